Context: an optimization exercise on an open-source flow, tuned for a short achievable clock period and few clock cycles. The choices shown serve that exercise and are no tape-out recipe. In this exercise RTL edits were held to simulation tests only and were not proved equivalent to the original. Runs are listed by start time; runs that overlapped did not see each other's results, and the first one shown may already differ from the original design. Not every run is shown, and edits may drop behaviour that the tests do not exercise. Power is estimated from default activity; no workload was simulated.

## flow/flow/run.sh

```bash
#!/bin/bash
set -euo pipefail
bash standard.sh SETUP_SLACK_MARGIN=11 finish > standard_flow.log 2>&1
```

## flow/standard.sh

```bash
#!/bin/bash
# synth_recipe.tcl (not shown) runs the flow's synth.tcl, then flattens the netlist and writes it again
# the make line also repeats each setting of config.mk as NAME=value (left out here)
make -C /OpenROAD-flow-scripts/flow DESIGN_CONFIG=/design/flow/config.mk WORK_HOME=/design/flow/orfs CLKGATE_MAP_FILE= SYNTH_SCRIPT=/design/flow/synth_recipe.tcl "${@:-finish}"
```

## flow/config.mk

```make
export PLATFORM = sky130hd
export DESIGN_NAME = rv_core
export DESIGN_NICKNAME = rv_core
export VERILOG_FILES = /design/flow/design.v
export SDC_FILE = /design/flow/constraint.sdc
export NUM_CORES = 4
export LEC_CHECK = 0
export CAP_MARGIN = 20
export CELL_PAD_IN_SITES_DETAIL_PLACEMENT = 1
export CELL_PAD_IN_SITES_GLOBAL_PLACEMENT = 2
export CORE_MARGIN = 2
export CORE_UTILIZATION = 30
export SLEW_MARGIN = 20
```

## flow/constraint.sdc

```tcl
create_clock -name core_clock -period 16.0 [get_ports {clk}]
set_input_delay 3.2000 -clock core_clock [delete_from_list [all_inputs] [get_ports {clk}]]
set_output_delay 3.2000 -clock core_clock [all_outputs]
set_load 0.01 [all_outputs]
```

## flow/design.v

```verilog
`default_nettype none
package rv_pkg;
  localparam int XLEN = 32;
  localparam int REG_ADDR_W = 5;
  typedef logic [XLEN-1:0] word_t;
  typedef logic [REG_ADDR_W-1:0] reg_addr_t;
  localparam logic [6:0] OP_REG    = 7'b0110011;
  localparam logic [6:0] OP_IMM    = 7'b0010011;
  localparam logic [6:0] OP_LOAD   = 7'b0000011;
  localparam logic [6:0] OP_STORE  = 7'b0100011;
  localparam logic [6:0] OP_BRANCH = 7'b1100011;
  localparam logic [6:0] OP_LUI    = 7'b0110111;
  localparam logic [6:0] OP_AUIPC  = 7'b0010111;
  localparam logic [6:0] OP_JAL    = 7'b1101111;
  localparam logic [6:0] OP_JALR   = 7'b1100111;
  localparam logic [2:0] F3_BYTE = 3'b000;
  localparam logic [2:0] F3_WORD = 3'b010;
  typedef enum logic [3:0] {
    ALU_ADD, ALU_SUB, ALU_SLL, ALU_SRL, ALU_SRA, ALU_AND,
    ALU_OR, ALU_XOR, ALU_SLT, ALU_SLTU, ALU_PASS_B
  } alu_op_t;
  typedef enum logic [2:0] {
    BR_EQ  = 3'b000,
    BR_NE  = 3'b001,
    BR_LT  = 3'b100,
    BR_GE  = 3'b101,
    BR_LTU = 3'b110,
    BR_GEU = 3'b111
  } branch_t;
  typedef enum logic [1:0] {WB_ALU, WB_MEM, WB_LINK} wb_sel_t;
  typedef struct packed {
    logic [6:0] funct7;
    logic [4:0] rs2;
    logic [4:0] rs1;
    logic [2:0] funct3;
    logic [4:0] rd;
    logic [6:0] opcode;
  } r_fmt_t;
  typedef struct packed {
    logic [11:0] imm;
    logic [4:0] rs1;
    logic [2:0] funct3;
    logic [4:0] rd;
    logic [6:0] opcode;
  } i_fmt_t;
  typedef struct packed {
    logic [6:0] imm_hi;
    logic [4:0] rs2;
    logic [4:0] rs1;
    logic [2:0] funct3;
    logic [4:0] imm_lo;
    logic [6:0] opcode;
  } s_fmt_t;
  typedef struct packed {
    logic imm12;
    logic [5:0] imm10_5;
    logic [4:0] rs2;
    logic [4:0] rs1;
    logic [2:0] funct3;
    logic [3:0] imm4_1;
    logic imm11;
    logic [6:0] opcode;
  } b_fmt_t;
  typedef struct packed {
    logic [19:0] imm20;
    logic [4:0] rd;
    logic [6:0] opcode;
  } u_fmt_t;
  typedef struct packed {
    logic imm20;
    logic [9:0] imm10_1;
    logic imm11;
    logic [7:0] imm19_12;
    logic [4:0] rd;
    logic [6:0] opcode;
  } j_fmt_t;
  typedef union packed {
    r_fmt_t r;
    i_fmt_t i;
    s_fmt_t s;
    b_fmt_t b;
    u_fmt_t u;
    j_fmt_t j;
  } inst_u;
endpackage
`default_nettype wire
`default_nettype none
module reg_file (
  input  logic              clk,
  input  logic              rst,
  input  rv_pkg::reg_addr_t rs1_addr,
  input  rv_pkg::reg_addr_t rs2_addr,
  input  logic              wa_en,
  input  rv_pkg::reg_addr_t wa_addr,
  input  rv_pkg::word_t     wa_data,
  input  logic              wb_en,
  input  rv_pkg::reg_addr_t wb_addr,
  input  rv_pkg::word_t     wb_data,
  output rv_pkg::word_t     rs1_data,
  output rv_pkg::word_t     rs2_data
);
  rv_pkg::word_t regs [1:31];  
  logic [31:0] written;        
  assign rs1_data = written[rs1_addr] ? regs[rs1_addr] : '0;
  assign rs2_data = written[rs2_addr] ? regs[rs2_addr] : '0;
  always_ff @(posedge clk or posedge rst) begin
    if (rst) begin
      written <= '0;
    end else begin
      for (int i = 1; i < 32; i++) begin
        if ((wa_en && wa_addr == i[4:0]) || (wb_en && wb_addr == i[4:0])) begin
          written[i] <= 1'b1;
        end
      end
    end
  end
  always_ff @(posedge clk) begin
    for (int i = 1; i < 32; i++) begin
      if (wa_en && wa_addr == i[4:0]) begin
        regs[i] <= wa_data;
      end else if (wb_en && wb_addr == i[4:0]) begin
        regs[i] <= wb_data;
      end
    end
  end
endmodule
`default_nettype wire
`default_nettype none
module rv_core (
  input  logic          clk,
  input  logic          rst,
  output rv_pkg::word_t imem_addr,
  input  rv_pkg::word_t imem_data,
  output logic          wb_cyc,
  output logic          wb_stb,
  output logic          wb_we,
  output rv_pkg::word_t wb_adr,
  output rv_pkg::word_t wb_dat_w,
  output logic [3:0]    wb_sel,
  input  rv_pkg::word_t wb_dat_r,
  input  logic          wb_ack
);
  rv_pkg::word_t pc;
  logic          d_valid, d_btb;
  rv_pkg::word_t d_ir, d_pc;
  localparam int BN = 4;
  logic          b_valid [BN];
  logic [29:0]   b_tag [BN], b_tgt [BN];
  logic [1:0]    b_next;
  logic          e_valid;
  rv_pkg::word_t e_a, e_b, e_s, e_alt;
  logic [4:0]    e_rd;
  logic          e_we, e_ldw, e_load, e_store, e_byte, e_br, e_jalr, e_pred;
  logic [2:0]    e_f3;
  logic [9:0]    e_op;
  logic          e_inv;
  logic          c_valid, c_we, c_byte, c_wen;
  logic [29:0]   c_adr;
  logic [3:0]    c_sel;
  rv_pkg::word_t c_dat;
  logic [4:0]    c_rd;
  logic [1:0]    c_off;
  localparam int QN = 4;
  localparam int QB = 2;
  logic [QB-1:0] q_rp, q_wp;
  logic [QB:0]   q_cnt;
  logic          q_we [QN], q_byte [QN], q_pw [QN];
  logic [29:0]   q_adr [QN];
  logic [3:0]    q_sel [QN];
  rv_pkg::word_t q_dat [QN];
  logic [4:0]    q_rd [QN];
  logic [1:0]    q_off [QN];
  logic          l_valid, l_byte;
  logic [4:0]    l_rd;
  logic [1:0]    l_off;
  rv_pkg::word_t l_raw;
  assign imem_addr = pc;
  assign wb_cyc = c_valid;
  assign wb_stb = c_valid;
  assign wb_we = c_we;
  assign wb_adr = {c_adr, 2'b00};
  assign wb_sel = c_sel;
  assign wb_dat_w = c_dat;
  logic [6:0] opc;
  logic [2:0] f3;
  logic [4:0] rs1, rs2, rd;
  logic is_reg, is_imm, is_load, is_store, is_br, is_lui, is_auipc, is_jal, is_jalr;
  logic uses_rs1, uses_rs2, wr_rd, alt_sub, pred;
  rv_pkg::word_t imm_i, imm_s, imm_b, imm_u, imm_j, imm, tgt, pc4_d;
  logic [9:0] op_f3, op;
  logic inv;
  assign opc = d_ir[6:0];
  assign f3 = d_ir[14:12];
  assign rd = d_ir[11:7];
  assign rs1 = d_ir[19:15];
  assign rs2 = d_ir[24:20];
  assign is_reg   = opc == rv_pkg::OP_REG;
  assign is_imm   = opc == rv_pkg::OP_IMM;
  assign is_load  = opc == rv_pkg::OP_LOAD && (f3 == rv_pkg::F3_BYTE || f3 == rv_pkg::F3_WORD);
  assign is_store = opc == rv_pkg::OP_STORE && (f3 == rv_pkg::F3_BYTE || f3 == rv_pkg::F3_WORD);
  assign is_br    = opc == rv_pkg::OP_BRANCH;
  assign is_lui   = opc == rv_pkg::OP_LUI;
  assign is_auipc = opc == rv_pkg::OP_AUIPC;
  assign is_jal   = opc == rv_pkg::OP_JAL;
  assign is_jalr  = opc == rv_pkg::OP_JALR;
  assign uses_rs1 = is_reg | is_imm | is_load | is_store | is_br | is_jalr;
  assign uses_rs2 = is_reg | is_store | is_br;
  assign wr_rd = (is_reg | is_imm | is_load | is_lui | is_auipc | is_jal | is_jalr) && rd != 5'd0;
  assign imm_i = {{20{d_ir[31]}}, d_ir[31:20]};
  assign imm_s = {{20{d_ir[31]}}, d_ir[31:25], d_ir[11:7]};
  assign imm_b = {{20{d_ir[31]}}, d_ir[7], d_ir[30:25], d_ir[11:8], 1'b0};
  assign imm_u = {d_ir[31:12], 12'd0};
  assign imm_j = {{12{d_ir[31]}}, d_ir[19:12], d_ir[20], d_ir[30:21], 1'b0};
  assign imm = is_store ? imm_s : (is_lui | is_auipc) ? imm_u : imm_i;
  assign alt_sub = is_reg && d_ir[30];
  always_comb begin
    case (f3)
      3'b000:  op_f3 = 10'b0000000001;
      3'b001:  op_f3 = 10'b0000000010;
      3'b010:  op_f3 = 10'b0010000000;
      3'b011:  op_f3 = 10'b0100000000;
      3'b100:  op_f3 = 10'b0001000000;
      3'b101:  op_f3 = d_ir[30] ? 10'b0000001000 : 10'b0000000100;
      3'b110:  op_f3 = 10'b0000100000;
      default: op_f3 = 10'b0000010000;
    endcase
  end
  assign op = (is_reg | is_imm) ? op_f3 : is_jalr ? 10'b1000000000 : 10'b0000000001;
  assign inv = is_br || (is_reg && f3 == 3'b000 && d_ir[30]) ||
               ((is_reg || is_imm) && (f3 == 3'b010 || f3 == 3'b011));
  assign pred = is_jal | (is_br & d_ir[31]);
  assign tgt = d_pc + (is_jal ? imm_j : imm_b);
  assign pc4_d = d_pc + 32'd4;
  rv_pkg::word_t rf1, rf2, rs1_v, rs2_v, ex_res, l_val;
  logic ex_wr;
  logic [7:0] l_lane;
  reg_file u_regs (
    .clk(clk), .rst(rst), .rs1_addr(rs1), .rs2_addr(rs2),
    .wa_en(ex_wr), .wa_addr(e_rd), .wa_data(ex_res),
    .wb_en(l_valid), .wb_addr(l_rd), .wb_data(l_val),
    .rs1_data(rf1), .rs2_data(rf2)
  );
  always_comb begin
    case (l_off)
      2'd0:    l_lane = l_raw[7:0];
      2'd1:    l_lane = l_raw[15:8];
      2'd2:    l_lane = l_raw[23:16];
      default: l_lane = l_raw[31:24];
    endcase
  end
  assign l_val = l_byte ? {{24{l_lane[7]}}, l_lane} : l_raw;
  logic fa_ex, fb_ex, a_rs1, b_rs2;
  rv_pkg::word_t rs1_o, rs2_o, a_oth, b_oth;
  assign fa_ex = ex_wr && e_rd == rs1;
  assign fb_ex = ex_wr && e_rd == rs2;
  assign rs1_o = (l_valid && l_rd == rs1) ? l_val : rf1;
  assign rs2_o = (l_valid && l_rd == rs2) ? l_val : rf2;
  assign rs2_v = fb_ex ? ex_res : rs2_o;
  assign a_rs1 = !(is_auipc || is_jal || is_lui);
  assign b_rs2 = is_reg || is_br;
  assign a_oth = (is_auipc || is_jal) ? d_pc : is_lui ? '0 : rs1_o;
  assign b_oth = (b_rs2 ? rs2_o : is_jal ? 32'd4 : imm) ^ {32{inv}};
  logic pend1, pend2, q_full;
  always_comb begin
    pend1 = (e_valid && e_load && e_rd == rs1) || (c_valid && c_wen && c_rd == rs1);
    pend2 = (e_valid && e_load && e_rd == rs2) || (c_valid && c_wen && c_rd == rs2);
    for (int i = 0; i < QN; i++) begin
      pend1 = pend1 || (q_pw[i] && q_rd[i] == rs1);
      pend2 = pend2 || (q_pw[i] && q_rd[i] == rs2);
    end
    pend1 = pend1 && rs1 != 5'd0;
    pend2 = pend2 && rs2 != 5'd0;
  end
  assign q_full = (e_valid && (e_load || e_store)) ? (q_cnt >= (QB+1)'(QN - 1)) : (q_cnt >= (QB+1)'(QN));
  logic stall;
  assign stall = d_valid &&
                 ((uses_rs1 && pend1) || (uses_rs2 && pend2) || ((is_load || is_store) && q_full));
  rv_pkg::word_t sum, sll_r, srl_r, sra_r, ex_oth;
  logic cout;
  logic lt, ltu, eq, cond, ex_redirect, ex_mem;
  rv_pkg::word_t ex_target;
  logic [3:0] ex_sel;
  rv_pkg::word_t ex_dat;
  assign {cout, sum} = {1'b0, e_a} + {1'b0, e_b} + {32'd0, e_inv};
  assign sll_r = e_a << e_b[4:0];
  assign srl_r = e_a >> e_b[4:0];
  assign sra_r = $signed(e_a) >>> e_b[4:0];
  assign lt = (e_a[31] == e_b[31]) ? e_a[31] : sum[31];
  assign ltu = !cout;
  assign eq = &(e_a ^ e_b);
  assign ex_oth = ({32{e_op[1]}} & sll_r) |
                  ({32{e_op[2]}} & srl_r) |
                  ({32{e_op[3]}} & sra_r) |
                  ({32{e_op[4]}} & (e_a & e_b)) |
                  ({32{e_op[5]}} & (e_a | e_b)) |
                  ({32{e_op[6]}} & (e_a ^ e_b)) |
                  {31'd0, e_op[7] & lt} |
                  {31'd0, e_op[8] & ltu} |
                  ({32{e_op[9]}} & e_s);
  assign ex_res = e_op[0] ? sum : ex_oth;
  always_comb begin
    case (e_f3)
      rv_pkg::BR_EQ:  cond = eq;
      rv_pkg::BR_NE:  cond = !eq;
      rv_pkg::BR_LT:  cond = lt;
      rv_pkg::BR_GE:  cond = !lt;
      rv_pkg::BR_LTU: cond = ltu;
      rv_pkg::BR_GEU: cond = !ltu;
      default: cond = 1'b0;
    endcase
  end
  assign ex_wr = e_valid && e_we;
  assign ex_redirect = e_valid && (e_jalr || (e_br && cond != e_pred));
  assign ex_target = e_jalr ? {sum[31:1], 1'b0} : e_alt;
  assign ex_mem = e_valid && (e_load || e_store);
  assign ex_sel = e_byte ? (4'b0001 << sum[1:0]) : 4'b1111;
  assign ex_dat = e_byte ? {4{e_s[7:0]}} : e_s;
  logic free, c_wen_k, direct, push, pop;
  assign free = !c_valid || wb_ack;
  assign c_wen_k = c_wen && !(ex_wr && e_rd == c_rd);
  assign direct = ex_mem && free && q_cnt == '0;
  assign push = ex_mem && !direct;
  assign pop = free && q_cnt != '0;
  always_ff @(posedge clk or posedge rst) begin
    if (rst) begin
      c_valid <= 1'b0;
      l_valid <= 1'b0;
      q_rp <= '0;
      q_wp <= '0;
      q_cnt <= '0;
      for (int i = 0; i < QN; i++) q_pw[i] <= 1'b0;
    end else begin
      l_valid <= c_valid && wb_ack && c_wen_k;
      if (free) c_valid <= pop || ex_mem;
      if (pop) q_rp <= q_rp + 1'b1;
      if (push) q_wp <= q_wp + 1'b1;
      q_cnt <= q_cnt + (QB+1)'(push) - (QB+1)'(pop);
      for (int i = 0; i < QN; i++) begin
        if (push && q_wp == i[QB-1:0]) q_pw[i] <= e_ldw;
        else if ((pop && q_rp == i[QB-1:0]) || (ex_wr && e_rd == q_rd[i])) q_pw[i] <= 1'b0;
      end
    end
  end
  always_ff @(posedge clk) begin
    l_raw <= wb_dat_r;
    l_rd <= c_rd;
    l_byte <= c_byte;
    l_off <= c_off;
    if (free) begin
      if (q_cnt != '0) begin
        c_we <= q_we[q_rp]; c_byte <= q_byte[q_rp];
        c_wen <= q_pw[q_rp] && !(ex_wr && e_rd == q_rd[q_rp]);
        c_adr <= q_adr[q_rp]; c_sel <= q_sel[q_rp]; c_dat <= q_dat[q_rp];
        c_rd <= q_rd[q_rp]; c_off <= q_off[q_rp];
      end else begin
        c_we <= e_store; c_byte <= e_byte; c_wen <= e_ldw; c_adr <= sum[31:2];
        c_sel <= ex_sel; c_dat <= ex_dat; c_rd <= e_rd; c_off <= sum[1:0];
      end
    end else begin
      c_wen <= c_wen_k;
    end
    for (int i = 0; i < QN; i++) begin
      if (ex_mem && q_wp == i[QB-1:0]) begin
        q_we[i] <= e_store; q_byte[i] <= e_byte; q_adr[i] <= sum[31:2];
        q_sel[i] <= ex_sel; q_dat[i] <= ex_dat; q_rd[i] <= e_rd; q_off[i] <= sum[1:0];
      end
    end
  end
  logic btb_hit, id_redir;
  logic [29:0] btb_tgt;
  always_comb begin
    btb_hit = 1'b0;
    btb_tgt = '0;
    for (int i = 0; i < BN; i++) begin
      if (b_valid[i] && b_tag[i] == pc[31:2]) begin
        btb_hit = 1'b1;
        btb_tgt = btb_tgt | b_tgt[i];
      end
    end
  end
  assign id_redir = d_valid && (pred != d_btb);
  always_ff @(posedge clk or posedge rst) begin
    if (rst) begin
      pc <= '0;
      d_valid <= 1'b0;
      d_btb <= 1'b0;
      e_valid <= 1'b0;
      b_next <= '0;
      for (int i = 0; i < BN; i++) b_valid[i] <= 1'b0;
    end else if (ex_redirect) begin
      pc <= ex_target;
      d_valid <= 1'b0;
      e_valid <= 1'b0;
    end else if (stall) begin
      e_valid <= 1'b0;
    end else begin
      e_valid <= d_valid;
      if (id_redir) begin
        pc <= pred ? tgt : pc4_d;
        d_valid <= 1'b0;
        if (pred) begin
          b_valid[b_next] <= 1'b1;
          b_next <= b_next + 2'd1;
        end
      end else begin
        pc <= btb_hit ? {btb_tgt, 2'b00} : pc + 32'd4;
        d_valid <= 1'b1;
        d_btb <= btb_hit;
      end
    end
  end
  always_ff @(posedge clk) begin
    if (!stall && id_redir && pred) begin
      b_tag[b_next] <= d_pc[31:2];
      b_tgt[b_next] <= tgt[31:2];
    end
  end
  always_ff @(posedge clk) begin
    if (!stall) begin
      d_ir <= imem_data;
      d_pc <= pc;
    end
    e_a <= (a_rs1 && fa_ex) ? ex_res : a_oth;
    e_b <= (b_rs2 && fb_ex) ? (ex_res ^ {32{inv}}) : b_oth;
    e_inv <= inv;
    e_s <= is_jalr ? pc4_d : rs2_v;
    e_alt <= pred ? pc4_d : tgt;
    e_rd <= rd;
    e_we <= wr_rd && !is_load;
    e_ldw <= wr_rd && is_load;
    e_load <= is_load;
    e_store <= is_store;
    e_byte <= f3 == rv_pkg::F3_BYTE;
    e_br <= is_br;
    e_jalr <= is_jalr;
    e_pred <= pred;
    e_f3 <= f3;
    e_op <= op;
  end
endmodule
`default_nettype wire
```

==> results of run 1 <==
cells in the final DEF, fill, tap and decap left out, types with 28 or more instances in the layout:
cell / count
ha_1: 101
or2_2: 39
diode_2: 33
a221oi_1: 38
nor2_4: 87
clkinv_2: 36
xnor2_1: 231
clkbuf_16: 236
nor4_1: 28
nand4_1: 188
a22oi_1: 895
o211ai_1: 52
nor2b_1: 35
dfrtp_1: 66
or3_1: 34
mux4_2: 81
o21ai_0: 428
clkdlybuf4s50_1: 66
nor3_1: 95
nor2_1: 1126
a211oi_1: 106
edfxtp_1: 1671
a21o_1: 120
nand3_1: 153
dfxtp_1: 175
a31oi_1: 49
o21ai_4: 40
a222oi_1: 140
dlygate4sd2_1: 71
and3_1: 45
nand2_1: 710
a21oi_1: 1053
nand2b_1: 30
xor2_1: 118
mux2i_1: 61
clkinv_1: 57
clkbuf_1: 54
o21ai_1: 31
buf_4: 476
inv_1: 162
through the flow:
step	setup WS [ps]	utilization (%)	instance area (µm²)
after floorplan	10040	-	101000
after global placement	9980	32.6	110000
after detailed placement	9970	32.7	110000
after CTS	10870	35.1	118000
after global routing	10970	35.3	119000
final	10840	35.3	119000
flip-flops by register name, summed over array words and instances (netlist names), 120 cells and up:
name,cells
q_adr,120
u_regs.regs,992
b_tag,120
q_dat,128
b_tgt,120
logic make-up after synthesis:
| kind of cell | after synthesis | share of synthesized area (%) |
|---|---|---|
| xor gates and xnor gates | 357 | 3.09 |
| muxes | 164 | 2.66 |
| DFF | 1952 | 55.4 |
| and+or+nand+nor | 2719 | 11.9 |
| other | 1 | 0.00370 |
| AOI/OAI and AO/OA | 3258 | 20.8 |
| adders and majority gates | 118 | 1.49 |
| buffers and inverters | 1107 | 4.58 |
metal layers:
| layer | part of all wire [%] | global-route usage [%] |
|---|---|---|
| met4 | 8.0 | 23.4 |
| met2 | 44 | 53.3 |
| met1 | 37 | 42.9 |
| met5 | 0.023 | 0 |
| met3 | 11 | 9.31 |
power by group through the flow:
stage	logic (mW)	clock network (mW)	registers, mW
6_report	7.40	5.38	7.07
2_1_floorplan	3.94	0	7.02
4_1_cts	7.20	5.43	7.06
5_1_grt	7.81	5.59	7.09
3_5_place_dp	7.03	0	7.21
3_3_place_gp	6.85	0	7.20
worst min path at each step:
stage                  start        to  depth (start not counted)
finish              c_off[0]  l_off[0]                          0
global route        c_off[0]  l_off[0]                          0
CTS                 c_off[0]  l_off[0]                          0
detailed placement  c_off[0]  l_off[0]                          0
global placement      c_byte    l_byte                          0
floorplan             c_byte    l_byte                          0
cell type report:
class	instances	area [µm²]
fillers	36652	218000
clock buffers	290	6050
well taps	4515	5650
inverters	175	687
multi-input cells	6620	42600
repair buffers	691	6030
flip-flops and latches	1952	56300
diodes	33	82.6
clock inverters	140	1350
repair_timing:
item                       4_1_cts  5_1_grt
pin swaps                        9       10
setup endpoints to repair      321      358
cloned                           3        4
gates resized for setup        260       77
setup buffers                   41       22
critical path, delay by kind of cell, from the launching register on:
family	cells	cell delay (ps)
buffers and inverters	3	1470
AND/OR/NAND/NOR	5	1470
AO/OA/AOI/OAI	4	1280
XOR/XNOR	1	360
flip-flops	1	330
==> metrics.md, run 1 <==
| Metric | Value |
|---|---|
| Warnings, synthesis | 44 |
| Unrepaired setup endpoints after global routing | yes |
| Final number of setup-violating endpoints | 0 |
| Mapped cell area | 0.101 mm² |
| Register bit total from synthesis | 1952 |
| Placed cell count | 13.9k |
| Deepest clock path buffer count | 4 |
| Outcome | finished clean |
| Syn_area_per_cell | 10.5 µm² |
| TritonRoute pass-1 iters | 10 |
| Internal power | 11.9 mW |
| Port bufs | 167 |
| Critical Path Fanout Max | 22 |
| Share of post-route cells with drive strength above 1 | 13.6% |
| Synth async-reset ratio | 4.35% |
| # nets final | 9855 |
| Layout Skew | 80.9 ps |
| Synth Instances | 9676 |
| Number of synthesized flops with an enable pin | 1671 |
| Largest net degree at the start of global routing | 81 |
| Iteration-0 DRC Markers | 15.7k |
| Worst path required time | 16790 ps |
| Die Outline Area | 0.343 mm² |
| Final Cycle Share | 32.2% |
| CP Capture Type | register |
| Antenna-violating nets left | 0 |
| Reg2reg end | e_b[1] |
| Worst reg2reg startpoint | d_ir[23] |
| Max Slew Vio Count | 0 |
| Total chip power | 19.9 mW |
| Hold Fails Final Rpt | 0 |
| Num rows | 213 |
| Area grow syn2layout | 17.1% |
| Setup TNS | 0 ps |
| Total gr overflow | 0 |
| Worst slew margin | 16.9% |
| CTS tree | built |
| Post-synth top area cell | edfxtp_1 |
| Drc violations | 0 |
| PwrDens | 167 mW/mm² |
| Sw frac | 39.9% |
| Max stage delay on crit path | 770 ps |
| Final hold slack | 390 ps |
| VDD IR max | 0.136 mV |
| Worst-margin pin slew | 1240 ps |
| MaxCap Viol Count | 0 |
| Leakage power | 40.8 nW |
| Most used cell, CP | buf_4 |
| Final Wtd Congestion | 0.961 |
| Worst R2R Path Depth | 13 |
| Critical Path AT | 5950 ps |
| Clk Latency, worst-skew pair | 990 ps |
| Vias per std cell | 6.46 |
| Placeable Area | 0.337 mm² |
| Total Routing Usage GR | 34.8% |
| CTS root buffer | clkbuf_16 |
| DR WL/cell | 42.8 µm |
| Reg power frac | 35.6% |
| Highest Clock Rate | 194 MHz |
| Crit-path cells | buf_4 > buf_4 > nand3b_1 > nor2_4 > buf_4 > a22oi_1 > nand4_1 > nor2_1 > nand2_1 > o211ai_1 > a31oi_1 > a21oi_1 > xnor2_1 |
| H-tree lvl count | 4 |
| CP Launch Type | register |
| Critical Path Start | d_ir[23] |
| Combinational Power Share | 37.3% |
| Slowest CP cell | buf_4 |
| Post-synthesis cell type count | 102 |
| Worst-path clk slew | 60 ps |
| Clock Sinks | 1952 |
| Total number of vias | 93.2k |
| Die width | 586 µm |
| Count leader, synth | edfxtp_1 |
| Commonest cells post-synth | edfxtp_1, nor2_1, a21oi_1 |
| IO Count | 170 |
| Fin crit period | 5160 ps |
| Main synth FF type | edfxtp_1 |
| Net Switching | 7.93 mW |
| Clock network power share | 27.1% |
| Critical path class | reg -> reg |
| Initial core utilization | 30.1% |
| Initial antenna violation count | 39 |
| Routed WL | 617000 µm |
| Global-route wire length before repair | 813000 µm |
| CP endpoint | e_b[1] |
| HPWL after detailed placement | 380000 µm |
| Setup slack, reg-to-reg | 10840 ps |
| CTS buffer count | 230 |
| Vias in the first global route | 88.7k |
| Post-route insts no fill | 14.4k |
| Top post-synthesis cells by area | edfxtp_1, a22oi_1, a21oi_1 |
| Post-synth top area share | 49.5% |
| Post-synthesis sequential area ratio | 55.4% |
| Chip Height | 586 µm |
| Hold buffers post-CTS | 0 |
| Hold Path Class | reg -> reg |
Testbench counts, summed over its fixed seeds: cycles 5,872.
==> inputs of run 2 (changes only) <==
--- a/flow/design.v
+++ b/flow/design.v
@@ -253,8 +253,21 @@
   rv_pkg::word_t rs1_o, rs2_o, a_oth, b_oth;
   assign fa_ex = ex_wr && e_rd == rs1;
   assign fb_ex = ex_wr && e_rd == rs2;
-  assign rs1_o = (l_valid && l_rd == rs1) ? l_val : rf1;
-  assign rs2_o = (l_valid && l_rd == rs2) ? l_val : rf2;
+  logic a_hit;
+  logic [7:0] a_lane;
+  rv_pkg::word_t a_val;
+  assign a_hit = c_valid && wb_ack && c_wen;
+  always_comb begin
+    case (c_off)
+      2'd0:    a_lane = wb_dat_r[7:0];
+      2'd1:    a_lane = wb_dat_r[15:8];
+      2'd2:    a_lane = wb_dat_r[23:16];
+      default: a_lane = wb_dat_r[31:24];
+    endcase
+  end
+  assign a_val = c_byte ? {{24{a_lane[7]}}, a_lane} : wb_dat_r;
+  assign rs1_o = (a_hit && c_rd == rs1) ? a_val : (l_valid && l_rd == rs1) ? l_val : rf1;
+  assign rs2_o = (a_hit && c_rd == rs2) ? a_val : (l_valid && l_rd == rs2) ? l_val : rf2;
   assign rs2_v = fb_ex ? ex_res : rs2_o;
   assign a_rs1 = !(is_auipc || is_jal || is_lui);
   assign b_rs2 = is_reg || is_br;
@@ -262,8 +275,8 @@
   assign b_oth = (b_rs2 ? rs2_o : is_jal ? 32'd4 : imm) ^ {32{inv}};
   logic pend1, pend2, q_full;
   always_comb begin
-    pend1 = (e_valid && e_load && e_rd == rs1) || (c_valid && c_wen && c_rd == rs1);
-    pend2 = (e_valid && e_load && e_rd == rs2) || (c_valid && c_wen && c_rd == rs2);
+    pend1 = (e_valid && e_load && e_rd == rs1) || (c_valid && c_wen && !wb_ack && c_rd == rs1);
+    pend2 = (e_valid && e_load && e_rd == rs2) || (c_valid && c_wen && !wb_ack && c_rd == rs2);
     for (int i = 0; i < QN; i++) begin
       pend1 = pend1 || (q_pw[i] && q_rd[i] == rs1);
       pend2 = pend2 || (q_pw[i] && q_rd[i] == rs2);
==> metrics.md, run 2 <==
| Metric | Value |
|---|---|
| VDD IR max | 0.0995 mV (was 0.136 mV) |
| Worst-margin pin slew | 1270 ps (was 1240 ps) |
| Final Wtd Congestion | 0.975 (was 0.961) |
| Leakage power | 42.5 nW (was 40.8 nW) |
| Chip Height | 591 µm (was 586 µm) |
| Clock Sinks | 1952 (unchanged) |
| Syn_area_per_cell | 10.4 µm² (was 10.5 µm²) |
| Fillers | 37.4k (was 36.7k) |
| Die width | 591 µm (was 586 µm) |
| Routed WL | 647000 µm (was 617000 µm) |
| CP Capture Type | register (unchanged) |
| Warnings, synthesis | 44 (unchanged) |
| Initial antenna violation count | 64 (was 39) |
| Port bufs | 167 (unchanged) |
| Share of post-route cells with drive strength above 1 | 14.2% (was 13.6%) |
| Mapped cell area | 0.103 mm² (was 0.101 mm²) |
| Commonest cells post-synth | edfxtp_1, nor2_1, a21oi_1 (unchanged) |
| Vias in the first global route | 91.8k (was 88.7k) |
| Total number of vias | 96.1k (was 93.2k) |
| Iteration-0 DRC Markers | 16.1k (was 15.7k) |
| Post-synthesis sequential area ratio | 54.5% (was 55.4%) |
| Pre-CTS WS | 9580 ps (was 9970 ps) |
| PwrDens | 171 mW/mm² (was 167 mW/mm²) |
| Critical Path AT | 5990 ps (was 5950 ps) |
| Critical Path Fanout Max | 19 (was 22) |
| HPWL after detailed placement | 401000 µm (was 380000 µm) |
| Worst-path clk slew | 60 ps (about the same) |
| Commonest cells after routing, fill and taps aside | edfxtp_1, nor2_1, a21oi_1 (unchanged) |
| Total Routing Usage GR | 35.8% (was 34.8%) |
| Critical path class | reg -> reg (unchanged) |
| Layout Skew | 87.0 ps (was 80.9 ps) |
| Clk Latency, worst-skew pair | 970 ps (was 990 ps) |
| Final hold slack | 454 ps (was 390 ps) |
| H-tree lvl count | 4 (unchanged) |
| Global-route wire length before repair | 852000 µm (was 813000 µm) |
| Count leader, synth | edfxtp_1 (unchanged) |
| Reg power frac | 34.5% (was 35.6%) |
| Post-synthesis cell type count | 98 (was 102) |
| DR WL/cell | 44.1 µm (was 42.8 µm) |
| Number of synthesized flops with an enable pin | 1671 (unchanged) |
| Main synth FF type | edfxtp_1 (unchanged) |
| Initial core utilization | 30.1% (about the same) |
| Total gr overflow | 0 (unchanged) |
| Synth Instances | 9964 (was 9676) |
| MaxCap Viol Count | 0 (unchanged) |
| Clock network power share | 27.0% (was 27.1%) |
| Final Cycle Share | 32.5% (was 32.2%) |
| Highest Clock Rate | 193 MHz (was 194 MHz) |
| Post-synth top area cell | edfxtp_1 (unchanged) |
| Num rows | 215 (was 213) |
| Worst R2R Path Depth | 13 (unchanged) |
| Outcome | finished clean (unchanged) |
| Synth async-reset ratio | 4.35% (unchanged) |
| Hold Fails Final Rpt | 0 (unchanged) |
| Net Switching | 8.35 mW (was 7.93 mW) |
| CP Launch Type | register (unchanged) |
| Largest net degree at the start of global routing | 79 (was 81) |
| IO Count | 170 (unchanged) |
| Worst path required time | 16790 ps (about the same) |
| Max Slew Vio Count | 0 (unchanged) |
| Placeable Area | 0.343 mm² (was 0.337 mm²) |
| Post-synth top area share | 48.6% (was 49.5%) |
| CTS tree | built (unchanged) |
| Area grow syn2layout | 17.2% (was 17.1%) |
| Deepest clock path buffer count | 4 (unchanged) |
| # nets final | 10.1k (was 9855) |
| Vias per std cell | 6.55 (was 6.46) |
| Commonest non-fill, non-tap cell in the layout | edfxtp_1 (unchanged) |
| Final number of setup-violating endpoints | 0 (unchanged) |
| Top reg by flops | u_regs.regs (unchanged) |
| Setup slack, reg-to-reg | 10810 ps (was 10840 ps) |
| Setup TNS | 0 ps (unchanged) |
| Hold Path Depth | 0 (unchanged) |
| Hold Path Class | reg -> reg (unchanged) |
| Post-layout worst setup margin | 10810 ps (was 10840 ps) |
| Unrepaired setup endpoints after global routing | yes (unchanged) |
| Hold buffers post-CTS | 0 (unchanged) |
| Worst slew margin | 14.7% (was 16.9%) |
| Drc violations | 0 (unchanged) |
| Combinational Power Share | 38.5% (was 37.3%) |
| Top post-synthesis cells by area | edfxtp_1, a22oi_1, a21oi_1 (unchanged) |
| Register bit total from synthesis | 1952 (unchanged) |
| TritonRoute pass-1 iters | 7 (was 10) |
| Biggest regs | u_regs.regs x992, q_dat x128 (unchanged) |
| CTS buffer count | 231 (was 230) |
| Max FFs per register | 992 (unchanged) |
| Internal power | 12.4 mW (was 11.9 mW) |
| Sw frac | 40.3% (was 39.9%) |
| CTS root buffer | clkbuf_16 (unchanged) |
| Fin crit period | 5190 ps (was 5160 ps) |
| Die Outline Area | 0.349 mm² (was 0.343 mm²) |
| Antenna-violating nets left | 0 (unchanged) |
[run 2: layout make-up]
| cell class | instances | area [µm²] | share of cell area [%] |
|---|---|---|---|
| Antenna cell | 24 | 60.1 | 0.0496 |
| Clock buffer | 276 | 6160 | 5.09 |
| Clock inverter | 148 | 1590 | 1.32 |
| Inverter | 170 | 677 | 0.560 |
| Multi-Input combinational cell | 6872 | 44600 | 36.8 |
| Sequential cell | 1952 | 56300 | 46.6 |
| Tap cell | 4557 | 5700 | 4.71 |
| Timing Repair Buffer | 673 | 5860 | 4.85 |
| Timing Repair inverter | 1 | 5.00 | 0.00414 |
[run 2: cells by family after synthesis]
logic type	after synthesis	synth area share (%)
AO/OA/AOI/OAI	3365	21.4
XOR/XNOR	365	3.10
adder cells (fa/ha/maj)	118	1.47
buffers and inverters	1145	4.42
flip-flops	1952	54.5
multiplexers	181	2.72
other	1	0.00363
AND/OR/NAND/NOR	2837	12.4
[run 2: worst paths after layout]
| path | start | endpoint |
|---|---|---|
| min in group asynchronous | rst | u_regs.written[9] |
| max in group asynchronous | rst | pc[27] |
| max | d_ir[24] | e_b[24] |
| min | d_pc[5] | b_tag[0][3] |
| max reg2reg | d_ir[24] | e_b[24] |
| min reg2reg | d_pc[5] | b_tag[0][3] |
[run 2: stage by stage]
step	cells	cell area, µm²	util (%)	total power, mW
finish	14673	121000	35.3	20.7
global route	14652	121000	35.3	21.4
CTS	14627	120000	35.1	20.5
detailed placement	14164	112000	32.6	14.8
global placement	14162	112000	32.6	14.6
floorplan	9965	103000	-	11.3
[run 2: repair_timing]
item | CTS | global route
pin swaps | 12 | 15
endpoints found under the setup margin | 654 | 181
resized for setup | 320 | 95
gates cloned | 7 | 3
setup buffers | 32 | 18
[run 2: per-layer routing]
metal  GRT usage, %  share of wire, %  vias to the layer above
li1               -                 -                    37556
met1           44.8                38                    49533
met2           54.7                44                     6971
met3           8.58                10                     2037
met4           24.3               8.2                       36
met5              0             0.068                        -
[run 2: worst max-delay path: stages (launching register included)]
cell and delay (ps):
edfxtp_1 320, buf_4 230, buf_4 570, nand2b_1 590, nor2_4 740, buf_4 760, a221oi_1 210, nand3_1 140
nor4_1 80, a211o_1 530, a22o_1 280, mux2i_1 240, o21ai_1 150, xnor2_1 140
[run 2: power groups by stage]
stage	Clock (mW)	Combinational, mW	Sequential (mW)
after floorplan	0	4.29	7.05
after CTS	5.63	7.74	7.13
after global routing	5.79	8.44	7.16
after detailed placement	0	7.57	7.28
final	5.59	7.97	7.14
after global placement	0	7.37	7.27
Testbench counts for the RTL of run 2, summed over its fixed seeds: cycles 5,828.
==> inputs of run 3 (changes only) <==
--- a/flow/design.v
+++ b/flow/design.v
@@ -88,8 +88,8 @@
 module reg_file (
   input  logic              clk,
   input  logic              rst,
-  input  rv_pkg::reg_addr_t rs1_addr,
-  input  rv_pkg::reg_addr_t rs2_addr,
+  input  logic [31:0]       rs1_sel,    
+  input  logic [31:0]       rs2_sel,
   input  logic              wa_en,
   input  rv_pkg::reg_addr_t wa_addr,
   input  rv_pkg::word_t     wa_data,
@@ -101,8 +101,14 @@
 );
   rv_pkg::word_t regs [1:31];  
   logic [31:0] written;        
-  assign rs1_data = written[rs1_addr] ? regs[rs1_addr] : '0;
-  assign rs2_data = written[rs2_addr] ? regs[rs2_addr] : '0;
+  always_comb begin
+    rs1_data = '0;
+    rs2_data = '0;
+    for (int i = 1; i < 32; i++) begin
+      rs1_data = rs1_data | ({32{rs1_sel[i] && written[i]}} & regs[i]);
+      rs2_data = rs2_data | ({32{rs2_sel[i] && written[i]}} & regs[i]);
+    end
+  end
   always_ff @(posedge clk or posedge rst) begin
     if (rst) begin
       written <= '0;
@@ -143,6 +149,7 @@
   rv_pkg::word_t pc;
   logic          d_valid, d_btb;
   rv_pkg::word_t d_ir, d_pc;
+  logic [31:0]   d_rs1_sel, d_rs2_sel;  
   localparam int BN = 4;
   logic          b_valid [BN];
   logic [29:0]   b_tag [BN], b_tgt [BN];
@@ -235,7 +242,7 @@
   logic ex_wr;
   logic [7:0] l_lane;
   reg_file u_regs (
-    .clk(clk), .rst(rst), .rs1_addr(rs1), .rs2_addr(rs2),
+    .clk(clk), .rst(rst), .rs1_sel(d_rs1_sel), .rs2_sel(d_rs2_sel),
     .wa_en(ex_wr), .wa_addr(e_rd), .wa_data(ex_res),
     .wb_en(l_valid), .wb_addr(l_rd), .wb_data(l_val),
     .rs1_data(rf1), .rs2_data(rf2)
@@ -431,6 +438,8 @@
   always_ff @(posedge clk) begin
     if (!stall) begin
       d_ir <= imem_data;
+      d_rs1_sel <= 32'd1 << imem_data[19:15];
+      d_rs2_sel <= 32'd1 << imem_data[24:20];
       d_pc <= pc;
     end
     e_a <= (a_rs1 && fa_ex) ? ex_res : a_oth;
==> flow/flow/run.sh (replaced) <==
#!/bin/bash
set -euo pipefail
bash standard.sh SETUP_SLACK_MARGIN=11.5 finish > standard_flow.log 2>&1
==> metrics.md, run 3 <==
| Metric | Value |
|---|---|
| Die Outline Area | 0.351 mm² (was 0.349 mm²) |
| Final number of setup-violating endpoints | 0 (unchanged) |
| Post-synthesis sequential area ratio | 55.9% (was 54.5%) |
| Total number of vias | 94.8k (was 96.1k) |
| PwrDens | 170 mW/mm² (was 171 mW/mm²) |
| Post-synth top area share | 50.1% (was 48.6%) |
| Top post-synthesis cells by area | edfxtp_1, a21oi_1, nor2_1 (was edfxtp_1, a22oi_1, a21oi_1) |
| Number of synthesized flops with an enable pin | 1733 (was 1671) |
| HPWL after detailed placement | 378000 µm (was 401000 µm) |
| Global-route wire length before repair | 827000 µm (was 852000 µm) |
| Commonest non-fill, non-tap cell in the layout | edfxtp_1 (unchanged) |
| Num rows | 216 (was 215) |
| Crit-path cells | buf_12 > buf_6 (was buf_4 > buf_4 > nand2b_1 > nor2_4 > buf_4 > a221oi_1 > nand3_1 > nor4_1 > a211o_1 > a22o_1 > mux2i_1 > o21ai_1 > xnor2_1) |
| CTS buffer count | 233 (was 231) |
| IO Count | 170 (unchanged) |
| Area grow syn2layout | 17.9% (was 17.2%) |
| Iteration-0 DRC Markers | 15.4k (was 16.1k) |
| Drc violations | 0 (unchanged) |
| Gr busiest metal | met2 (unchanged) |
| Vias per std cell | 6.53 (was 6.55) |
| Hold Path Class | reg -> reg (unchanged) |
| Commonest cells post-synth | edfxtp_1, nor2_1, a21oi_1 (unchanged) |
| Setup TNS | 0 ps (unchanged) |
| Layout Skew | 90.7 ps (was 87.0 ps) |
| Fin crit period | 4840 ps (was 5190 ps) |
| Total chip power | 20.9 mW (was 20.7 mW) |
| Worst-path clk slew | 60 ps (about the same) |
| Worst path required time | 12800 ps (was 16790 ps) |
| Biggest regs | u_regs.regs x992, q_dat x128 (unchanged) |
| TritonRoute pass-1 iters | 10 (was 7) |
| Critical Path AT | 1640 ps (was 5990 ps) |
| CTS root buffer | clkbuf_16 (unchanged) |
| Main synth FF type | edfxtp_1 (unchanged) |
| M3 GR Usage | 8.97% (was 8.58%) |
| Met2 Usage GRT | 52.1% (was 54.7%) |
| H-tree lvl count | 4 (unchanged) |
| Worst-margin pin slew | 1330 ps (was 1270 ps) |
| Placeable Area | 0.345 mm² (was 0.343 mm²) |
| Deepest clock path buffer count | 4 (unchanged) |
| # nets final | 9917 (was 10.1k) |
| Combinational family with the most area after synthesis | compound AO/OA/AOI/OAI gates (unchanged) |
| Final Cycle Share | 30.3% (was 32.5%) |
| Clock Sinks | 2014 (was 1952) |
| Adder-Cell Fraction of Synth Area | 1.46% (was 1.47%) |
| Worst slew margin | 11.1% (was 14.7%) |
| XOR/XNOR Fraction of Synth Area | 3.05% (was 3.10%) |
| Critical path class | reg -> out (was reg -> reg) |
| Share of post-route cells with drive strength above 1 | 16.5% (was 14.2%) |
| MaxCap Viol Count | 0 (unchanged) |
| Top reg by flops | u_regs.regs (unchanged) |
| Highest Clock Rate | 207 MHz (was 193 MHz) |
| Syn_area_per_cell | 10.7 µm² (was 10.4 µm²) |
| VDD IR max | 0.105 mV (was 0.0995 mV) |
| Hold Fails Final Rpt | 0 (unchanged) |
| Total gr overflow | 0 (unchanged) |
| Final Wtd Congestion | 0.951 (was 0.975) |
| Antenna-violating nets left | 0 (unchanged) |
| CP Capture Type | output pin (was register) |
| Outcome | finished clean (unchanged) |
| Register bit total from synthesis | 2014 (was 1952) |
| Die width | 592 µm (was 591 µm) |
| Slowest CP cell | dfrtp_1 (was buf_4) |
| Post-synthesis mux area share | 2.58% (was 2.72%) |
| CTS tree | built (unchanged) |
| Initial core utilization | 30.1% (about the same) |
| Total Routing Usage GR | 34.5% (was 35.8%) |
| Post-synthesis compound-gate area fraction | 21.2% (was 21.4%) |
| Leakage power | 42.7 nW (was 42.5 nW) |
| Critical Path Fanout Max | 2 (was 19) |
| Count leader, synth | edfxtp_1 (unchanged) |
| Clk Latency, worst-skew pair | 1000 ps (was 970 ps) |
| Synth async-reset ratio | 4.22% (was 4.35%) |
| Max Slew Vio Count | 0 (unchanged) |
| Post-synthesis cell type count | 105 (was 98) |
| Vias in the first global route | 90.5k (was 91.8k) |
| Warnings, synthesis | 12 (was 44) |
| Chip Height | 592 µm (was 591 µm) |
| Port bufs | 167 (unchanged) |
| Initial antenna violation count | 52 (was 64) |
| Synth Instances | 9736 (was 9964) |
| Commonest cells after routing, fill and taps aside | edfxtp_1, nor2_1, a21oi_1 (unchanged) |
| DR WL/cell | 43.2 µm (was 44.1 µm) |
| CP Launch Type | register (unchanged) |
| Fillers | 37.4k (about the same) |
| Max FFs per register | 992 (unchanged) |
| Mapped cell area | 0.104 mm² (was 0.103 mm²) |
| Largest net degree at the start of global routing | 82 (was 79) |
| GR met1 Demand/Resource | 43.5% (was 44.8%) |
| Max stage delay on crit path | 400 ps (was 760 ps) |
| Post-synth top area cell | edfxtp_1 (unchanged) |
| Unrepaired setup endpoints after global routing | yes (unchanged) |
| Simple-gate share of the synthesized area | 11.3% (was 12.4%) |
| Routed WL | 627000 µm (was 647000 µm) |
run 3: critical path: cells and delay by family, from the launching register on:
kind                   cells  cell delay [ps]
DFF                        1              400
buffers and inverters      2              270
run 3: what timing repair did:
item | in CTS | in global routing
resized for setup | 737 | 80
setup buffers | 96 | 34
setup endpoints to repair | 1288 | 516
hold buffers | 0 | 0
gates cloned | 39 | 4
pin swaps | 30 | 33
run 3: cells by family (layout without fill, tap and decap cells):
kind of cell / Yosys count / count (layout)
AND/OR/NAND/NOR: 2621 / 2636
buffers and inverters: 1170 / 1338
XOR/XNOR: 360 / 360
other: 1 / 25
adder cells (fa/ha/maj): 118 / 118
multiplexers: 179 / 179
flip-flops: 2014 / 2014
AO/OA/AOI/OAI: 3273 / 3273
run 3: through the flow:
step | utilization, % | instance area (µm²) | hold WS (ps) | worst slack [ps] | std cells
after global placement | 32.4 | 112000 | 447 | 8430 | 13902
final | 35.5 | 122000 | 473 | 11160 | 14521
after floorplan | - | 104000 | 346 | 10050 | 9737
after detailed placement | 32.4 | 112000 | 460 | 8330 | 13902
after global routing | 35.4 | 122000 | 493 | 11050 | 14504
after CTS | 35.2 | 122000 | 474 | 11110 | 14460
run 3: final cells by class:
class	count	area [µm²]	area share, %
clock buffer	309	6300	5.15
multi-input combinational	6568	43400	35.5
clock inverter	114	1170	0.954
antenna	23	57.6	0.0470
tap	4578	5730	4.68
timing repair buffer	737	6910	5.64
timing repair inverter	2	13.8	0.0112
inverter	176	701	0.572
sequential	2014	58200	47.5
run 3: final timing paths:
| path | start | to | slack [ps] | depth (start not counted) |
|---|---|---|---|---|
| min in group asynchronous | rst | u_regs.written[22] | 2870 | 2 |
| worst max-delay path | pc[27] | imem_addr[27] | 11160 | 2 |
| worst min-delay path | b_valid[3] | b_valid[3] | 470 | 1 |
| worst max register to register | e_b[1] | pc[12] | 11270 | 25 |
| worst min register to register | b_valid[3] | b_valid[3] | 470 | 1 |
| max in group asynchronous | rst | pc[25] | 11910 | 3 |
run 3: power breakdown:
| part | switching (mW) | leakage (nW) | internal, mW |
|---|---|---|---|
| Combinational | 5.62 | 20.3 | 2.51 |
| Clock | 2.39 | 3.65 | 3.08 |
| Sequential | 0.430 | 18.7 | 6.86 |
run 3: layer usage:
metal | vias up | share of wire [%]
met1 | 48582 | 38
li1 | 37082 | -
met4 | 22 | 8.1
met5 | - | 0.022
met3 | 2052 | 11
met2 | 7073 | 43
Testbench counts for the RTL of run 3, summed over its fixed seeds: cycles 5,828.
==> inputs of run 4 (changes only) <==
--- a/flow/design.v
+++ b/flow/design.v
@@ -399,14 +399,25 @@
     end
   end
   assign id_redir = d_valid && (pred != d_btb);
+  logic btb_ins;
+  assign btb_ins = id_redir && pred;
+  always_ff @(posedge clk or posedge rst) begin
+    if (rst) begin
+      b_next <= '0;
+      for (int i = 0; i < BN; i++) b_valid[i] <= 1'b0;
+    end else begin
+      if (btb_ins) begin
+        b_valid[b_next] <= 1'b1;
+        b_next <= b_next + 2'd1;
+      end
+    end
+  end
   always_ff @(posedge clk or posedge rst) begin
     if (rst) begin
       pc <= '0;
       d_valid <= 1'b0;
       d_btb <= 1'b0;
       e_valid <= 1'b0;
-      b_next <= '0;
-      for (int i = 0; i < BN; i++) b_valid[i] <= 1'b0;
     end else if (ex_redirect) begin
       pc <= ex_target;
       d_valid <= 1'b0;
@@ -418,10 +429,6 @@
       if (id_redir) begin
         pc <= pred ? tgt : pc4_d;
         d_valid <= 1'b0;
-        if (pred) begin
-          b_valid[b_next] <= 1'b1;
-          b_next <= b_next + 2'd1;
-        end
       end else begin
         pc <= btb_hit ? {btb_tgt, 2'b00} : pc + 32'd4;
         d_valid <= 1'b1;
@@ -430,7 +437,7 @@
     end
   end
   always_ff @(posedge clk) begin
-    if (!stall && id_redir && pred) begin
+    if (btb_ins) begin
       b_tag[b_next] <= d_pc[31:2];
       b_tgt[b_next] <= tgt[31:2];
     end
==> metrics.md, run 4 <==
| Metric | Value |
|---|---|
| MaxCap Viol Count | 0 (unchanged) |
| Warnings, synthesis | 12 (unchanged) |
| Hold Path Depth | 1 (unchanged) |
| H-tree lvl count | 4 (unchanged) |
| Clock Sinks | 2014 (unchanged) |
| Hold Path Class | reg -> reg (unchanged) |
| Reg2reg end | e_a[5] (was pc[12]) |
| Met2 WL post-DR | 277000 µm (was 269000 µm) |
| Post-DP Area | 0.112 mm² (about the same) |
| Final Cycle Share | 30.6% (was 30.3%) |
| Share of post-route cells with drive strength above 1 | 17.2% (was 16.5%) |
| Biggest regs | u_regs.regs x992, q_dat x128 (unchanged) |
| Critical Path Fanout Max | 2 (unchanged) |
| Routed WL | 644000 µm (was 627000 µm) |
| CTS tree | built (unchanged) |
| Highest Clock Rate | 204 MHz (was 207 MHz) |
| PwrDens | 174 mW/mm² (was 170 mW/mm²) |
| Critical Path AT | 1690 ps (was 1640 ps) |
| Post-synthesis sequential area ratio | 56.0% (was 55.9%) |
| Max stage delay on crit path | 410 ps (was 400 ps) |
| Synth Instances | 9702 (was 9736) |
| Deepest clock path buffer count | 4 (unchanged) |
| Layout Skew | 90.8 ps (was 90.7 ps) |
| Max FFs per register | 992 (unchanged) |
| Final number of setup-violating endpoints | 0 (unchanged) |
| Clk Latency, worst-skew pair | 1020 ps (was 1000 ps) |
| Top post-synthesis cells by area | edfxtp_1, a21oi_1, nor2_1 (unchanged) |
| Worst-path clk slew | 60 ps (about the same) |
| DR WL/cell | 44.3 µm (was 43.2 µm) |
| Util after Layout | 35.9% (was 35.5%) |
| Count leader, synth | edfxtp_1 (unchanged) |
| Design area | 0.123 mm² (was 0.122 mm²) |
| Worst path required time | 12800 ps (about the same) |
| Commonest cells after routing, fill and taps aside | edfxtp_1, nor2_1, a21oi_1 (unchanged) |
| CP Capture Type | output pin (unchanged) |
| Final Wtd Congestion | 0.949 (was 0.951) |
| Initial core utilization | 30.2% (was 30.1%) |
| Port bufs | 167 (unchanged) |
| Drc violations | 0 (unchanged) |
| WL met3 | 72200 µm (was 68600 µm) |
| Top reg by flops | u_regs.regs (unchanged) |
| Register bit total from synthesis | 2014 (unchanged) |
| VDD IR max | 0.135 mV (was 0.105 mV) |
| Initial antenna violation count | 46 (was 52) |
| Worst reg2reg startpoint | l_rd[1] (was e_b[1]) |
| CP Launch Type | register (unchanged) |
| Worst hold start | b_valid[1] (was b_valid[3]) |
| Total gr overflow | 0 (unchanged) |
| Die width | 592 µm (about the same) |
| Die Outline Area | 0.350 mm² (was 0.351 mm²) |
| Critical path class | reg -> out (unchanged) |
| Largest net degree at the start of global routing | 68 (was 82) |
| IO Count | 170 (unchanged) |
| Outcome | finished clean (unchanged) |
| Main synth FF type | edfxtp_1 (unchanged) |
| Slowest CP cell | dfrtp_1 (unchanged) |
| Vias in the first global route | 91.2k (was 90.5k) |
| Vias per std cell | 6.60 (was 6.53) |
| TritonRoute pass-1 iters | 9 (was 10) |
| Num rows | 215 (was 216) |
| Chip Height | 592 µm (about the same) |
| Max Slew Vio Count | 0 (unchanged) |
| Largest delay share family, worst path | flip-flops (unchanged) |
| Post-synth top area cell | edfxtp_1 (unchanged) |
| Antenna-violating nets left | 0 (unchanged) |
| Metal-1 WL | 241000 µm (was 238000 µm) |
| Hold worst-path end | b_valid[1] (was b_valid[3]) |
| Leakage power | 43.6 nW (was 42.7 nW) |
| Unrepaired setup endpoints after global routing | yes (unchanged) |
| Top sig layer | met5 (unchanged) |
| Worst-margin pin slew | 1370 ps (was 1330 ps) |
| Area grow syn2layout | 18.8% (was 17.9%) |
| Worst R2R Path Depth | 10 (was 25) |
| Total number of vias | 95.8k (was 94.8k) |
| Hold Fails Final Rpt | 0 (unchanged) |
| Total Routing Usage GR | 35.4% (was 34.5%) |
| Syn_area_per_cell | 10.7 µm² (about the same) |
| Worst Path Buf+Inv | 2 (unchanged) |
| Fin crit period | 4890 ps (was 4840 ps) |
| Crit-path cells | buf_12 > buf_6 (unchanged) |
| Total chip power | 21.4 mW (was 20.9 mW) |
| Worst slew margin | 8.65% (was 11.1%) |
| HPWL after detailed placement | 389000 µm (was 378000 µm) |
| Commonest non-fill, non-tap cell in the layout | edfxtp_1 (unchanged) |
| Mapped cell area | 0.104 mm² (about the same) |
| Commonest cells post-synth | edfxtp_1, nor2_1, a21oi_1 (unchanged) |
| Global-route wire length before repair | 845000 µm (was 827000 µm) |
| Post-synthesis cell type count | 98 (was 105) |
| Setup TNS | 0 ps (unchanged) |
| CTS root buffer | clkbuf_16 (unchanged) |
| Post-synth top area share | 50.2% (was 50.1%) |
| CTS buffer count | 243 (was 233) |
| Synth async-reset ratio | 4.22% (unchanged) |
| # nets final | 9912 (was 9917) |
| Iteration-0 DRC Markers | 15.5k (was 15.4k) |
| Placeable Area | 0.344 mm² (was 0.345 mm²) |
| Number of synthesized flops with an enable pin | 1733 (unchanged) |
| Setup slack, reg-to-reg | 11230 ps (was 11270 ps) |
## run 4: layout make-up
| cell class | instances | area [µm²] |
|---|---|---|
| Timing Repair inverter | 4 | 57.6 |
| Antenna cell | 25 | 62.6 |
| Clock inverter | 168 | 1540 |
| Sequential cell | 2014 | 58200 |
| Clock buffer | 286 | 6330 |
| Tap cell | 4557 | 5700 |
| Fill cell | 37136 | 220000 |
| Timing Repair Buffer | 733 | 6790 |
| Multi-Input combinational cell | 6541 | 43800 |
| Inverter | 190 | 776 |
## run 4: repair_timing
action,4_1_cts,5_1_grt
pin swaps,40,48
cloned,25,7
hold endpoints to repair,0,0
hold buffers,0,0
setup buffers,68,31
endpoints found under the setup margin,1033,399
resized for setup,686,190
## run 4: worst max path at each step
stage	start	to	cells past startpoint
2_1_floorplan	wb_ack	pc[14]	11
3_3_place_gp	wb_ack	d_rs2_sel[24]	11
3_5_place_dp	wb_ack	d_rs1_sel[24]	10
4_1_cts	pc[21]	imem_addr[21]	2
5_1_grt	pc[4]	imem_addr[4]	1
6_report	pc[21]	imem_addr[21]	2
## run 4: report_power, final
| part | leakage (nW) | switching [mW] | total (mW) | internal (mW) |
|---|---|---|---|---|
| Sequential | 18.7 | 0.486 | 7.36 | 6.87 |
| Combinational | 21.0 | 5.72 | 8.34 | 2.62 |
| Clock | 3.87 | 2.52 | 5.69 | 3.17 |
## run 4: cell families (layout without fill, tap and decap cells)
kind of cell / count (synthesis) / in the layout / synth area share (%)
AO/OA/AOI/OAI: 3276 / 3280 / 21.4
buffers and inverters: 1153 / 1381 / 4.34
XOR/XNOR: 359 / 359 / 3.03
adder cells (fa/ha/maj): 118 / 118 / 1.46
multiplexers: 179 / 179 / 2.56
flip-flops: 2014 / 2014 / 56.0
AND/OR/NAND/NOR: 2602 / 2603 / 11.2
other: 1 / 27 / 0.00362
## run 4: metal layers
metal  up-vias  GRT usage, %
met3      2167          9.27
met5         -         0.122
li1      37088             -
met1     49195          44.5
met2      7267          53.5
met4        36          24.0
## run 4: per-stage QoR
| step | hold slack [ps] | instances | worst slack (ps) |
|---|---|---|---|
| after floorplan | 346 | 9703 | 10950 |
| after global placement | 452 | 13906 | 8580 |
| after detailed placement | 463 | 13906 | 8490 |
| after CTS | 477 | 14453 | 11050 |
| after global routing | 493 | 14499 | 11080 |
| final | 477 | 14518 | 11110 |
Testbench counts for the RTL of run 4, summed over its fixed seeds: cycles 5,828.
==> inputs of run 5 (changes only) <==
--- a/flow/design.v
+++ b/flow/design.v
@@ -399,25 +399,14 @@
     end
   end
   assign id_redir = d_valid && (pred != d_btb);
-  logic btb_ins;
-  assign btb_ins = id_redir && pred;
-  always_ff @(posedge clk or posedge rst) begin
-    if (rst) begin
-      b_next <= '0;
-      for (int i = 0; i < BN; i++) b_valid[i] <= 1'b0;
-    end else begin
-      if (btb_ins) begin
-        b_valid[b_next] <= 1'b1;
-        b_next <= b_next + 2'd1;
-      end
-    end
-  end
   always_ff @(posedge clk or posedge rst) begin
     if (rst) begin
       pc <= '0;
       d_valid <= 1'b0;
       d_btb <= 1'b0;
       e_valid <= 1'b0;
+      b_next <= '0;
+      for (int i = 0; i < BN; i++) b_valid[i] <= 1'b0;
     end else if (ex_redirect) begin
       pc <= ex_target;
       d_valid <= 1'b0;
@@ -429,6 +418,10 @@
       if (id_redir) begin
         pc <= pred ? tgt : pc4_d;
         d_valid <= 1'b0;
+        if (pred) begin
+          b_valid[b_next] <= 1'b1;
+          b_next <= b_next + 2'd1;
+        end
       end else begin
         pc <= btb_hit ? {btb_tgt, 2'b00} : pc + 32'd4;
         d_valid <= 1'b1;
@@ -437,7 +430,7 @@
     end
   end
   always_ff @(posedge clk) begin
-    if (btb_ins) begin
+    if (!stall && id_redir && pred) begin
       b_tag[b_next] <= d_pc[31:2];
       b_tgt[b_next] <= tgt[31:2];
     end
==> flow/flow/run.sh (replaced) <==
#!/bin/bash
set -euo pipefail
bash standard.sh SETUP_SLACK_MARGIN=12 finish > standard_flow.log 2>&1
==> metrics.md, run 5 <==
| Metric | Value |
|---|---|
| Fin crit period | 4920 ps (was 4890 ps) |
| Share of post-route cells with drive strength above 1 | 21.1% (was 17.2%) |
| Deepest clock path buffer count | 4 (unchanged) |
| Critical Path Fanout Max | 2 (unchanged) |
| PwrDens | 171 mW/mm² (was 174 mW/mm²) |
| MaxCap Viol Count | 0 (unchanged) |
| DR WL/cell | 44.3 µm (about the same) |
| Leakage power | 44.5 nW (was 43.6 nW) |
| Post-synthesis cell type count | 105 (was 98) |
| Mapped cell area | 0.104 mm² (about the same) |
| Worst path required time | 12800 ps (about the same) |
| # nets final | 10.1k (was 9912) |
| Worst-margin pin slew | 1430 ps (was 1370 ps) |
| Number of synthesized flops with an enable pin | 1733 (unchanged) |
| Register Area | 0.0582 mm² (about the same) |
| Hold buffers post-CTS | 0 (unchanged) |
| Clock Sinks | 2014 (unchanged) |
| Hold Path Class | reg -> reg (unchanged) |
| Final Wtd Congestion | 0.940 (was 0.949) |
| Total gr overflow | 0 (unchanged) |
| Warnings, synthesis | 12 (unchanged) |
| Synth async-reset ratio | 4.22% (unchanged) |
| Placeable Area | 0.345 mm² (was 0.344 mm²) |
| Syn_area_per_cell | 10.7 µm² (about the same) |
| Top reg by flops | u_regs.regs (unchanged) |
| Outcome | finished clean (unchanged) |
| Worst slew margin | 5.00% (was 8.65%) |
| Antenna-violating nets left | 0 (unchanged) |
| Post-synth top area share | 50.1% (was 50.2%) |
| CTS buffer count | 239 (was 243) |
| Top post-synthesis cells by area | edfxtp_1, a21oi_1, nor2_1 (unchanged) |
| IO Count | 170 (unchanged) |
| Iteration-0 DRC Markers | 15.8k (was 15.5k) |
| Commonest non-fill, non-tap cell in the layout | edfxtp_1 (unchanged) |
| Final Cycle Share | 30.7% (was 30.6%) |
| Initial core utilization | 30.1% (was 30.2%) |
| Post-route insts no fill | 14.7k (was 14.5k) |
| Final number of setup-violating endpoints | 0 (unchanged) |
| Port bufs | 167 (unchanged) |
| Num rows | 216 (was 215) |
| HPWL after detailed placement | 382000 µm (was 389000 µm) |
| CTS tree | built (unchanged) |
| Routed WL | 653000 µm (was 644000 µm) |
| Global-route wire length before repair | 858000 µm (was 845000 µm) |
| CP Capture Type | output pin (unchanged) |
| Count leader, synth | edfxtp_1 (unchanged) |
| Max FFs per register | 992 (unchanged) |
| Post-synthesis sequential area ratio | 55.9% (was 56.0%) |
| Max Slew Vio Count | 0 (unchanged) |
| Commonest cells after routing, fill and taps aside | edfxtp_1, nor2_1, a21oi_1 (unchanged) |
| Register bit total from synthesis | 2014 (unchanged) |
| Total Routing Usage GR | 36.0% (was 35.4%) |
| Chip Height | 592 µm (about the same) |
| CP Launch Type | register (unchanged) |
| Vias in the first global route | 92.5k (was 91.2k) |
| Placed cell count | 13.9k (about the same) |
| Post-DP Area | 0.112 mm² (about the same) |
| Die width | 592 µm (about the same) |
| Total number of vias | 97.0k (was 95.8k) |
| Setup TNS | 0 ps (unchanged) |
| Fillers | 37.1k (about the same) |
| Critical Path AT | 1720 ps (was 1690 ps) |
| Worst-path clk slew | 70 ps (was 60 ps) |
| Synth Instances | 9736 (was 9702) |
| Initial antenna violation count | 52 (was 46) |
| TritonRoute pass-1 iters | 9 (unchanged) |
| Main synth FF type | edfxtp_1 (unchanged) |
| Hold Fails Final Rpt | 0 (unchanged) |
| Design area | 0.127 mm² (was 0.123 mm²) |
| Layout Skew | 114 ps (was 90.8 ps) |
| Commonest cells post-synth | edfxtp_1, nor2_1, a21oi_1 (unchanged) |
| Unrepaired setup endpoints after global routing | yes (unchanged) |
| Vias per std cell | 6.58 (was 6.60) |
| Die Outline Area | 0.351 mm² (was 0.350 mm²) |
| CTS root buffer | clkbuf_16 (unchanged) |
| Area grow syn2layout | 22.7% (was 18.8%) |
| Highest Clock Rate | 203 MHz (was 204 MHz) |
| Critical path class | reg -> out (unchanged) |
| VDD IR max | 0.122 mV (was 0.135 mV) |
| Post-layout worst setup margin | 11080 ps (was 11110 ps) |
| Clk Latency, worst-skew pair | 1020 ps (about the same) |
| Biggest regs | u_regs.regs x992, q_dat x128 (unchanged) |
| Pre-CTS WS | 9120 ps (was 8490 ps) |
| Multi-input gate area | 0.0454 mm² (was 0.0438 mm²) |
| Largest net degree at the start of global routing | 82 (was 68) |
| H-tree lvl count | 4 (unchanged) |
| Drc violations | 0 (unchanged) |
| Post-synth top area cell | edfxtp_1 (unchanged) |
-- run 5: cells by family after synthesis --
| kind of cell | share of synthesized area [%] |
|---|---|
| muxes | 2.58 |
| buffers and inverters | 4.48 |
| adders and majority gates | 1.46 |
| DFF | 55.9 |
| other | 0.00361 |
| xor gates and xnor gates | 3.05 |
| AOI/OAI and AO/OA | 21.2 |
| and+or+nand+nor | 11.3 |
-- run 5: metal layers --
metal / global-route usage [%] / up-vias / wire length, µm
li1: - / 37562 / -
met1: 45.4 / 50045 / 246000
met2: 53.5 / 7313 / 276000
met3: 10.1 / 2085 / 75700
met4: 24.7 / 28 / 55400
met5: 0 / - / 183
-- run 5: critical path, stage by stage, from the launching register on --
cell and delay (ps):
dfrtp_1 420, buf_12 160, buf_6 120
-- run 5: what timing repair did --
action / 4_1_cts / 5_1_grt
resized for setup: 1120 / 346
setup buffers: 209 / 74
pin swaps: 106 / 118
cloned: 67 / 8
endpoints found under the setup margin: 1780 / 1029
endpoints found under the hold margin: 0 / 0
-- run 5: worst paths after layout --
path	startpoint	slack (ps)	end	cells after the start
max in group asynchronous	rst	12200	pc[4]	3
min	d_pc[3]	450	b_tag[3][1]	0
min reg2reg	d_pc[3]	450	b_tag[3][1]	0
max reg2reg	e_b[2]	11210	pc[3]	26
max	pc[14]	11080	imem_addr[14]	2
min in group asynchronous	rst	3030	u_regs.written[26]	2
-- run 5: final cells by class --
class                           instances  share of cell area (%)
Clock inverter                        120                   0.854
Tap cell                             4578                    4.50
Timing Repair inverter                  2                 0.00982
Inverter                              176                   0.539
Sequential cell                      2014                    45.7
Timing Repair Buffer                  926                    7.62
Antenna cell                           22                  0.0432
Multi-Input combinational cell       6576                    35.6
Clock buffer                          322                    5.16
-- run 5: per-stage QoR --
step           total power [mW]  utilization [%]  hold WS, ps
5_1_grt                    22.5             36.9          475
6_report                   21.8             36.9          454
3_5_place_dp               15.1             32.5          443
3_3_place_gp               14.9             32.4          431
2_1_floorplan              11.5                -          346
4_1_cts                    21.2             36.2          458
-- run 5: report_power, final --
| part | leakage, nW | switching [mW] | internal, mW | total [mW] |
|---|---|---|---|---|
| registers | 18.7 | 0.466 | 6.86 | 7.32 |
| clock network | 3.72 | 2.45 | 3.10 | 5.55 |
| logic | 22.1 | 6.04 | 2.91 | 8.95 |
Testbench counts for the RTL of run 5, summed over its fixed seeds: cycles 5,828.
==> inputs of run 6 (changes only) <==
==> flow/flow/run.sh (replaced) <==
#!/bin/bash
set -euo pipefail
bash standard.sh SETUP_SLACK_MARGIN=11.5 finish > standard_flow.log 2>&1
--- a/flow/config.mk
+++ b/flow/config.mk
@@ -9,5 +9,5 @@
 export CELL_PAD_IN_SITES_DETAIL_PLACEMENT = 1
 export CELL_PAD_IN_SITES_GLOBAL_PLACEMENT = 2
 export CORE_MARGIN = 2
-export CORE_UTILIZATION = 30
+export CORE_UTILIZATION = 40
 export SLEW_MARGIN = 20
==> metrics.md, run 6 <==
| Metric | Value |
|---|---|
| Routed WL | 623000 µm (was 653000 µm) |
| Crit-path cells | buf_6 (was buf_12 > buf_6) |
| CTS root buffer | clkbuf_16 (unchanged) |
| MaxCap Viol Count | 0 (unchanged) |
| Worst-margin pin slew | 1380 ps (was 1430 ps) |
| DR WL/cell | 46.6 µm (was 44.3 µm) |
| Slowest CP cell | dfrtp_4 (was dfrtp_1) |
| Clk Latency, worst-skew pair | 940 ps (was 1020 ps) |
| CTS tree | built (unchanged) |
| Initial core utilization | 40.1% (was 30.1%) |
| Placeable Area | 0.259 mm² (was 0.345 mm²) |
| Worst slew margin | 8.19% (was 5.00%) |
| TritonRoute pass-1 iters | 10 (was 9) |
| Top reg by flops | u_regs.regs (unchanged) |
| Total gr overflow | 0 (unchanged) |
| Warnings, synthesis | 12 (unchanged) |
| # nets final | 9906 (was 10.1k) |
| Unrepaired setup endpoints after global routing | yes (unchanged) |
| Commonest non-fill, non-tap cell in the layout | edfxtp_1 (unchanged) |
| Commonest cells after routing, fill and taps aside | edfxtp_1, nor2_1, a21oi_1 (unchanged) |
| Iteration-0 DRC Markers | 17.3k (was 15.8k) |
| Worst R2R Path Depth | 24 (was 26) |
| Fillers | 27.2k (was 37.1k) |
| CP endpoint | imem_addr[3] (was imem_addr[14]) |
| Mapped cell area | 0.104 mm² (unchanged) |
| Post-synth top area cell | edfxtp_1 (unchanged) |
| CP Capture Type | output pin (unchanged) |
| Deepest clock path buffer count | 3 (was 4) |
| Syn_area_per_cell | 10.7 µm² (unchanged) |
| Vias per std cell | 7.26 (was 6.58) |
| Count leader, synth | edfxtp_1 (unchanged) |
| PwrDens | 172 mW/mm² (was 171 mW/mm²) |
| CP Launch Type | register (unchanged) |
| Hold Path Class | reg -> reg (unchanged) |
| Layout Skew | 81.1 ps (was 114 ps) |
| Critical Path Start | pc[3] (was pc[14]) |
| H-tree lvl count | 4 (unchanged) |
| Die Outline Area | 0.264 mm² (was 0.351 mm²) |
| Synth async-reset ratio | 4.22% (unchanged) |
| Initial antenna violation count | 55 (was 52) |
| Die width | 514 µm (was 592 µm) |
| Max stage delay on crit path | 570 ps (was 420 ps) |
| Final Wtd Congestion | 0.959 (was 0.940) |
| Worst Path Buf+Inv | 1 (was 2) |
| Top post-synthesis cells by area | edfxtp_1, a21oi_1, nor2_1 (unchanged) |
| Chip Height | 514 µm (was 592 µm) |
| Post-synthesis sequential area ratio | 55.9% (unchanged) |
| Reg2reg end | pc[29] (was pc[3]) |
| Setup TNS | 0 ps (unchanged) |
| Critical Path Fanout Max | 2 (unchanged) |
| Total number of vias | 97.0k (unchanged) |
| Critical path class | reg -> out (unchanged) |
| Vias in the first global route | 91.5k (was 92.5k) |
| Antenna-violating nets left | 0 (unchanged) |
| Drc violations | 0 (unchanged) |
| Final hold slack | 459 ps (was 454 ps) |
| Area grow syn2layout | 16.8% (was 22.7%) |
| Synth Instances | 9736 (unchanged) |
| Worst path required time | 12800 ps (about the same) |
| Port bufs | 167 (unchanged) |
| Biggest regs | u_regs.regs x992, q_dat x128 (unchanged) |
| Highest Clock Rate | 208 MHz (was 203 MHz) |
| Num rows | 187 (was 216) |
| Worst-path clk slew | 60 ps (was 70 ps) |
| Fin crit period | 4820 ps (was 4920 ps) |
| Hold Path Depth | 0 (unchanged) |
| Main synth FF type | edfxtp_1 (unchanged) |
| Clock Sinks | 2014 (unchanged) |
| Final Cycle Share | 30.1% (was 30.7%) |
| Register bit total from synthesis | 2014 (unchanged) |
| VDD IR max | 0.151 mV (was 0.122 mV) |
| Commonest cells post-synth | edfxtp_1, nor2_1, a21oi_1 (unchanged) |
| Total Routing Usage GR | 45.8% (was 36.0%) |
| Largest net degree at the start of global routing | 82 (unchanged) |
| Hold Fails Final Rpt | 0 (unchanged) |
| Post-synthesis cell type count | 105 (unchanged) |
| Largest delay share family, worst path | flip-flops (unchanged) |
| Path length in cells of the critical path | 1 (was 2) |
| Share of post-route cells with drive strength above 1 | 16.8% (was 21.1%) |
| Worst reg2reg startpoint | e_a[0] (was e_b[2]) |
| HPWL after detailed placement | 375000 µm (was 382000 µm) |
| Number of synthesized flops with an enable pin | 1733 (unchanged) |
| Max Slew Vio Count | 0 (unchanged) |
| Global-route wire length before repair | 822000 µm (was 858000 µm) |
| Outcome | finished clean (unchanged) |
| Max FFs per register | 992 (unchanged) |
| IO Count | 170 (unchanged) |
| Setup slack, reg-to-reg | 11290 ps (was 11210 ps) |
| Critical Path AT | 1620 ps (was 1720 ps) |
| CTS buffer count | 227 (was 239) |
| Post-synth top area share | 50.1% (unchanged) |
| Leakage power | 42.6 nW (was 44.5 nW) |
| Final number of setup-violating endpoints | 0 (unchanged) |
-- run 6: cell counts after synthesis --
Identical to the previous run, type by type.
-- run 6: power by group --
group | total, mW | leakage [nW] | internal (mW) | switching, mW
clock network | 5.37 | 3.61 | 2.97 | 2.40
logic | 8.07 | 20.3 | 2.48 | 5.58
registers | 7.39 | 18.7 | 6.86 | 0.521
total | 20.8 | 42.6 | 12.3 | 8.50
-- run 6: how the worst min path moves through the flow --
| stage | start | to |
|---|---|---|
| 5_1_grt | d_pc[22] | b_tag[2][20] |
| 3_5_place_dp | d_pc[7] | b_tag[3][5] |
| 6_report | d_pc[22] | b_tag[2][20] |
| 3_3_place_gp | d_pc[20] | b_tag[2][18] |
| 2_1_floorplan | d_ir[12] | e_f3[0] |
| 4_1_cts | b_valid[2] | b_valid[2] |
-- run 6: layout make-up --
| type | count | area (µm²) | area share [%] |
|---|---|---|---|
| Timing Repair Buffer | 731 | 6740 | 5.56 |
| Clock buffer | 283 | 5970 | 4.93 |
| Antenna cell | 38 | 95.1 | 0.0784 |
| Timing Repair inverter | 2 | 10.0 | 0.00825 |
| Inverter | 176 | 697 | 0.575 |
| Tap cell | 3402 | 4260 | 3.51 |
| Sequential cell | 2014 | 58200 | 48.0 |
| Multi-Input combinational cell | 6569 | 43800 | 36.1 |
| Clock inverter | 142 | 1500 | 1.23 |
-- run 6: what timing repair did --
action                                   CTS  global route
setup buffers                            108            23
gates cloned                              36             0
hold buffers                               0             0
endpoints found under the setup margin  1399           343
pin swaps                                 40            31
gates resized for setup                  736           101
-- run 6: kinds of logic after synthesis --
logic type	after synthesis	share of synthesized area (%)
and+or+nand+nor	2621	11.3
other	1	0.00361
AOI/OAI and AO/OA	3273	21.2
muxes	179	2.58
buffers and inverters	1170	4.48
DFF	2014	55.9
xor gates and xnor gates	360	3.05
adders and majority gates	118	1.46
-- run 6: per-stage QoR --
step	instance area, µm²	std cells	power, mW	setup WS (ps)	util, %
after global placement	110000	12719	14.7	8880	42.6
after detailed placement	110000	12721	14.9	8840	42.7
after global routing	121000	13323	21.4	11150	46.8
after floorplan	104000	9737	11.5	10050	-
after CTS	120000	13290	20.4	11160	46.4
final	121000	13357	20.8	11180	46.8
-- run 6: routing by layer --
metal / wire (µm) / global-route usage [%] / vias up
li1: - / - / 37085
met1: 224000 / 56.3 / 49224
met2: 262000 / 66.4 / 8239
met3: 77200 / 14.6 / 2449
met4: 59500 / 35.6 / 36
met5: 424 / 0.347 / -
-- run 6: worst reg2reg max path, stage by stage, from the launching register on --
cell and delay [ps]:
dfxtp_4 350, fa_2 400, a21o_4 240, a221oi_4 330, a211oi_2 110, a31oi_1 240
a41o_2 270, a22oi_2 80, a21oi_2 170, nor2b_1 60, o21ai_1 120, nand2b_1 100
fa_2 380, xnor2_2 150, nand3b_1 100, o31ai_2 80, a211oi_2 220, mux2i_2 310
a211oi_4 70, buf_6 180, buf_12 140, buf_12 130, buf_12 130, a211oi_2 170
a31oi_1 90
==> inputs of run 7 (changes only) <==
--- a/flow/config.mk
+++ b/flow/config.mk
@@ -9,5 +9,5 @@
 export CELL_PAD_IN_SITES_DETAIL_PLACEMENT = 1
 export CELL_PAD_IN_SITES_GLOBAL_PLACEMENT = 2
 export CORE_MARGIN = 2
-export CORE_UTILIZATION = 40
+export CORE_UTILIZATION = 50
 export SLEW_MARGIN = 20
==> metrics.md, run 7 <==
| Metric | Value |
|---|---|
| Hold worst-path end | b_tag[0][24] (was b_tag[2][20]) |
| Deepest clock path buffer count | 3 (unchanged) |
| Iteration-0 DRC Markers | 21.0k (was 17.3k) |
| IO Count | 170 (unchanged) |
| CP Launch Type | register (unchanged) |
| Biggest regs | u_regs.regs x992, q_dat x128 (unchanged) |
| Util after Layout | 57.9% (was 46.8%) |
| Count leader, synth | edfxtp_1 (unchanged) |
| Worst path required time | 12800 ps (about the same) |
| Post-synthesis sequential area ratio | 55.9% (unchanged) |
| Max Slew Vio Count | 0 (unchanged) |
| VDD IR max | 0.206 mV (was 0.151 mV) |
| CTS tree | built (unchanged) |
| Register Area | 0.0582 mm² (about the same) |
| Top post-synthesis cells by area | edfxtp_1, a21oi_1, nor2_1 (unchanged) |
| Vias per std cell | 7.96 (was 7.26) |
| Post-synthesis cell type count | 105 (unchanged) |
| Setup TNS | 0 ps (unchanged) |
| DR WL/cell | 46.4 µm (was 46.6 µm) |
| Main synth FF type | edfxtp_1 (unchanged) |
| CP Capture Type | output pin (unchanged) |
| Critical Path Fanout Max | 2 (unchanged) |
| Final Cycle Share | 30.2% (was 30.1%) |
| Post-synthesis compound-gate area fraction | 21.2% (unchanged) |
| Highest Clock Rate | 207 MHz (was 208 MHz) |
| Fin crit period | 4830 ps (was 4820 ps) |
| Initial antenna violation count | 53 (was 55) |
| TritonRoute pass-1 iters | 11 (was 10) |
| Worst-path clk slew | 60 ps (about the same) |
| Die Outline Area | 0.211 mm² (was 0.264 mm²) |
| Commonest non-fill, non-tap cell in the layout | edfxtp_1 (unchanged) |
| Routed WL | 586000 µm (was 623000 µm) |
| Critical Path AT | 1630 ps (was 1620 ps) |
| Commonest cells after routing, fill and taps aside | edfxtp_1, nor2_1, a21oi_1 (unchanged) |
| Number of synthesized flops with an enable pin | 1733 (unchanged) |
| Max FFs per register | 992 (unchanged) |
| Design area | 0.120 mm² (was 0.121 mm²) |
| Fillers | 21.2k (was 27.2k) |
| Chip Height | 460 µm (was 514 µm) |
| # nets final | 9870 (was 9906) |
| Layout Skew | 64.7 ps (was 81.1 ps) |
| Outcome | finished clean (unchanged) |
| Worst hold start | d_pc[26] (was d_pc[22]) |
| Placeable Area | 0.207 mm² (was 0.259 mm²) |
| Top reg by flops | u_regs.regs (unchanged) |
| Post-DP Area | 0.109 mm² (was 0.110 mm²) |
| Synth Instances | 9736 (unchanged) |
| Drc violations | 0 (unchanged) |
| Total chip power | 20.6 mW (was 20.8 mW) |
| Setup slack, reg-to-reg | 11270 ps (was 11290 ps) |
| Hold buffers post-CTS | 0 (unchanged) |
| Antenna-violating nets left | 0 (unchanged) |
| Global-route wire length before repair | 781000 µm (was 822000 µm) |
| Post-synth top area share | 50.1% (unchanged) |
| Post-synth top area cell | edfxtp_1 (unchanged) |
| Share of post-route cells with drive strength above 1 | 16.4% (was 16.8%) |
| Multi-input gate area | 0.0436 mm² (was 0.0438 mm²) |
| Total number of vias | 101k (was 97.0k) |
| Mapped cell area | 0.104 mm² (unchanged) |
| XOR/XNOR Fraction of Synth Area | 3.05% (unchanged) |
| Area grow syn2layout | 15.3% (was 16.8%) |
| Worst-margin pin slew | 1330 ps (was 1380 ps) |
| Syn_area_per_cell | 10.7 µm² (unchanged) |
| Warnings, synthesis | 12 (unchanged) |
| Total Routing Usage GR | 53.6% (was 45.8%) |
| Post-synthesis mux area share | 2.58% (unchanged) |
| Worst slew margin | 10.3% (was 8.19%) |
| Final number of setup-violating endpoints | 0 (unchanged) |
| Commonest cells post-synth | edfxtp_1, nor2_1, a21oi_1 (unchanged) |
| Critical path class | reg -> out (unchanged) |
| CTS root buffer | clkbuf_16 (unchanged) |
| Clock Sinks | 2014 (unchanged) |
| Port bufs | 167 (unchanged) |
| Worst R2R Path Depth | 13 (was 24) |
| Final Wtd Congestion | 1.02 (was 0.959) |
| PwrDens | 172 mW/mm² (about the same) |
| Synth async-reset ratio | 4.22% (unchanged) |
| Combinational family with the most area after synthesis | compound AO/OA/AOI/OAI gates (unchanged) |
| Hold Fails Final Rpt | 0 (unchanged) |
| Adder-Cell Fraction of Synth Area | 1.46% (unchanged) |
| Initial core utilization | 50.2% (was 40.1%) |
| HPWL after detailed placement | 343000 µm (was 375000 µm) |
| H-tree lvl count | 4 (unchanged) |
| Clk Latency, worst-skew pair | 940 ps (about the same) |
| Hold Path Depth | 0 (unchanged) |
| Num rows | 167 (was 187) |
| Hold Path Class | reg -> reg (unchanged) |
| Simple-gate share of the synthesized area | 11.3% (unchanged) |
| CTS buffer count | 214 (was 227) |
| Worst reg2reg startpoint | pc[23] (was e_a[0]) |
| Largest net degree at the start of global routing | 82 (unchanged) |
| Unrepaired setup endpoints after global routing | yes (unchanged) |
| Reg2reg end | pc[17] (was pc[29]) |
| Leakage power | 42.4 nW (was 42.6 nW) |
| MaxCap Viol Count | 0 (unchanged) |
| Total gr overflow | 0 (unchanged) |
| Die width | 460 µm (was 514 µm) |
| Vias in the first global route | 95.0k (was 91.5k) |
| Register bit total from synthesis | 2014 (unchanged) |
-- run 7: kinds of logic (layout without fill, tap and decap cells) --
group | count (synthesis) | in the layout
XOR/XNOR | 360 | 360
buffers and inverters | 1170 | 1284
other | 1 | 58
AND/OR/NAND/NOR | 2621 | 2638
multiplexers | 179 | 179
adder cells (fa/ha/maj) | 118 | 118
AO/OA/AOI/OAI | 3273 | 3275
flip-flops | 2014 | 2014
-- run 7: stage by stage --
step | std cells | worst slack (ps) | hold WS [ps]
3_5_place_dp | 11997 | 9020 | 448
6_report | 12630 | 11170 | 473
3_3_place_gp | 11995 | 9130 | 432
2_1_floorplan | 9737 | 10050 | 346
5_1_grt | 12582 | 11160 | 478
4_1_cts | 12523 | 11160 | 479
-- run 7: final cells by class --
type                    instances  area share (%)
well taps                    2704            2.83
multi-input cells            6572            36.4
clock buffers                 276            4.84
repair inverters                1         0.00627
flip-flops and latches       2014            48.6
inverters                     176           0.567
clock inverters               125            1.02
repair buffers                706            5.59
diodes                         56           0.117
-- run 7: power by group --
part | total, mW | internal, mW | switching [mW]
Sequential | 7.37 | 6.86 | 0.513
Combinational | 8.09 | 2.49 | 5.60
Clock | 5.14 | 2.84 | 2.30
-- run 7: timing repair --
| item | in CTS | in global routing |
|---|---|---|
| cloned | 32 | 10 |
| pin swaps | 27 | 37 |
| endpoints found under the setup margin | 1001 | 548 |
| gates resized for setup | 698 | 111 |
| setup buffers | 93 | 34 |
-- run 7: how the worst max path moves through the flow --
stage                          endpoint  depth (start not counted)    start
after floorplan                q_cnt[1]                         11   wb_ack
after global placement    d_rs1_sel[11]                         10   wb_ack
after detailed placement  d_rs1_sel[19]                         10   wb_ack
after CTS                        wb_stb                          2  c_valid
after global routing             pc[27]                         26   e_b[1]
final                            wb_stb                          2  c_valid
-- run 7: routing by layer --
metal / wire [µm] / share of wire (%) / global-route usage [%]
met3: 94700 / 16 / 23.5
met1: 187000 / 32 / 62.0
met5: 708 / 0.12 / 1.45
met2: 236000 / 40 / 74.5
met4: 67900 / 12 / 48.1
-- run 7: worst max-delay path, stage by stage, from the launching register on --
cell,delay [ps]
dfrtp_2,420
buf_6,160
buf_6,120

-- what the ideal ports hide --
The flow's constraints put no driver on any port. The routed layouts listed below were extracted and timed again, unchanged, in two steps. Step 1 (the two cells are an assumption about what drives the block):
set clk [get_ports {clk}]
set_driving_cell -lib_cell sky130_fd_sc_hd__clkbuf_16 $clk
set_driving_cell -lib_cell sky130_fd_sc_hd__buf_2 [delete_from_list [all_inputs] $clk]
Step 2, shift: input delay + t, output delay - t, t = (earliest + latest rising clock arrival at the registers) / 2. This alone moves slack from input paths to output paths. a / b / c = no drivers / after step 1 / after step 2; a / b = the first two.
run | t (ns) | setup WS [ns] | cell pins on the clock port's net
run 1 | 1.056 | 10.842 / 10.842 / 10.103 | 1
run 2 | 1.040 | 10.806 / 10.806 / 9.956 | 1
run 3 | 1.063 | 11.160 / 11.050 / 10.401 | 1
run 4 | 1.087 | 11.106 / 10.994 / 10.424 | 1
run 5 | 1.070 | 11.082 / 10.975 / 10.437 | 1
run 6 | 1.005 | 11.183 / 11.077 / 10.400 | 1
run 7 | 1.008 | 11.171 / 11.070 / 10.516 | 1
After both steps setup and hold are still met in every run listed. For run 2, which loses most, drivers alone change the setup slack by 0.000 ns; drivers and shift together by -0.850 ns.
